Source: an optimization exercise on an open RTL-to-GDS flow (aim: small area and a short achievable clock period). Production flows keep margins and buffers that such runs may drop. Only simulation tests tie the RTL to the original design; equivalence was not proved. Order is by start time. A run may have started before the one above it ended, and the first run may already hold edits. The series may have gaps, and a smaller design here may also do less where the tests do not look.

`flow/run.sh`:
```
#!/bin/bash
# synth_recipe.tcl (not shown) runs the flow's synth.tcl, then flattens the netlist and writes it again
# the make line also repeats each setting of config.mk as NAME=value (left out here)
make -C /OpenROAD-flow-scripts/flow DESIGN_CONFIG=/design/flow/config.mk WORK_HOME=/design/flow/orfs CLKGATE_MAP_FILE= SYNTH_SCRIPT=/design/flow/synth_recipe.tcl finish
```
`flow/config.mk`:
```
export PLATFORM = sky130hd
export DESIGN_NAME = saturation_multi
export DESIGN_NICKNAME = saturation_multi
export VERILOG_FILES = /design/flow/design.v
export SDC_FILE = /design/flow/constraint.sdc
export NUM_CORES = 4
export LEC_CHECK = 0
export CAP_MARGIN = 20
export CORE_MARGIN = 2
export CORE_UTILIZATION = 40
export SLEW_MARGIN = 20
```
`flow/constraint.sdc`:
```
create_clock -name core_clock -period 18.0 [get_ports {clock}]
set_input_delay 3.6000 -clock core_clock [delete_from_list [all_inputs] [get_ports {clock}]]
set_output_delay 3.6000 -clock core_clock [all_outputs]
set_load 0.01 [all_outputs]
```
`flow/design.v`:
```
package sat_pkg;
    localparam int W_MAX     = 64;
    localparam int DEF_N_BIT = 32;
    localparam int DZ_BIT    = DEF_N_BIT + 1;
    typedef logic signed [W_MAX-1:0] wide_t;
    function automatic wide_t clamp(
        input wide_t x,
        input wide_t lo,
        input wide_t hi
    );
        if (x > hi) clamp = hi;
        else if (x < lo) clamp = lo;
        else clamp = x;
    endfunction
    function automatic wide_t sext(
        input logic [W_MAX-1:0] x,
        input int               n
    );
        wide_t r;
        for (int i = 0; i < W_MAX; i++) begin
            r[i] = (i < n) ? x[i] : x[n-1];
        end
        sext = r;
    endfunction
    function automatic logic [W_MAX-1:0] cnt_max(input int n);
        cnt_max = {W_MAX{1'b1}} >> (W_MAX - n);
    endfunction
endpackage
module sat_channel
#(
    parameter int     N_BIT     = sat_pkg::DEF_N_BIT,
    parameter int     DZ_W      = sat_pkg::DZ_BIT,
    parameter int     CNT_BIT   = 16,
    parameter int     RATE_STEP = 8,
    parameter longint PREV_INIT = 0
) (
    input  logic                    clock,
    input  logic                    reset,
    input  logic                    en,
    input  logic signed [N_BIT-1:0] u,
    input  logic signed [N_BIT-1:0] lim_hi,
    input  logic signed [N_BIT-1:0] lim_lo,
    input  logic                    gt,
    input  logic                    lt,
    input  logic                    cnt_clear,
    input  logic                    ld_ok,
    input  logic signed [N_BIT-1:0] ld_hi,
    input  logic signed [N_BIT-1:0] ld_lo,
    output logic signed [N_BIT-1:0] u_sat,
    output logic signed [DZ_W-1:0]  u_dz,
    output logic                    sat_hi,
    output logic                    sat_lo,
    output logic [CNT_BIT-1:0]      sat_cnt,
    output logic                    rate_act
);
    localparam logic [sat_pkg::W_MAX-1:0]   CMAX_W = sat_pkg::cnt_max(CNT_BIT);
    localparam logic [CNT_BIT-1:0] CMAX   = CMAX_W[CNT_BIT-1:0];
    sat_pkg::wide_t u_w;
    sat_pkg::wide_t hi_w;
    sat_pkg::wide_t lo_w;
    sat_pkg::wide_t tgt_w;
    sat_pkg::wide_t out_w;
    sat_pkg::wide_t dz_w;
    assign u_w   = sat_pkg::sext(sat_pkg::W_MAX'(u), N_BIT);
    assign hi_w  = sat_pkg::sext(sat_pkg::W_MAX'(lim_hi), N_BIT);
    assign lo_w  = sat_pkg::sext(sat_pkg::W_MAX'(lim_lo), N_BIT);
    assign tgt_w = gt ? hi_w : (lt ? lo_w : u_w);
    assign dz_w  = u_w - out_w;
    localparam logic signed [N_BIT-1:0] PREV_RST = N_BIT'(PREV_INIT);
    localparam sat_pkg::wide_t STEP_HI = sat_pkg::wide_t'(RATE_STEP);
    localparam sat_pkg::wide_t STEP_LO = -STEP_HI;
    logic signed [N_BIT-1:0] prev;
    sat_pkg::wide_t prev_w;
    sat_pkg::wide_t delta_w;
    sat_pkg::wide_t step_w;
    sat_pkg::wide_t nxt_w;
    sat_pkg::wide_t clip_w;
    logic  ract;
    logic  unused_rate;
    assign prev_w  = sat_pkg::sext(sat_pkg::W_MAX'(prev), N_BIT);
    assign delta_w = tgt_w - prev_w;
    assign step_w  = sat_pkg::clamp(delta_w, STEP_LO, STEP_HI);
    assign out_w   = prev_w + step_w;
    assign ract    = (step_w != delta_w);
    assign nxt_w   = en ? out_w : prev_w;
    assign clip_w  = sat_pkg::clamp(nxt_w,
                           sat_pkg::sext(sat_pkg::W_MAX'(ld_lo), N_BIT),
                           sat_pkg::sext(sat_pkg::W_MAX'(ld_hi), N_BIT));
    assign unused_rate = ^clip_w[sat_pkg::W_MAX-1:N_BIT];
    always_ff @(posedge clock or posedge reset) begin
        if (reset) begin
            prev <= PREV_RST;
        end else if (ld_ok) begin
            prev <= clip_w[N_BIT-1:0];
        end else if (en) begin
            prev <= out_w[N_BIT-1:0];
        end
    end
    always_ff @(posedge clock or posedge reset) begin
        if (reset) begin
            rate_act <= 1'b0;
        end else if (en) begin
            rate_act <= ract;
        end
    end
    logic unused_hi;
    assign unused_hi = ^dz_w[sat_pkg::W_MAX-1:DZ_W];
    always_ff @(posedge clock or posedge reset) begin
        if (reset) begin
            u_sat  <= '0;
            u_dz   <= '0;
            sat_hi <= 1'b0;
            sat_lo <= 1'b0;
        end else if (en) begin
            u_sat  <= out_w[N_BIT-1:0];
            u_dz   <= dz_w[DZ_W-1:0];
            sat_hi <= gt;
            sat_lo <= lt;
        end
    end
    always_ff @(posedge clock or posedge reset) begin
        if (reset) begin
            sat_cnt <= '0;
        end else if (cnt_clear) begin
            sat_cnt <= '0;
        end else if (en && (gt || lt) && (sat_cnt != CMAX)) begin
            sat_cnt <= sat_cnt + 1'b1;
        end
    end
endmodule
module saturation_multi
#(
    parameter int     N_BIT       = sat_pkg::DEF_N_BIT,
    parameter int     N_CH        = 4,
    parameter longint UPPER_LIMIT = 100,
    parameter longint LOWER_LIMIT = 0,
    parameter int     CNT_BIT     = 16,
    parameter int     RATE_STEP   = 8
) (
    input  logic                        clock,
    input  logic                        reset,
    input  logic                        in_valid,
    input  logic [N_CH*N_BIT-1:0]       u,
    input  logic                        lim_load,
    input  logic signed [N_BIT-1:0]     lim_upper,
    input  logic signed [N_BIT-1:0]     lim_lower,
    input  logic                        cnt_clear,
    output logic                        out_valid,
    output logic [N_CH*N_BIT-1:0]       u_sat,
    output logic [N_CH*(N_BIT+1)-1:0]   u_dz,
    output logic [N_CH-1:0]             sat_hi,
    output logic [N_CH-1:0]             sat_lo,
    output logic [N_CH*CNT_BIT-1:0]     sat_cnt,
    output logic                        lim_err,
    output logic [N_CH-1:0]             rate_act
);
    localparam int DW = N_BIT + 1;
    localparam longint PREV_INIT =
        (LOWER_LIMIT > 0) ? LOWER_LIMIT :
        ((UPPER_LIMIT < 0) ? UPPER_LIMIT : 64'sd0);
    localparam logic signed [N_BIT-1:0] UP_RST = N_BIT'(UPPER_LIMIT);
    localparam logic signed [N_BIT-1:0] LO_RST = N_BIT'(LOWER_LIMIT);
    logic signed [N_BIT-1:0] lim_hi;
    logic signed [N_BIT-1:0] lim_lo;
    logic                    ld_ok;
    logic                    v1;
    logic                    v2;
    logic [N_CH*N_BIT-1:0]   u1;
    logic signed [N_BIT-1:0] hi1;
    logic signed [N_BIT-1:0] lo1;
    logic [N_CH-1:0]         gt_c;
    logic [N_CH-1:0]         lt_c;
    logic [N_CH-1:0]         gt1;
    logic [N_CH-1:0]         lt1;
    assign ld_ok     = lim_load && (lim_lower <= lim_upper);
    assign out_valid = v2;
    always_ff @(posedge clock or posedge reset) begin
        if (reset) begin
            lim_hi  <= UP_RST;
            lim_lo  <= LO_RST;
            lim_err <= 1'b0;
        end else if (ld_ok) begin
            lim_hi  <= lim_upper;
            lim_lo  <= lim_lower;
            lim_err <= 1'b0;
        end else if (lim_load) begin
            lim_err <= 1'b1;
        end
    end
    always_ff @(posedge clock or posedge reset) begin
        if (reset) begin
            v1  <= 1'b0;
            v2  <= 1'b0;
            u1  <= '0;
            hi1 <= UP_RST;
            lo1 <= LO_RST;
            gt1 <= '0;
            lt1 <= '0;
        end else begin
            v1 <= in_valid;
            v2 <= v1;
            if (in_valid) begin
                u1  <= u;
                hi1 <= lim_hi;
                lo1 <= lim_lo;
                gt1 <= gt_c;
                lt1 <= lt_c;
            end
        end
    end
    for (genvar k = 0; k < N_CH; k++) begin : g_ch
        logic signed [N_BIT-1:0] uk;
        logic signed [N_BIT-1:0] u1k;
        assign uk      = u[k*N_BIT +: N_BIT];
        assign u1k     = u1[k*N_BIT +: N_BIT];
        assign gt_c[k] = uk > lim_hi;
        assign lt_c[k] = uk < lim_lo;
        sat_channel #(
            .N_BIT    (N_BIT),
            .DZ_W     (DW),
            .CNT_BIT  (CNT_BIT),
            .RATE_STEP(RATE_STEP),
            .PREV_INIT(PREV_INIT)
        ) u_chan (
            .clock    (clock),
            .reset    (reset),
            .en       (v1),
            .u        (u1k),
            .lim_hi   (hi1),
            .lim_lo   (lo1),
            .gt       (gt1[k]),
            .lt       (lt1[k]),
            .cnt_clear(cnt_clear),
            .ld_ok    (ld_ok),
            .ld_hi    (lim_upper),
            .ld_lo    (lim_lower),
            .u_sat    (u_sat[k*N_BIT +: N_BIT]),
            .u_dz     (u_dz[k*DW +: DW]),
            .sat_hi   (sat_hi[k]),
            .sat_lo   (sat_lo[k]),
            .sat_cnt  (sat_cnt[k*CNT_BIT +: CNT_BIT]),
            .rate_act (rate_act[k])
        );
    end
endmodule
```
==> out/metrics.yaml, run 1 <==
run_status: "no timing/DRC/antenna violations"
drv_cap: 0
dr.pass1.iters: 6
slowest_stage: "dfrtp_2"
r2r_cells: 62
synth_area_leaders: "dfrtp_1 22%, ha_1 20%, o21ai_0 5.3%"
clockBufferDepth: 3
gp_congestion: 1.07
grt_use_total_pct: 35.5
cts.repair.resized: 0
multiInputGateArea_mm2: 0.0588
die_w_um: 454
startpoint_type: "flip-flop"
dieArea_mm2: 0.206
synth_common_cells: "1309 x ha_1, 863 x o21ai_0, 725 x dfrtp_1"
cts_hold_buf: 0
syn-instance-count: 9664
fillers: 19800
arrival_ps: 17390
ios: 535
hold_path.class: "reg -> reg"
setup_viol: 0
hpwlAfterDp_um: 309000
drive_gt1_share_pct: 8.12
grt_pass1_wl_um: 535000
max_clock_freq_mhz: 59.5
htreeDepth: 3
min_to: "lo1[20]"
tightestPinTransition_ps: 1250
ys_seq_area_share_pct: 22.6
r2r_end: "g_ch[3].u_chan.prev[0]"
rrSetupSlack_ps: 1200
crit_required_ps: 18590
synth_area_per_cell_um2: 8.37
period_needed_ps: 16800
core_area_mm2: 0.201
via_per_inst: 6.22
clkTransAtPathRegs_ps: 60
start_util_pct: 40.1
grt_max_degree: 159
ant_nets: 0
hp-start: "lim_lo[20]"
drt-total-wl_um: 378000
synth_cell_types: 94
finalHoldViolCount: 0
drt_iter0_drc: 8892
ys_ff_latch: 731
r2r-start: "lt1[3]"
synth_edf_count: 0
fin_crit_sh_pct: 93.3
cts_tree: "built"
rsz0062_at_grt: "no"
clock-sinks: 731
grt_overflow_total: 0
root_buffer: "clkbuf_16"
final-seq-area_mm2: 0.0183
synth_top_area_cell: "dfrtp_1"
nets: 11600
drv_slew: 0
dieHeight_um: 454
slew-limit-headroom_pct: 16.6
cp-end-kind: "flip-flop"
slowest_delay_ps: 830
num_vias: 80000
antenna_found_initial: 33
tns_ps: 0
critPathKind: "reg -> reg"
cp_max_fo: 33
hold_path_depth: 1
wl_per_cell_um: 29.4
place.port_buffers: 534
synth_top_area_share_pct: 22.4
synthesis.area_mm2: 0.0809
post-synth-top-count-cell: "ha_1"
synthFlopType: "dfrtp_1"
syn2layout_area_growth_pct: 15.0
cts_buffers: 96
route.detailed.drc: 0
clk_latency_ps: 760
yosys_warnings: 2
synth-async-reset-ratio_pct: 100
grt_pass1_vias: 74200
postCtsSetupBuffers: 0
syn_nets: 11200
skew_ps: 34.6
rows: 165
cells in the final DEF, fill, tap and decap left out, drive strengths merged, types with 84 or more instances in the layout:
master / netlist / final
inv: 661 / 666
buf: 59 / 179
and3: 84 / 84
dfrtp: 725 / 725
nor3: 148 / 148
xnor2: 280 / 280
mux2: 311 / 311
nand3: 152 / 152
o21ai: 874 / 874
o21a: 198 / 198
nand2b: 140 / 140
clkbuf: 308 / 131
mux2i: 155 / 155
nand4: 256 / 256
a21oi: 699 / 699
clkdlybuf4s50: 0 / 532
ha: 1309 / 1309
a31oi: 156 / 156
nor2b: 147 / 147
nor2: 558 / 558
a21o: 552 / 552
nand2: 630 / 630
xor2: 171 / 171
cell type report:
class                           count  share of cell area (%)
Clock inverter                     43                   0.569
Antenna cell                        9                  0.0242
Clock buffer                      131                    2.92
Inverter                          662                    2.69
Multi-Input combinational cell   7904                    63.3
Sequential cell                   731                    19.7
Timing Repair Buffer              711                    7.27
Tap cell                         2672                    3.59
worst max path at each step:
stage                 from                       to  slack, ps  cells after the start
floorplan            reset   g_ch[0].u_chan.prev[0]       4390                      1
global placement    lt1[3]   g_ch[3].u_chan.prev[0]       2090                     62
global route        lt1[3]  g_ch[3].u_chan.prev[21]        400                     62
finish              lt1[3]   g_ch[3].u_chan.prev[0]       1200                     62
detailed placement  lt1[3]   g_ch[3].u_chan.prev[0]       1900                     62
CTS                 lt1[3]   g_ch[3].u_chan.prev[0]       1840                     62
worst max-delay path, delay by kind of cell (launching register included):
kind,cells,cell delay [ps]
buf+inv,6,1280
fa+ha+maj,6,2040
compound gates,30,8120
flops,1,830
simple gates,19,4090
mux,1,150
flip-flops by register name, indices dropped and copies added (netlist names), 4 cells and up:
register and flops:
g_ch.u_chan.rate_act 4, u1 128, lim_lo 32, g_ch.u_chan.sat_lo 4, lo1 32, lt1 4
g_ch.u_chan.sat_hi 4, g_ch.u_chan.u_dz 132, gt1 4, g_ch.u_chan.sat_cnt 64, g_ch.u_chan.u_sat 128, hi1 32
g_ch.u_chan.prev 128, lim_hi 32
per-layer routing:
layer	track usage (%)	share of wire [%]	routed length, um	vias up
met5	0	0.041	156	-
met2	51.9	41	156000	3667
met3	6.56	8.1	30700	841
met4	22.8	7.6	28600	22
li1	-	-	-	36600
met1	47.7	43	162000	38800
cell families after synthesis:
group | after synthesis | synth area share (%)
simple gates | 2480 | 15.4
fa+ha+maj | 1325 | 20.6
buf+inv | 1029 | 4.87
compound gates | 3181 | 25.3
xor+xnor | 452 | 4.91
mux | 466 | 6.25
flops | 731 | 22.6
metrics by stage:
stage	setup slack, ps	utilization [%]	hold WS, ps	instance area [um2]	cells
5_1_grt	404	46.2	497	93000	12900
3_5_place_dp	1900	44.5	476	89700	12700
6_report	1200	46.2	482	93000	12900
2_1_floorplan	4390	-	352	80900	9664
3_3_place_gp	2090	44.5	467	89700	12700
4_1_cts	1840	46.2	462	93000	12900
Power of run 1 is not shown: default switching activity piles up to over one toggle a cycle in this logic, so the estimate is an artifact.
==> inputs of run 2 (changes only) <==
==> flow/design.v (replaced) <==
module saturation_multi (
    input  logic          clock,
    input  logic          reset,
    input  logic          in_valid,
    input  logic [127:0]  u,
    input  logic          lim_load,
    input  logic [31:0]   lim_upper,
    input  logic [31:0]   lim_lower,
    input  logic          cnt_clear,
    output logic          out_valid,
    output logic [127:0]  u_sat,
    output logic [131:0]  u_dz,
    output logic [3:0]    sat_hi,
    output logic [3:0]    sat_lo,
    output logic [63:0]   sat_cnt,
    output logic          lim_err,
    output logic [3:0]    rate_act
);
    logic               v1;
    logic [127:0]       u1;
    logic               ld_d;
    logic signed [31:0] rq_hi, rq_lo;
    logic signed [31:0] lim_hi, lim_lo;
    logic               ld_ok_d;
    logic signed [31:0] req_hi, req_lo;
    assign req_hi = lim_upper;
    assign req_lo = lim_lower;
    assign ld_ok_d = ld_d && (rq_lo <= rq_hi);
    always_ff @(posedge clock) begin
        u1    <= u;
        rq_hi <= lim_upper;
        rq_lo <= lim_lower;
    end
    always_ff @(posedge clock or posedge reset) begin
        if (reset) begin
            v1        <= 1'b0;
            out_valid <= 1'b0;
            ld_d      <= 1'b0;
            lim_hi    <= 32'sd100;
            lim_lo    <= 32'sd0;
            lim_err   <= 1'b0;
        end else begin
            v1        <= in_valid;
            out_valid <= v1;
            ld_d      <= lim_load;
            if (ld_ok_d) begin
                lim_hi <= rq_hi;
                lim_lo <= rq_lo;
            end
            if (lim_load)
                lim_err <= (req_lo > req_hi);
        end
    end
    for (genvar k = 0; k < 4; k++) begin : g_ch
        logic signed [31:0] uk, prev_raw, prev, tgt, out;
        logic signed [32:0] delta, dz;
        logic               gt, lt, up, dn;
        logic [15:0]        cnt;
        assign uk = u1[k*32 +: 32];
        always_comb begin
            prev = prev_raw;
            if (ld_ok_d) begin
                if (prev_raw > rq_hi)      prev = rq_hi;
                else if (prev_raw < rq_lo) prev = rq_lo;
            end
        end
        assign gt    = uk > lim_hi;
        assign lt    = uk < lim_lo;
        assign tgt   = gt ? lim_hi : (lt ? lim_lo : uk);
        assign delta = {tgt[31], tgt} - {prev[31], prev};
        assign up    = delta > 33'sd8;
        assign dn    = delta < -33'sd8;
        assign out   = up ? prev + 32'sd8 : (dn ? prev - 32'sd8 : tgt);
        assign dz    = {uk[31], uk} - {out[31], out};
        always_ff @(posedge clock or posedge reset) begin
            if (reset) begin
                prev_raw <= '0;
            end else begin
                prev_raw <= v1 ? out : prev;
            end
        end
        always_ff @(posedge clock or posedge reset) begin
            if (reset) begin
                u_sat[k*32 +: 32] <= '0;
                u_dz[k*33 +: 33]  <= '0;
                sat_hi[k]         <= 1'b0;
                sat_lo[k]         <= 1'b0;
                rate_act[k]       <= 1'b0;
            end else if (v1) begin
                u_sat[k*32 +: 32] <= out;
                u_dz[k*33 +: 33]  <= dz;
                sat_hi[k]         <= gt;
                sat_lo[k]         <= lt;
                rate_act[k]       <= up | dn;
            end
        end
        always_ff @(posedge clock or posedge reset) begin
            if (reset) begin
                cnt <= '0;
            end else if (cnt_clear) begin
                cnt <= '0;
            end else if (v1 && (gt || lt) && (cnt != 16'hffff)) begin
                cnt <= cnt + 16'd1;
            end
        end
        assign sat_cnt[k*16 +: 16] = cnt;
    end
endmodule
==> out/metrics.yaml, run 2 <==
run_status: "no timing/DRC/antenna violations"
placed_area_mm2: 0.0716  # -20%
drive_gt1_share_pct: 8.04  # -0.077 points
core_area_mm2: 0.158  # -22%
synth_cell_types: 113  # +20%
setup_viol: 0  # unchanged
final_common_cell: "ha_1"
synthFlopType: "dfrtp_1"
startpoint_type: "flip-flop"
synth_area_per_cell_um2: 8.43  # +0.74%
slew-limit-headroom_pct: 8.68  # -7.9 points
syn_nets: 8573  # -23%
nets: 9059  # -22%
die_w_um: 402  # -11%
post-synth-top-count-cell: "ha_1"
period_needed_ps: 14300  # -2500 ps
rsz0062_at_grt: "no"
synth_top_area_share_pct: 20.9  # -1.6 points
grt_max_degree: 151  # -5.0%
cp_max_fo: 33  # unchanged
dr.pass1.iters: 7  # +1
grt_pass1_wl_um: 474000  # -11%
htreeDepth: 3  # unchanged
skew_ps: 70.5  # +36.0 ps
critPathKind: "reg -> reg"
synth_edf_count: 0  # unchanged
yosys_warnings: 1  # -1
fin_crit_sh_pct: 79.4  # -14 points
ios: 535  # unchanged
syn2layout_area_growth_pct: 17.9
final_cell_mix: "840 x ha_1, 582 x a21oi_1, 556 x nor2_1, 546 x nand2_1, 533 x clkdlybuf4s50_1"
tns_ps: 0  # unchanged
syn-instance-count: 7528  # -22%
drv_slew: 0  # unchanged
grt_overflow_total: 0  # unchanged
crit_required_ps: 18610  # +20 ps
drv_cap: 0  # unchanged
dieHeight_um: 402  # -11%
drt_iter0_drc: 8764  # -1.4%
fin_area_mm2: 0.0748  # -20%
hpwlAfterDp_um: 265000  # -14%
synth-async-reset-ratio_pct: 73.5  # -27 points
slowest_delay_ps: 690  # -140 ps
cts_tree: "built"
wl_per_cell_um: 33.4  # +14%
root_buffer: "clkbuf_16"
slowest_stage: "nand2_1"
synth_common_cells: "840 x ha_1, 582 x a21oi_1, 559 x nor2_1"
ys_seq_area_share_pct: 27.0  # +4.4 points
route.detailed.drc: 0  # unchanged
hold_path.class: "reg -> reg"
ant_nets: 0  # unchanged
clkTransAtPathRegs_ps: 60  # about the same
synthesis.area_mm2: 0.0635  # -22%
top_register: "u_dz"
cts_hold_buf: 0  # unchanged
clk_latency_ps: 770  # about the same
synth_top_area_cell: "dfrtp_1"
grt_use_total_pct: 40.5  # +5.1 points
place.port_buffers: 534  # unchanged
antenna_found_initial: 37  # +12%
ys_ff_latch: 724  # -0.96%
cts.repair.resized: 0  # unchanged
dieArea_mm2: 0.162  # -21%
cts_buffers: 90  # -6.3%
largest_reg_flops: 132  # unchanged
num_vias: 66700  # -17%
postCtsSetupBuffers: 0  # unchanged
cp-end-kind: "flip-flop"
arrival_ps: 14910  # -2480 ps
clockBufferDepth: 3  # unchanged
synth_area_leaders: "dfrtp_1 21%, ha_1 17%, dfxtp_1 6.1%"
tightestPinTransition_ps: 1370  # +122 ps
via_per_inst: 6.54  # +5.3%
clock-sinks: 724  # -0.96%
gp_congestion: 1.08  # +0.26%
start_util_pct: 40.2  # about the same
max_clock_freq_mhz: 69.9  # +17%
finalHoldViolCount: 0  # unchanged
drt-total-wl_um: 340000  # -10%
grt_pass1_vias: 62700  # -16%
rows: 146  # -12%
==> run 2: cell types whose count changed after synthesis, sizes merged, moves of 75 or more <==
cell,previous run,this run
nand2,630,546
dfrtp,725,529
a21o,552,243
ha,1309,840
dfxtp,0,192
o21a,198,86
o21ai,874,492
xnor2,280,178
o22ai,15,95
a21oi,699,584
inv,661,373
clkbuf,308,233
mux2,311,104
==> run 2: layout make-up <==
class / count / area (um2)
clock buffers: 125 / 2530
fillers: 15300 / 83200
inverters: 384 / 1450
well taps: 2072 / 2590
flip-flops and latches: 724 / 17200
diodes: 21 / 52.6
multi-input cells: 6086 / 43600
repair buffers: 728 / 6850
clock inverters: 45 / 574
==> run 2: logic make-up after synthesis <==
kind of cell / share of synthesized area (%)
muxes: 4.07
adders and majority gates: 16.8
DFF: 27.0
buffers and inverters: 4.51
xor gates and xnor gates: 4.35
and+or+nand+nor: 18.9
AOI/OAI and AO/OA: 24.3
==> run 2: final timing paths <==
kind	start	endpoint	slack (ps)	depth (start not counted)
hold / removal	u_sat[99]	u_sat[99]	480	1
hold reg to reg	u_sat[99]	u_sat[99]	480	1
max in group asynchronous	reset	u_dz[28]	12320	4
min in group asynchronous	reset	u_sat[118]	3360	2
setup reg to reg	rq_hi[31]	u_dz[96]	3700	44
setup / recovery	rq_hi[31]	u_dz[96]	3700	44
==> run 2: metrics by stage <==
step                util [%]  hold slack, ps  setup slack [ps]  std cells
detailed placement      45.3             473              4150       9993
CTS                     47.3             488              4070      10200
floorplan                  -             446              7040       7528
global route            47.3             502              2970      10200
finish                  47.4             481              3700      10200
global placement        45.3             464              4230       9992
==> run 2: per-layer routing <==
layer | vias up | track usage [%] | wire [um]
met4 | 33 | 25.7 | 25300
met3 | 977 | 12.3 | 37400
met2 | 4047 | 58.8 | 140000
met5 | - | 0.506 | 362
met1 | 32400 | 52.2 | 137000
li1 | 29200 | - | -
==> run 2: critical path, delay by kind of cell, from the launching register on <==
family,cells,cell delay (ps)
compound gates,19,5680
simple gates,13,4320
buf+inv,6,1790
fa+ha+maj,4,1400
flops,1,480
mux,1,260
xor+xnor,1,150
Power of run 2 is not shown: the default activity estimate is doubtful for this run.
==> inputs of run 3 (changes only) <==
==> flow/design.v (replaced) <==
module sm_in (
    input  logic [127:0] u,
    input  logic [31:0]  cur_hi,
    input  logic [31:0]  cur_lo,
    input  logic [31:0]  req_hi,
    input  logic [31:0]  req_lo,
    output logic [3:0]   gt,
    output logic [3:0]   lt,
    output logic         req_bad     
);
    logic signed [31:0] s_hi, s_lo, s_rhi, s_rlo;
    assign s_hi  = cur_hi;
    assign s_lo  = cur_lo;
    assign s_rhi = req_hi;
    assign s_rlo = req_lo;
    assign req_bad = s_rlo > s_rhi;
    for (genvar k = 0; k < 4; k++) begin : g_ch
        logic signed [31:0] uk;
        assign uk    = u[k*32 +: 32];
        assign gt[k] = uk > s_hi;
        assign lt[k] = uk < s_lo;
    end
endmodule
module sm_stage2 (
    input  logic [31:0] uk,         
    input  logic [31:0] hi,         
    input  logic [31:0] lo,
    input  logic        gt,         
    input  logic        lt,         
    input  logic [31:0] prev_raw,   
    input  logic        sel_hi,     
    input  logic        sel_lo,     
    input  logic [31:0] ld_hi,      
    input  logic [31:0] ld_lo,
    input  logic        en,         
    input  logic [31:0] rq_hi,      
    input  logic [31:0] rq_lo,
    output logic [31:0] out,        
    output logic [32:0] dz,         
    output logic        ract,       
    output logic [31:0] prev_nxt,   
    output logic        over_hi,    
    output logic        under_lo    
);
    logic [31:0]        prev, tgt;
    logic signed [31:0] s_nxt, s_rhi, s_rlo;
    logic signed [32:0] delta;
    logic               up, dn;
    assign prev  = sel_hi ? ld_hi : (sel_lo ? ld_lo : prev_raw);
    assign tgt   = gt ? hi : (lt ? lo : uk);
    assign delta = {tgt[31], tgt} - {prev[31], prev};
    assign up    = !delta[32] && ((|delta[31:4]) || (delta[3] && (|delta[2:0])));
    assign dn    = delta[32] && !(&delta[31:3]);
    assign out   = up ? prev + 32'd8 : (dn ? prev - 32'd8 : tgt);
    assign dz    = {uk[31], uk} - {out[31], out};
    assign ract  = up | dn;
    assign prev_nxt = en ? out : prev;
    assign s_nxt    = prev_nxt;
    assign s_rhi    = rq_hi;
    assign s_rlo    = rq_lo;
    assign over_hi  = s_nxt > s_rhi;
    assign under_lo = s_nxt < s_rlo;
endmodule
module saturation_multi (
    input  logic          clock,
    input  logic          reset,
    input  logic          in_valid,
    input  logic [127:0]  u,
    input  logic          lim_load,
    input  logic [31:0]   lim_upper,
    input  logic [31:0]   lim_lower,
    input  logic          cnt_clear,
    output logic          out_valid,
    output logic [127:0]  u_sat,
    output logic [131:0]  u_dz,
    output logic [3:0]    sat_hi,
    output logic [3:0]    sat_lo,
    output logic [63:0]   sat_cnt,
    output logic          lim_err,
    output logic [3:0]    rate_act
);
    logic          v1;
    logic [127:0]  u1;
    logic [3:0]    gt1, lt1;
    logic          ld_ok_d;             
    logic [31:0]   rq_hi, rq_lo;        
    logic [31:0]   lim_hi, lim_lo;      
    logic [31:0]   cur_hi, cur_lo;      
    logic          req_bad;
    logic [3:0]    gt_c, lt_c;
    assign cur_hi = ld_ok_d ? rq_hi : lim_hi;
    assign cur_lo = ld_ok_d ? rq_lo : lim_lo;
    sm_in u_in (
        .u(u), .cur_hi(cur_hi), .cur_lo(cur_lo),
        .req_hi(lim_upper), .req_lo(lim_lower),
        .gt(gt_c), .lt(lt_c), .req_bad(req_bad)
    );
    always_ff @(posedge clock) begin
        u1    <= u;
        gt1   <= gt_c;
        lt1   <= lt_c;
        rq_hi <= lim_upper;
        rq_lo <= lim_lower;
    end
    always_ff @(posedge clock or posedge reset) begin
        if (reset) begin
            v1        <= 1'b0;
            out_valid <= 1'b0;
            ld_ok_d   <= 1'b0;
            lim_hi    <= 32'd100;
            lim_lo    <= 32'd0;
            lim_err   <= 1'b0;
        end else begin
            v1        <= in_valid;
            out_valid <= v1;
            ld_ok_d   <= lim_load && !req_bad;
            lim_hi    <= cur_hi;
            lim_lo    <= cur_lo;
            if (lim_load)
                lim_err <= req_bad;
        end
    end
    for (genvar k = 0; k < 4; k++) begin : g_ch
        logic [31:0] prev_raw, out, prev_nxt;
        logic [32:0] dz;
        logic        ract, fl_hi, fl_lo, over_hi, under_lo;
        logic [15:0] cnt;
        sm_stage2 u_s2 (
            .uk(u1[k*32 +: 32]), .hi(lim_hi), .lo(lim_lo),
            .gt(gt1[k]), .lt(lt1[k]),
            .prev_raw(prev_raw),
            .sel_hi(ld_ok_d && fl_hi), .sel_lo(ld_ok_d && fl_lo),
            .ld_hi(rq_hi), .ld_lo(rq_lo), .en(v1),
            .rq_hi(lim_upper), .rq_lo(lim_lower),
            .out(out), .dz(dz), .ract(ract),
            .prev_nxt(prev_nxt), .over_hi(over_hi), .under_lo(under_lo)
        );
        always_ff @(posedge clock) begin
            fl_hi <= over_hi;
            fl_lo <= under_lo;
        end
        always_ff @(posedge clock or posedge reset) begin
            if (reset) begin
                prev_raw <= '0;
            end else begin
                prev_raw <= prev_nxt;
            end
        end
        always_ff @(posedge clock or posedge reset) begin
            if (reset) begin
                u_sat[k*32 +: 32] <= '0;
                u_dz[k*33 +: 33]  <= '0;
                sat_hi[k]         <= 1'b0;
                sat_lo[k]         <= 1'b0;
                rate_act[k]       <= 1'b0;
            end else if (v1) begin
                u_sat[k*32 +: 32] <= out;
                u_dz[k*33 +: 33]  <= dz;
                sat_hi[k]         <= gt1[k];
                sat_lo[k]         <= lt1[k];
                rate_act[k]       <= ract;
            end
        end
        always_ff @(posedge clock or posedge reset) begin
            if (reset) begin
                cnt <= '0;
            end else if (cnt_clear) begin
                cnt <= '0;
            end else if (v1 && (gt1[k] || lt1[k]) && !(&cnt)) begin
                cnt <= cnt + 16'd1;
            end
        end
        assign sat_cnt[k*16 +: 16] = cnt;
    end
endmodule
==> flow/flow/run.sh (new file) <==
#!/bin/bash
# Standard layout with two changes: ABC maps the logic to a delay target
# (the input-path compares for delay alone), and repair_timing is asked
# for extra setup slack.
set -euo pipefail
export FLOW_FLOW_DIR=$PWD/flow
{ head -n 1 synth_recipe.tcl; cat flow/abc_wrap.tcl; tail -n +2 synth_recipe.tcl; } > my_synth.tcl
bash standard.sh SYNTH_SCRIPT=$PWD/my_synth.tcl ADDER_MAP_FILE= SETUP_SLACK_MARGIN=11 finish > standard.log 2>&1
==> flow/flow/abc_core.script (new file) <==
strash
dch
map -D 4000
topo
buffer
upsize -D 4000
dnsize -D 4000
==> flow/flow/abc_fast.script (new file) <==
strash
dch
map
topo
buffer
upsize
dnsize
==> flow/flow/abc_wrap.tcl (new file) <==
# ABC in two passes: the input-path compares (module sm_in) mapped for
# delay alone, the rest of the design for area at a delay target.
proc abc {args} {
    set i [lsearch -exact $args -script]
    set fast [lreplace $args $i [expr {$i + 1}] -script $::env(FLOW_FLOW_DIR)/abc_fast.script]
    set core [lreplace $args $i [expr {$i + 1}] -script $::env(FLOW_FLOW_DIR)/abc_core.script]
    yosys abc {*}$fast sm_in
    yosys abc {*}$core
}
==> flow/standard.sh (new file) <==
#!/bin/bash
# synth_recipe.tcl (not shown) runs the flow's synth.tcl, then flattens the netlist and writes it again
# the make line also repeats each setting of config.mk as NAME=value (left out here)
make -C /OpenROAD-flow-scripts/flow DESIGN_CONFIG=/design/flow/config.mk WORK_HOME=/design/flow/orfs CLKGATE_MAP_FILE= SYNTH_SCRIPT=/design/flow/synth_recipe.tcl "${@:-finish}"
--- a/flow/config.mk
+++ b/flow/config.mk
@@ -10,2 +10,3 @@
 export CORE_UTILIZATION = 40
 export SLEW_MARGIN = 20
+export SYNTH_HIERARCHICAL = 1
removed: flow/run.sh
==> out/metrics.yaml, run 3 <==
ys_ff_latch: 740  # +2.2%
ys_seq_area_share_pct: 27.5  # +0.49 points
max_clock_freq_mhz: 142  # +100%
clock-sinks: 740  # +2.2%
synthesis.area_mm2: 0.0635  # about the same
drt_iter0_drc: 11200  # +27%
dieHeight_um: 403  # about the same
rows: 146  # unchanged
final_cell_mix: "2916 x nand2_1, 1253 x nor2_1, 1165 x inv_1, 534 x clkdlybuf4s50_1, 527 x dfrtp_1"
grt_overflow_total: 0  # unchanged
htreeDepth: 3  # unchanged
die_w_um: 403  # about the same
grt_pass1_vias: 70100  # +12%
clk_latency_ps: 750  # -20 ps
synth_cell_types: 91  # -19%
final_common_cell: "nand2_1"
drv_cap: 0  # unchanged
run_status: "no timing/DRC/antenna violations"
cts_buffers: 92  # +2.2%
synth_area_leaders: "dfrtp_1 21%, nand2_1 17%, nor2_1 8.5%"
arrival_ps: 7760  # -7150 ps
ant_nets: 0  # unchanged
synth_top_area_cell: "dfrtp_1"
num_vias: 78700  # +18%
synth_edf_count: 0  # unchanged
cp_max_fo: 29  # -12%
syn-instance-count: 10200  # +36%
slowest_stage: "dfxtp_1"
yosys_warnings: 7  # +6
grt_use_total_pct: 44.9  # +4.3 points
cp_top_family: "simple AND/OR/NAND/NOR gates"
top_register: "u_dz"
worst_path_most_repeated_cell: "nand2_1"
slew-limit-headroom_pct: 15.0  # +6.3 points
cts_hold_buf: 0  # unchanged
setup_viol: 0  # unchanged
clockBufferDepth: 3  # unchanged
rsz0062_at_grt: "yes"
synthFlopType: "dfrtp_1"
crit_required_ps: 18700  # +90 ps
finalHoldViolCount: 0  # unchanged
syn_nets: 10400  # +22%
via_per_inst: 5.99  # -8.5%
start_util_pct: 40.2  # about the same
tns_ps: 0  # unchanged
root_buffer: "clkbuf_16"
gp_congestion: 1.09  # +1.6%
core_area_mm2: 0.158  # unchanged
cp-end-kind: "flip-flop"
fin_crit_sh_pct: 39.2  # -40 points
post-synth-top-count-cell: "nand2_1"
period_needed_ps: 7060  # -7240 ps
ios: 535  # unchanged
syn2layout_area_growth_pct: 25.9
path_buf_inv: 7  # +1
nets: 11200  # +23%
skew_ps: 53.4  # -17.2 ps
drt-total-wl_um: 383000  # +12%
clkTransAtPathRegs_ps: 70  # about the same
synth_area_per_cell_um2: 6.20  # -26%
largest_reg_flops: 132  # unchanged
drv_slew: 0  # unchanged
place.port_buffers: 534  # unchanged
slowest_delay_ps: 980  # +290 ps
hpwlAfterDp_um: 299000  # +13%
synth_common_cells: "2951 x nand2_1, 1434 x nor2_1, 1167 x inv_1"
hold_path.class: "reg -> reg"
grt_pass1_wl_um: 520000  # +9.7%
dr.pass1.iters: 8  # +1
route.detailed.drc: 0  # unchanged
cts_tree: "built"
startpoint_type: "flip-flop"
dieArea_mm2: 0.162  # about the same
wl_per_cell_um: 29.1  # -13%
synth-async-reset-ratio_pct: 71.9  # -1.6 points
grt_max_degree: 157  # +4.0%
tightestPinTransition_ps: 1260  # -108 ps
critPathKind: "reg -> reg"
drive_gt1_share_pct: 16.3  # +8.3 points
synth_top_area_share_pct: 20.8  # about the same
antenna_found_initial: 45  # +22%
==> run 3: cell count changes in the layout (fill, tap and decap cells not counted), moves of 130 or more <==
cell,delta
o211ai_1,+130
inv_2,+279
o21ai_1,+263
inv_1,+794
nor2_1,+697
ha_1,-840
mux2i_1,-138
nand2_1,+2370
a21o_1,-235
nor2_2,+209
==> run 3: cell type report <==
class / count / area (um2)
diodes: 25 / 62.6
clock buffers: 129 / 2670
clock inverters: 43 / 544
fillers: 16300 / 78000
inverters: 1478 / 5650
multi-input cells: 7802 / 42400
flip-flops and latches: 740 / 17500
well taps: 2072 / 2590
repair buffers: 856 / 8520
repair inverters: 2 / 17.5
==> run 3: Yosys stat by module, one instance, submodules excluded <==
| module | cells inside | flip-flops and latches | cell area [um2] | times used |
|---|---|---|---|---|
| saturation_multi | 2184 | 740 | 23300 | 1 |
| sm_in | 1352 | 0 | 6300 | 1 |
| sm_stage2 | 1678 | 0 | 8480 | 4 |
==> run 3: path summary, 6_finish.rpt <==
kind | startpoint | slack [ps] | end | depth (start not counted)
min in group asynchronous | reset | 3470 | u_sat[36] | 3
max in group asynchronous | reset | 11470 | u_sat[120] | 6
min reg2reg | u_sat[121] | 470 | u_sat[121] | 2
max | rq_hi[2] | 10940 | g_ch[0].fl_hi | 33
min | u_sat[121] | 470 | u_sat[121] | 2
max reg2reg | rq_hi[2] | 10940 | g_ch[0].fl_hi | 33
==> run 3: per-stage QoR <==
stage               cell area, um2  utilization (%)  std cells  worst slack, ps  hold slack [ps]
CTS                          76000             48.1      13000            11000              472
global placement             70700             44.7      12700             8090              455
floorplan                    63500                -      10200             7170              478
finish                       80000             50.6      13100            10940              469
global route                 79900             50.6      13100            10860              489
detailed placement           70700             44.7      12700             7970              458
==> run 3: repair_timing <==
action,CTS,global route
gates cloned,15,18
pin swaps,50,160
setup buffers,80,151
setup endpoints to repair,399,93
gates resized for setup,270,568
==> run 3: kinds of logic (layout without fill, tap and decap cells) <==
logic type,Yosys count,in the layout,share of synthesized area [%]
DFF,740,740,27.5
buffers and inverters,1716,2508,10.9
and+or+nand+nor,5349,5357,35.7
xor gates and xnor gates,310,310,4.32
adders and majority gates,1,1,0.0158
AOI/OAI and AO/OA,2132,2134,21.6
other,0,25,0
==> run 3: metal layers <==
metal / GRT usage (%) / wire length (um)
met5: 0.773 / 529
met4: 27.1 / 27800
met3: 17.9 / 55800
met2: 60.8 / 147000
met1: 59.1 / 151000
==> run 3: worst register-to-register path, delay by kind of cell (launching register included) <==
kind,cells,cell delay [ps]
simple gates,16,2710
flops,1,980
xor+xnor,1,260
buf+inv,7,1230
compound gates,9,1840
Power of run 3 is not shown: the default activity estimate is doubtful for this run.
==> inputs of run 4 (changes only) <==
--- a/flow/design.v
+++ b/flow/design.v
@@ -87,5 +87,5 @@
     logic [31:0]   lim_hi, lim_lo;      
     logic [31:0]   cur_hi, cur_lo;      
-    logic          req_bad;
+    logic          req_bad, ld_ok;
     logic [3:0]    gt_c, lt_c;
     assign cur_hi = ld_ok_d ? rq_hi : lim_hi;
@@ -96,4 +96,5 @@
         .gt(gt_c), .lt(lt_c), .req_bad(req_bad)
     );
+    assign ld_ok = lim_load && !req_bad;
     always_ff @(posedge clock) begin
         u1    <= u;
@@ -114,5 +115,5 @@
             v1        <= in_valid;
             out_valid <= v1;
-            ld_ok_d   <= lim_load && !req_bad;
+            ld_ok_d   <= ld_ok;
             lim_hi    <= cur_hi;
             lim_lo    <= cur_lo;
@@ -124,5 +125,5 @@
         logic [31:0] prev_raw, out, prev_nxt;
         logic [32:0] dz;
-        logic        ract, fl_hi, fl_lo, over_hi, under_lo;
+        logic        ract, sel_hi, sel_lo, over_hi, under_lo;
         logic [15:0] cnt;
         sm_stage2 u_s2 (
@@ -130,5 +131,5 @@
             .gt(gt1[k]), .lt(lt1[k]),
             .prev_raw(prev_raw),
-            .sel_hi(ld_ok_d && fl_hi), .sel_lo(ld_ok_d && fl_lo),
+            .sel_hi(sel_hi), .sel_lo(sel_lo),
             .ld_hi(rq_hi), .ld_lo(rq_lo), .en(v1),
             .rq_hi(lim_upper), .rq_lo(lim_lower),
@@ -136,7 +137,12 @@
             .prev_nxt(prev_nxt), .over_hi(over_hi), .under_lo(under_lo)
         );
-        always_ff @(posedge clock) begin
-            fl_hi <= over_hi;
-            fl_lo <= under_lo;
+        always_ff @(posedge clock or posedge reset) begin
+            if (reset) begin
+                sel_hi <= 1'b0;
+                sel_lo <= 1'b0;
+            end else begin
+                sel_hi <= ld_ok && over_hi;
+                sel_lo <= ld_ok && under_lo;
+            end
         end
         always_ff @(posedge clock or posedge reset) begin
==> flow/flow/run.sh (replaced) <==
#!/bin/bash
# Standard layout with these changes: ABC maps the logic to a delay target
# (the input-path compares for delay alone), ports are buffered with buf_2
# cells, and repair_timing is asked for extra setup slack.
set -euo pipefail
export FLOW_FLOW_DIR=$PWD/flow
{ head -n 1 synth_recipe.tcl; cat flow/abc_wrap.tcl; tail -n +2 synth_recipe.tcl; } > my_synth.tcl
bash standard.sh SYNTH_SCRIPT=$PWD/my_synth.tcl ADDER_MAP_FILE= \
    "BUFFER_PORTS_ARGS=-buffer_cell sky130_fd_sc_hd__buf_2" \
    SETUP_SLACK_MARGIN=11.5 finish > standard.log 2>&1
==> flow/flow/abc_core.script (replaced) <==
strash
dch
map -D 3500
strash
dch
map -D 3500
topo
buffer
upsize -D 3500
dnsize -D 3500
--- a/flow/config.mk
+++ b/flow/config.mk
@@ -8,5 +8,6 @@
 export CAP_MARGIN = 20
 export CORE_MARGIN = 2
-export CORE_UTILIZATION = 40
+export CORE_UTILIZATION = 45
+export CTS_BUF_LIST = sky130_fd_sc_hd__clkbuf_4 sky130_fd_sc_hd__clkbuf_8
 export SLEW_MARGIN = 20
 export SYNTH_HIERARCHICAL = 1
==> out/metrics.yaml, run 4 <==
run_status: "no timing/DRC/antenna violations"
hpwlAfterDp_um: 268000  # -10%
ant_nets: 0  # unchanged
hold_path.class: "reg -> reg"
yosys_warnings: 7  # unchanged
cts_tree: "built"
clockBufferDepth: 3  # unchanged
clkTransAtPathRegs_ps: 50  # -20 ps
fillers: 14400  # -11%
tns_ps: 0  # unchanged
nets: 11200  # +0.69%
grt_use_total_pct: 46.9  # +2.0 points
top_register: "u_dz"
drv_cap: 0  # unchanged
cp_max_fo: 10  # -66%
synth_area_leaders: "dfrtp_1 21%, nand2_1 18%, nor2_1 7.9%"
crit_path_end: "g_ch[2].sel_lo"
syn2layout_area_growth_pct: 17.3
grt_pass1_vias: 70300  # +0.34%
ys_seq_area_share_pct: 27.5  # -0.051 points
slowest_delay_ps: 720  # -260 ps
skew_ps: 44.7  # -8.67 ps
post-synth-top-count-cell: "nand2_1"
grt_pass1_wl_um: 493000  # -5.2%
setup_viol: 0  # unchanged
cp-end-kind: "flip-flop"
ios: 535  # unchanged
dieArea_mm2: 0.145  # -11%
start_util_pct: 45.2  # +5.0 points
period_needed_ps: 6690  # -371 ps
root_buffer: "clkbuf_8"
drv_slew: 0  # unchanged
synth_top_area_share_pct: 21.1  # +0.23 points
synth_area_per_cell_um2: 6.11  # -1.4%
r2r_cells: 30  # -9.1%
crit_chain: "buf_2, inv_1, a22oi_1, nand2_1, nor3_1, nand4_1, o21bai_1, a31oi_1, nor2_1, buf_4, inv_1, nor2_1"
via_per_inst: 6.08  # +1.6%
core_area_mm2: 0.141  # -11%
largest_reg_flops: 132  # unchanged
synth_edf_count: 0  # unchanged
synth_common_cells: "3133 x nand2_1, 1345 x nor2_1, 1241 x inv_1"
ys_ff_latch: 740  # unchanged
r2r_end: "u_dz[65]"
clk_latency_ps: 960  # +210 ps
rsz0062_at_grt: "yes"
gp_congestion: 1.09  # -0.37%
drive_gt1_share_pct: 16.9  # +0.56 points
grt_util_met3_pct: 16.0  # -1.8 points
route.detailed.drc: 0  # unchanged
cts_buffers: 139  # +51%
use_met2_pct: 64.4  # +3.6 points
slowest_stage: "a31oi_1"
final_cell_mix: "3097 x nand2_1, 1232 x inv_1, 1222 x nor2_1, 564 x o21ai_0, 534 x buf_2"
r2r-start: "lim_hi[0]"
use_met1_pct: 59.5  # +0.34 points
startpoint_type: "primary input"
arrival_ps: 7460  # -300 ps
synth_cell_types: 81  # -11%
finalHoldViolCount: 0  # unchanged
htreeDepth: 4  # +1
synthesis.area_mm2: 0.0638  # +0.41%
dieHeight_um: 380  # -5.5%
drt-total-wl_um: 357000  # -6.6%
grt-busiest-layer: "met2"
rows: 138  # -5.5%
clock-sinks: 740  # unchanged
crit_required_ps: 18780  # +80 ps
drt_iter0_drc: 11400  # +2.3%
place.port_buffers: 534  # unchanged
cts_hold_buf: 0  # unchanged
critPathKind: "in -> reg"
final_common_cell: "nand2_1"
dr.pass1.iters: 10  # +2
synth_top_area_cell: "dfrtp_1"
startpoint: "lim_upper[19]"
syn-instance-count: 10400  # +1.8%
max_clock_freq_mhz: 150  # +5.5%
antenna_found_initial: 51  # +13%
fin_crit_sh_pct: 37.2  # -2.1 points
tightestPinTransition_ps: 1230  # -26.9 ps
synth-async-reset-ratio_pct: 73.0  # +1.1 points
grt_overflow_total: 0  # unchanged
syn_nets: 10600  # +1.8%
wl_per_cell_um: 27.3  # -6.3%
rrSetupSlack_ps: 11480  # +540 ps
grt_max_degree: 126  # -20%
synthFlopType: "dfrtp_1"
num_vias: 79700  # +1.3%
die_w_um: 380  # -5.5%
slew-limit-headroom_pct: 17.7  # +2.7 points
[run 4: area by class of cell]
class / instances / area, um2 / area share (%)
Multi-Input combinational cell: 8149 / 42300 / 56.5
Tap cell: 1890 / 2360 / 3.16
Clock buffer: 212 / 2620 / 3.51
Inverter: 1311 / 5060 / 6.77
Sequential cell: 740 / 17600 / 23.6
Antenna cell: 53 / 133 / 0.177
Timing Repair Buffer: 708 / 4290 / 5.73
Clock inverter: 44 / 470 / 0.629
[run 4: layer usage]
layer	vias up	share of wire, %
li1	35800	-
met1	37000	38
met2	5545	39
met3	1278	13
met4	28	10
met5	-	0.079
[run 4: stage by stage]
stage	cells	util [%]	area, um2	hold WS [ps]	setup slack (ps)
floorplan	10400	-	63800	436	7060
global placement	12700	48.2	68000	448	9970
detailed placement	12700	48.2	68000	453	9850
CTS	13000	51.0	71900	468	11450
global route	13100	53.0	74800	483	11310
finish	13100	53.1	74800	463	11310
[run 4: worst min path at each step]
stage	start	end	slack, ps	cells after the start
final	u_sat[44]	u_sat[44]	460	2
after floorplan	gt1[1]	sat_hi[1]	440	2
after CTS	u_dz[37]	u_dz[37]	470	2
after global routing	u_dz[4]	u_dz[4]	480	2
after global placement	u_dz[0]	u_dz[0]	450	2
after detailed placement	u_dz[91]	u_dz[91]	450	2
[run 4: modules after synthesis, one instance, submodules excluded]
module	cells inside	cell area, um2	copies in the design	flops+latches
saturation_multi	2009	22900	1	740
sm_in	1352	6300	1	0
sm_stage2	1769	8640	4	0
[run 4: repair_timing]
item,in CTS,in global routing
setup buffers,26,82
gates resized for setup,173,596
gates cloned,6,8
endpoints found under the setup margin,126,115
pin swaps,16,104
[run 4: logic make-up (layout without fill, tap and decap cells)]
group,after synthesis,after routing,share of synthesized area [%]
AOI/OAI and AO/OA,2221,2228,21.0
xor gates and xnor gates,209,209,2.87
adders and majority gates,1,1,0.0157
buffers and inverters,1560,2275,9.88
DFF,740,740,27.5
muxes,64,64,1.13
other,0,53,0
and+or+nand+nor,5642,5647,37.6
[run 4: worst max-delay path, delay by kind of cell]
family,cells,cell delay (ps)
buf+inv,4,1470
compound gates,3,1220
simple gates,5,1140
Power of run 4 is left out: the tool's default activity adds up to more than one toggle a clock period on the data nets, which glitch-free logic cannot reach.
==> inputs of run 5 (changes only) <==
--- a/flow/design.v
+++ b/flow/design.v
@@ -1,18 +1,22 @@
+module sm_req (
+    input  logic [31:0] req_hi,
+    input  logic [31:0] req_lo,
+    output logic        req_bad
+);
+    logic signed [31:0] s_rhi, s_rlo;
+    assign s_rhi   = req_hi;
+    assign s_rlo   = req_lo;
+    assign req_bad = s_rlo > s_rhi;
+endmodule
 module sm_in (
     input  logic [127:0] u,
     input  logic [31:0]  cur_hi,
     input  logic [31:0]  cur_lo,
-    input  logic [31:0]  req_hi,
-    input  logic [31:0]  req_lo,
     output logic [3:0]   gt,
-    output logic [3:0]   lt,
-    output logic         req_bad     
+    output logic [3:0]   lt
 );
-    logic signed [31:0] s_hi, s_lo, s_rhi, s_rlo;
+    logic signed [31:0] s_hi, s_lo;
     assign s_hi  = cur_hi;
     assign s_lo  = cur_lo;
-    assign s_rhi = req_hi;
-    assign s_rlo = req_lo;
-    assign req_bad = s_rlo > s_rhi;
     for (genvar k = 0; k < 4; k++) begin : g_ch
         logic signed [31:0] uk;
@@ -91,9 +95,6 @@
     assign cur_hi = ld_ok_d ? rq_hi : lim_hi;
     assign cur_lo = ld_ok_d ? rq_lo : lim_lo;
-    sm_in u_in (
-        .u(u), .cur_hi(cur_hi), .cur_lo(cur_lo),
-        .req_hi(lim_upper), .req_lo(lim_lower),
-        .gt(gt_c), .lt(lt_c), .req_bad(req_bad)
-    );
+    sm_in u_in (.u(u), .cur_hi(cur_hi), .cur_lo(cur_lo), .gt(gt_c), .lt(lt_c));
+    sm_req u_req (.req_hi(lim_upper), .req_lo(lim_lower), .req_bad(req_bad));
     assign ld_ok = lim_load && !req_bad;
     always_ff @(posedge clock) begin
==> flow/flow/run.sh (replaced) <==
#!/bin/bash
# Standard layout with these changes: ABC maps the logic to a delay target
# (input-path compares to tighter targets), ports are buffered with buf_1
# cells, clock tree synthesis adds no dummy loads, and repair_timing is
# asked for extra setup slack.
set -euo pipefail
export FLOW_FLOW_DIR=$PWD/flow
{ head -n 1 synth_recipe.tcl; cat flow/abc_wrap.tcl; tail -n +2 synth_recipe.tcl; } > my_synth.tcl
bash standard.sh SYNTH_SCRIPT=$PWD/my_synth.tcl ADDER_MAP_FILE= \
    "BUFFER_PORTS_ARGS=-buffer_cell sky130_fd_sc_hd__buf_1" \
    "CTS_ARGS=-sink_clustering_enable -repair_clock_nets -dont_use_dummy_load -buf_list {sky130_fd_sc_hd__clkbuf_4 sky130_fd_sc_hd__clkbuf_8}" \
    SETUP_SLACK_MARGIN=11.5 finish > standard.log 2>&1
==> flow/flow/abc_in.script (new file) <==
strash
dch
map -D 2500
strash
dch
map -D 2500
topo
buffer
upsize -D 2500
dnsize -D 2500
==> flow/flow/abc_wrap.tcl (replaced) <==
# ABC in three passes, each to its own delay target: the limit-request
# check (module sm_req) for delay alone, the stage-1 sample compares
# (module sm_in) to a tight target, the rest of the design to a looser one.
proc abc {args} {
    set i [lsearch -exact $args -script]
    set dir $::env(FLOW_FLOW_DIR)
    yosys abc {*}[lreplace $args $i [expr {$i + 1}] -script $dir/abc_fast.script] sm_req
    yosys abc {*}[lreplace $args $i [expr {$i + 1}] -script $dir/abc_in.script] sm_in
    yosys abc {*}[lreplace $args $i [expr {$i + 1}] -script $dir/abc_core.script]
}
--- a/flow/config.mk
+++ b/flow/config.mk
@@ -8,5 +8,5 @@
 export CAP_MARGIN = 20
 export CORE_MARGIN = 2
-export CORE_UTILIZATION = 45
+export CORE_UTILIZATION = 55
 export CTS_BUF_LIST = sky130_fd_sc_hd__clkbuf_4 sky130_fd_sc_hd__clkbuf_8
 export SLEW_MARGIN = 20
==> out/metrics.yaml, run 5 <==
rrSetupSlack_ps: 11460  # -20 ps
cp_top_family: "compound AO/OA/AOI/OAI gates"
syn_nets: 10300  # -3.0%
dieHeight_um: 342  # -10%
slew-limit-headroom_pct: 11.8  # -5.9 points
root_buffer: "clkbuf_8"
clock-sinks: 740  # unchanged
critPathKind: "in -> reg"
cts_hold_buf: 0  # unchanged
crit_chain: "buf_1, inv_1, a2111oi_0, o2111ai_1, a2111o_1, nor3_1, inv_1, a2111oi_4, nor3_1"
hold_path.class: "reg -> reg"
wl_per_cell_um: 27.4  # +0.42%
final-seq-area_mm2: 0.0176  # about the same
arrival_ps: 7290  # -170 ps
top_register: "u_dz"
dieArea_mm2: 0.117  # -19%
drv_cap: 0  # unchanged
cts_buffers: 134  # -3.6%
finalNonFillerCells: 12400  # -5.5%
ant_nets: 0  # unchanged
r2r_cells: 35  # +17%
synth-async-reset-ratio_pct: 73.0  # unchanged
nets: 11000  # -2.0%
die_w_um: 342  # -10%
cp.depth: 9  # -3
grt_pass1_wl_um: 466000  # -5.4%
slowest_stage: "a2111oi_4"
antenna_found_initial: 49  # -3.9%
htreeDepth: 4  # unchanged
largest_reg_flops: 132  # unchanged
ys_ff_latch: 740  # unchanged
hp-start: "u_sat[118]"
gp_congestion: 1.14  # +4.9%
top_layer_used: "met5"
ys_seq_area_share_pct: 28.0  # +0.49 points
finalHoldViolCount: 0  # unchanged
wl_met3_um: 59300  # +24%
synth_edf_count: 0  # unchanged
syn-instance-count: 10100  # -3.1%
synthesis.area_mm2: 0.0627  # -1.8%
grt_overflow_total: 0  # unchanged
fillers: 10500  # -28%
period_needed_ps: 6600  # -87.2 ps
synth_top_area_cell: "dfrtp_1"
dr.pass1.iters: 14  # +4
rows: 123  # -11%
clkTransAtPathRegs_ps: 60  # about the same
core_area_mm2: 0.113  # -20%
clk_latency_ps: 880  # -80 ps
max_clock_freq_mhz: 151  # +1.3%
rsz0062_at_grt: "yes"
cts_tree: "built"
final_cell_mix: "2771 x nand2_1, 1258 x inv_1, 1219 x nor2_1, 556 x o21ai_0, 532 x buf_1"
hold_path_depth: 2  # unchanged
cp-end-kind: "flip-flop"
startpoint_type: "primary input"
num_vias: 81300  # +2.0%
place.port_buffers: 534  # unchanged
grt_pass1_vias: 70300  # +0.027%
r2r_end: "g_ch[2].sel_lo"
synth_cell_types: 82  # +1.2%
drive_gt1_share_pct: 12.4  # -4.5 points
r2r-start: "lim_hi[3]"
drt_iter0_drc: 13600  # +19%
grt_max_degree: 147  # +17%
synth_top_area_share_pct: 21.4  # +0.38 points
fin_crit_sh_pct: 36.7  # -0.48 points
ios: 535  # unchanged
place_inst: 12000  # -5.1%
run_status: "no timing/DRC/antenna violations"
grt_use_total_pct: 54.6  # +7.7 points
skew_ps: 91.6  # +46.9 ps
multiInputGateArea_mm2: 0.0416  # -1.5%
hpwlAfterDp_um: 245000  # -8.5%
syn2layout_area_growth_pct: 15.8
drt-total-wl_um: 339000  # -5.1%
startpoint: "u[92]"
tns_ps: 0  # unchanged
clockBufferDepth: 3  # unchanged
post-synth-top-count-cell: "nand2_1"
wl_met2_um: 126000  # -9.1%
synth_common_cells: "2811 x nand2_1, 1346 x nor2_1, 1270 x inv_1"
path_buf_inv: 3  # -1
start_util_pct: 55.5  # +10 points
final_common_cell: "nand2_1"
tightestPinTransition_ps: 1320  # +82.7 ps
synth_area_per_cell_um2: 6.19  # +1.4%
cp_max_fo: 4  # -6
via_per_inst: 6.56  # +7.9%
wl_met1_um: 116000  # -14%
route.detailed.drc: 0  # unchanged
synth_area_leaders: "dfrtp_1 21%, nand2_1 17%, nor2_1 8.1%"
drv_slew: 0  # unchanged
setup_viol: 0  # unchanged
min_to: "u_sat[118]"
yosys_warnings: 7  # unchanged
slowest_delay_ps: 880  # +160 ps
synthFlopType: "dfrtp_1"
crit_required_ps: 18690  # -90 ps
run 5: cell types whose count changed after synthesis, moves of 11 or more:
| cell | change |
|---|---|
| nand2_1 | -322 |
| nand4_1 | -58 |
| o22ai_1 | +56 |
| inv_1 | +29 |
| inv_2 | -24 |
| a22oi_1 | +20 |
| a211oi_1 | +16 |
| a31oi_1 | -16 |
| nor3_1 | -15 |
| o21bai_1 | -15 |
| a2111oi_0 | +13 |
| o211ai_1 | +13 |
| nand3b_1 | -12 |
| a41oi_1 | -11 |
run 5: worst max path at each step:
stage | endpoint | slack, ps
4_1_cts | u_dz[128] | 11450
2_1_floorplan | g_ch[0].cnt[0] | 7060
5_1_grt | g_ch[3].sel_hi | 11260
3_3_place_gp | u_dz[128] | 9690
6_report | gt1[2] | 11400
3_5_place_dp | u_dz[128] | 9710
run 5: worst min-delay path: stages, from the launching register on:
cell and delay, ps:
dfrtp_1 330, nand2_1 50, nand2_1 40
run 5: layout make-up:
cell class | count | share of cell area (%)
Antenna cell | 61 | 0.210
Tap cell | 1500 | 2.59
Clock buffer | 134 | 2.54
Sequential cell | 740 | 24.3
Multi-Input combinational cell | 7822 | 57.3
Inverter | 1316 | 7.06
Timing Repair Buffer | 814 | 5.95
run 5: timing repair:
item	in CTS	in global routing
endpoints found under the setup margin	187	117
setup buffers	24	129
endpoints found under the hold margin	0	0
pin swaps	11	111
cloned	5	7
resized for setup	162	693
run 5: modules after synthesis, one instance, submodules excluded:
| module | copies in the design | cell area [um2] | flip-flops and latches |
|---|---|---|---|
| saturation_multi | 1 | 22900 | 740 |
| sm_in | 1 | 4320 | 0 |
| sm_req | 1 | 855 | 0 |
| sm_stage2 | 4 | 8640 | 0 |
run 5: cell families after synthesis:
group	count (synthesis)	synth area share [%]
compound gates	2320	22.6
xor+xnor	204	2.85
buf+inv	1564	10.1
flops	740	28.0
mux	64	1.15
simple gates	5223	35.4
run 5: per-layer routing:
layer | track usage, % | up-vias
met5 | 1.47 | -
met4 | 45.2 | 22
met3 | 27.6 | 1885
met2 | 71.7 | 7112
met1 | 65.7 | 37200
li1 | - | 35100
run 5: through the flow:
step                      worst slack (ps)  hold WS [ps]  util (%)  instance area [um2]
after floorplan                       7060           436         -                62700
after global placement                9690           452      58.7                66200
after detailed placement              9710           456      58.7                66200
after CTS                            11450           469      61.0                68800
after global routing                 11260           483      64.2                72500
final                                11400           465      64.3                72600
Power of run 5 is left out for the same reason.
==> inputs of run 6 (changes only) <==
==> flow/flow/run.sh (replaced) <==
#!/bin/bash
# Standard layout with these changes: adders are mapped Brent-Kung (no
# Kogge-Stone extra map), ABC maps the logic to a delay target
# (input-path compares to tighter targets), ports are buffered with buf_1
# cells, and repair_timing is asked for extra setup slack.
set -euo pipefail
export FLOW_FLOW_DIR=$PWD/flow
{ head -n 1 synth_recipe.tcl; cat flow/abc_wrap.tcl; tail -n +2 synth_recipe.tcl; } > my_synth.tcl
bash standard.sh SYNTH_SCRIPT=$PWD/my_synth.tcl ADDER_MAP_FILE= SYNTH_OPERATIONS_ARGS=-booth \
    "BUFFER_PORTS_ARGS=-buffer_cell sky130_fd_sc_hd__buf_1" \
    SETUP_SLACK_MARGIN=11.5 finish > standard.log 2>&1
--- a/flow/config.mk
+++ b/flow/config.mk
@@ -8,5 +8,5 @@
 export CAP_MARGIN = 20
 export CORE_MARGIN = 2
-export CORE_UTILIZATION = 55
+export CORE_UTILIZATION = 50
 export CTS_BUF_LIST = sky130_fd_sc_hd__clkbuf_4 sky130_fd_sc_hd__clkbuf_8
 export SLEW_MARGIN = 20
==> out/metrics.yaml, run 6 <==
run_status: "no timing/DRC/antenna violations"
root_buffer: "clkbuf_8"
grt_use_total_pct: 48.8  # -5.8 points
cp_top_family: "simple AND/OR/NAND/NOR gates"
grt_overflow_total: 0  # unchanged
cts_tree: "built"
final_cell_mix: "2379 x nand2_1, 1133 x inv_1, 936 x nor2_1, 531 x buf_1, 493 x dfrtp_1"
ys_seq_area_share_pct: 29.1  # +1.2 points
syn2layout_area_growth_pct: 17.9
detailedPlace.worstSlack_ps: 10030  # +314 ps
slowest_delay_ps: 810  # -70 ps
hpwlAfterDp_um: 228000  # -6.8%
synthesis.area_mm2: 0.0601  # -4.0%
dieHeight_um: 351  # +2.7%
yosys_warnings: 7  # unchanged
synth_top_area_cell: "dfrtp_1"
ys_ff_latch: 740  # unchanged
largest_reg_flops: 132  # unchanged
via_per_inst: 6.23  # -5.1%
clockBufferDepth: 3  # unchanged
critPathKind: "in -> reg"
synth_edf_count: 0  # unchanged
grt_pass1_wl_um: 432000  # -7.4%
num_vias: 72400  # -11%
drt-total-wl_um: 319000  # -6.0%
wl_per_cell_um: 27.4  # about the same
nets: 10100  # -8.6%
cp-end-kind: "flip-flop"
arrival_ps: 7500  # +210 ps
ios: 535  # unchanged
grt_pass1_vias: 62500  # -11%
tightestPinTransition_ps: 1350  # +32.6 ps
htreeDepth: 4  # unchanged
crit_required_ps: 18780  # +90 ps
dr.pass1.iters: 10  # -4
path_buf_inv: 4  # +1
syn-instance-count: 9139  # -9.6%
grt_max_degree: 182  # +24%
slew-limit-headroom_pct: 9.85  # -1.9 points
rsz0062_at_grt: "yes"
synthFlopType: "dfrtp_1"
finalNonFillerCells: 11600  # -6.1%
clkTransAtPathRegs_ps: 60  # about the same
ant_nets: 0  # unchanged
dieArea_mm2: 0.123  # +5.5%
rows: 127  # +3.3%
timing.final.ws_setup_ps: 11290  # -110 ps
max_clock_freq_mhz: 149  # -1.6%
final_common_cell: "nand2_1"
drt_iter0_drc: 10600  # -22%
period_needed_ps: 6710  # +110 ps
drv_cap: 0  # unchanged
synth_cell_types: 87  # +6.1%
post-synth-top-count-cell: "nand2_1"
top_register: "u_dz"
tns_ps: 0  # unchanged
start_util_pct: 50.2  # -5.3 points
cts_hold_buf: 0  # unchanged
finalHoldViolCount: 0  # unchanged
synth_area_leaders: "dfrtp_1 22%, nand2_1 15%, inv_1 7.1%"
route.detailed.drc: 0  # unchanged
antenna_found_initial: 39  # -20%
clock-sinks: 740  # unchanged
gp_congestion: 1.13  # -1.4%
synth_common_cells: "2403 x nand2_1, 1140 x inv_1, 991 x nor2_1"
fin_crit_sh_pct: 37.3  # +0.61 points
skew_ps: 67.2  # -24.4 ps
slowest_stage: "buf_1"
syn_nets: 9336  # -9.5%
clk_latency_ps: 890  # about the same
crit_chain: "buf_1, inv_1, nand2_1, nand2_1, nor2_1, nand4_1, nor3_1, a311oi_1, buf_4, nor2_1, inv_1, nor2_1"
place.port_buffers: 534  # unchanged
setup_viol: 0  # unchanged
cp_max_fo: 8  # +4
synth_top_area_share_pct: 22.4  # +0.90 points
place_inst: 11100  # -7.4%
drv_slew: 0  # unchanged
hold_path.class: "reg -> reg"
drive_gt1_share_pct: 15.5  # +3.1 points
startpoint_type: "primary input"
core_area_mm2: 0.120  # +6.1%
synth_area_per_cell_um2: 6.58  # +6.2%
die_w_um: 351  # +2.7%
worst_path_most_repeated_cell: "nor2_1"
cts_buffers: 136  # +1.5%
synth-async-reset-ratio_pct: 73.0  # unchanged
-- run 6: per-module statistics from Yosys (local to each module, per instance) --
module	copies in the design	cells	flops+latches
sm_in	1	822	0
sm_req	1	171	0
saturation_multi	1	2014	740
sm_stage2	4	1533	0
-- run 6: cells by family after synthesis --
family                   count (synthesis)  share of synthesized area, %
AND/OR/NAND/NOR                       4451                          32.3
multiplexers                            64                          1.20
AO/OA/AOI/OAI                         2166                          23.8
buffers and inverters                 1503                          10.5
flip-flops                             740                          29.1
adder cells (fa/ha/maj)                  8                         0.133
XOR/XNOR                               207                          3.02
-- run 6: path summary, 6_finish.rpt --
kind	from	endpoint	slack [ps]	cells past startpoint
max	lim_upper[15]	g_ch[2].sel_hi	11290	12
min	u_sat[75]	u_sat[75]	460	2
max reg2reg	rq_hi[8]	u_dz[98]	11570	30
min reg2reg	u_sat[75]	u_sat[75]	460	2
max in group asynchronous	reset	g_ch[3].sel_hi	12390	5
min in group asynchronous	reset	u_sat[74]	2760	2
-- run 6: through the flow --
step	hold WS [ps]	utilization, %	area (um2)
final	465	59.2	70900
after global routing	480	59.2	70800
after CTS	471	56.1	67100
after detailed placement	456	53.0	63400
after global placement	451	53.0	63400
after floorplan	436	-	60100
-- run 6: worst register-to-register path: cells and delay by family, from the launching register on --
kind | cells | cell delay (ps)
AND/OR/NAND/NOR | 19 | 3070
AO/OA/AOI/OAI | 8 | 1680
flip-flops | 1 | 1110
buffers and inverters | 3 | 440
-- run 6: per-layer routing --
| metal | vias up | global-route usage [%] | share of wire [%] |
|---|---|---|---|
| li1 | 32100 | - | - |
| met1 | 33500 | 61.2 | 36 |
| met2 | 5444 | 64.5 | 37 |
| met3 | 1385 | 18.9 | 15 |
| met4 | 16 | 42.4 | 11 |
| met5 | - | 2.16 | 0.072 |
-- run 6: area by class of cell --
cell class / count / area, um2
multi-input cells: 6900 / 38000
well taps: 1612 / 2020
repair buffers: 851 / 5170
clock buffers: 213 / 2690
inverters: 1248 / 4900
flip-flops and latches: 740 / 17700
diodes: 30 / 75.1
clock inverters: 38 / 309
repair inverters: 2 / 20.0
fillers: 11600 / 48800
-- run 6: timing repair --
item	in CTS	in global routing
setup endpoints to repair	145	110
setup buffers	26	166
hold endpoints to repair	0	0
gates cloned	0	21
pin swaps	14	127
gates resized for setup	162	512
Power of run 6 is not shown: the default activity estimate is doubtful for this run.
==> inputs of run 7 (changes only) <==
==> flow/flow/run.sh (replaced) <==
#!/bin/bash
set -euo pipefail
export FLOW_FLOW_DIR=$PWD/flow
{ head -n 1 synth_recipe.tcl; cat flow/abc_wrap.tcl; tail -n +2 synth_recipe.tcl; } > my_synth.tcl
ARGS=(SYNTH_SCRIPT=$PWD/my_synth.tcl ADDER_MAP_FILE= SYNTH_OPERATIONS_ARGS=-booth
      "BUFFER_PORTS_ARGS=-buffer_cell sky130_fd_sc_hd__buf_1"
      "CTS_ARGS=-sink_clustering_enable -repair_clock_nets -dont_use_dummy_load -buf_list {sky130_fd_sc_hd__clkbuf_4 sky130_fd_sc_hd__clkbuf_8}")
bash standard.sh "${ARGS[@]}" SETUP_SLACK_MARGIN=11.75 cts > standard_cts.log 2>&1
bash standard.sh "${ARGS[@]}" SETUP_SLACK_MARGIN=11 finish > standard.log 2>&1
--- a/flow/config.mk
+++ b/flow/config.mk
@@ -8,5 +8,5 @@
 export CAP_MARGIN = 20
 export CORE_MARGIN = 2
-export CORE_UTILIZATION = 50
+export CORE_UTILIZATION = 55
 export CTS_BUF_LIST = sky130_fd_sc_hd__clkbuf_4 sky130_fd_sc_hd__clkbuf_8
 export SLEW_MARGIN = 20
==> out/metrics.yaml, run 7 <==
rsz0062_at_grt: "yes"
drt-total-wl_um: 311000  # -2.3%
drive_gt1_share_pct: 10.7  # -4.7 points
synth_top_area_share_pct: 22.4  # unchanged
placed_area_mm2: 0.0632  # -0.36%
synthesis.area_mm2: 0.0601  # unchanged
grt_pass1_vias: 64200  # +2.7%
clk_latency_ps: 900  # about the same
synth_area_leaders: "dfrtp_1 22%, nand2_1 15%, inv_1 7.1%"
period_needed_ps: 6820  # +109 ps
clock-sinks: 740  # unchanged
dieArea_mm2: 0.112  # -9.0%
hpwlAfterDp_um: 227000  # -0.75%
ys_ff_latch: 740  # unchanged
synthFlopType: "dfrtp_1"
synth_area_per_cell_um2: 6.58  # unchanged
crit_required_ps: 18730  # -50 ps
slew-limit-headroom_pct: 12.4  # +2.6 points
ys_seq_area_share_pct: 29.1  # unchanged
die_w_um: 335  # -4.6%
post-synth-top-count-cell: "nand2_1"
largest_reg_flops: 132  # unchanged
clkTransAtPathRegs_ps: 60  # about the same
clockBufferDepth: 3  # unchanged
finalHoldViolCount: 0  # unchanged
nets: 9912  # -1.6%
antenna_found_initial: 50  # +28%
fin_crit_sh_pct: 37.9  # +0.61 points
final_common_cell: "nand2_1"
drv_cap: 0  # unchanged
tns_ps: 0  # unchanged
cts_tree: "built"
cts_buffers: 135  # -0.74%
fin_area_mm2: 0.0663  # -6.4%
rows: 121  # -4.7%
r2r_cells: 29  # -3.3%
hold_path.class: "reg -> reg"
dr.pass1.iters: 14  # +4
final_cell_mix: "2394 x nand2_1, 1138 x inv_1, 985 x nor2_1, 533 x buf_1, 500 x dfrtp_1"
setup_viol: 0  # unchanged
drv_slew: 0  # unchanged
top_register: "u_dz"
core_area_mm2: 0.109  # -9.2%
startpoint_type: "flip-flop"
dieHeight_um: 335  # -4.6%
critPathKind: "reg -> reg"
skew_ps: 77.8  # +10.6 ps
num_vias: 72200  # -0.28%
route.detailed.drc: 0  # unchanged
cp-end-kind: "flip-flop"
synth_cell_types: 87  # unchanged
via_per_inst: 6.46  # +3.8%
grt_use_total_pct: 53.9  # +5.0 points
yosys_warnings: 7  # unchanged
ios: 535  # unchanged
cp_max_fo: 30  # +22
arrival_ps: 7550  # +50 ps
synth-async-reset-ratio_pct: 73.0  # unchanged
max_clock_freq_mhz: 147  # -1.6%
syn_nets: 9336  # unchanged
slowest_stage: "dfrtp_1"
synth_top_area_cell: "dfrtp_1"
worst_path_most_repeated_cell: "nand2_1"
grt_pass1_wl_um: 436000  # +1.1%
root_buffer: "clkbuf_8"
synth_edf_count: 0  # unchanged
tightestPinTransition_ps: 1310  # -36.1 ps
drt_iter0_drc: 10300  # -3.0%
run_status: "no timing/DRC/antenna violations"
grt_overflow_total: 0  # unchanged
slowest_delay_ps: 1200  # +390 ps
cts_hold_buf: 0  # unchanged
synth_common_cells: "2403 x nand2_1, 1140 x inv_1, 991 x nor2_1"
wl_per_cell_um: 27.8  # +1.7%
place.port_buffers: 534  # unchanged
syn-instance-count: 9139  # unchanged
grt_max_degree: 139  # -24%
ant_nets: 0  # unchanged
hold_path_depth: 2  # unchanged
start_util_pct: 55.3  # +5.1 points
gp_congestion: 1.13  # +0.12%
syn2layout_area_growth_pct: 10.3
htreeDepth: 4  # unchanged
## run 7: cell types whose count changed in the layout (fill, tap and decap cells not counted), moves of 28 or more
cell / before / now
clkbuf_4: 40 / 0
o21ai_4: 79 / 43
buf_4: 249 / 133
buf_12: 33 / 5
o21ai_0: 414 / 463
clkbuf_8: 176 / 135
nor2_2: 78 / 36
nor2_1: 936 / 985
## run 7: per-stage QoR
step	instances	hold slack, ps	util, %	setup WS, ps
detailed placement	10900	456	58.1	10000
floorplan	9139	436	-	7060
CTS	11100	470	60.8	11730
global placement	10900	451	58.1	10010
global route	11100	485	60.9	10950
finish	11200	466	61.0	11180
## run 7: cell families after synthesis
group	count (synthesis)	share of synthesized area, %
AND/OR/NAND/NOR	4451	32.3
AO/OA/AOI/OAI	2166	23.8
buffers and inverters	1503	10.5
flip-flops	740	29.1
XOR/XNOR	207	3.02
multiplexers	64	1.20
adder cells (fa/ha/maj)	8	0.133
## run 7: per-layer routing
metal,track usage [%],vias to the layer above,wire length (um)
li1,-,31700,-
met1,64.4,33100,109000
met2,72.5,5794,117000
met3,24.0,1550,50000
met4,47.0,30,35000
met5,2.13,-,439
## run 7: path summary, 6_finish.rpt
kind	endpoint	slack (ps)	from
hold / removal	u_sat[44]	470	u_sat[44]
setup / recovery	g_ch[0].sel_lo	11180	lim_lo[20]
max in group asynchronous	u_dz[115]	12350	reset
hold reg to reg	u_sat[44]	470	u_sat[44]
setup reg to reg	g_ch[0].sel_lo	11180	lim_lo[20]
min in group asynchronous	out_valid	2780	reset
## run 7: final cells by class
class | instances | area, um2
Sequential cell | 740 | 17600
Timing Repair inverter | 2 | 17.5
Antenna cell | 52 | 130
Timing Repair Buffer | 690 | 3340
Fill cell | 10300 | 42400
Inverter | 1248 | 4830
Clock buffer | 135 | 1860
Multi-Input combinational cell | 6898 | 36700
Tap cell | 1414 | 1770
## run 7: worst max-delay path: cells and delay by family (launching register included)
family                     cells  cell delay (ps)
and+or+nand+nor               11             1310
AOI/OAI and AO/OA             13             3170
DFF                            1             1200
adders and majority gates      1              330
buffers and inverters          4              630
## run 7: modules after synthesis, one instance, submodules excluded
module	cells inside	flops+latches	copies in the design
sm_stage2	1533	0	4
sm_in	822	0	1
sm_req	171	0	1
saturation_multi	2014	740	1
## run 7: timing repair
| item | CTS | global route |
|---|---|---|
| setup buffers | 42 | 0 |
| cloned | 4 | 0 |
| pin swaps | 26 | 1 |
| resized for setup | 245 | 18 |
| setup endpoints to repair | 199 | 6 |
Power of run 7 is not shown: the default activity estimate is doubtful for this run.
==> inputs of run 8 (changes only) <==
==> flow/flow/run.sh (replaced) <==
#!/bin/bash
# Standard layout with these changes: adders are mapped Brent-Kung (no
# Kogge-Stone extra map), ABC maps the logic to delay targets (input-path
# compares to tighter ones), ports are buffered with buf_1 cells, clock tree
# synthesis adds no dummy loads, and repair_timing is asked for extra setup
# slack.
set -euo pipefail
export FLOW_FLOW_DIR=$PWD/flow
{ head -n 1 synth_recipe.tcl; cat flow/abc_wrap.tcl; tail -n +2 synth_recipe.tcl; } > my_synth.tcl
bash standard.sh SYNTH_SCRIPT=$PWD/my_synth.tcl ADDER_MAP_FILE= SYNTH_OPERATIONS_ARGS=-booth \
    "BUFFER_PORTS_ARGS=-buffer_cell sky130_fd_sc_hd__buf_1" \
    "CTS_ARGS=-sink_clustering_enable -repair_clock_nets -dont_use_dummy_load -buf_list {sky130_fd_sc_hd__clkbuf_4 sky130_fd_sc_hd__clkbuf_8}" \
    SETUP_SLACK_MARGIN=11.5 finish > standard.log 2>&1
==> out/metrics.yaml, run 8 <==
slew-limit-headroom_pct: 15.6  # +3.1 points
htreeDepth: 4  # unchanged
crit_required_ps: 18720  # about the same
drt-total-wl_um: 323000  # +3.7%
critPathKind: "reg -> reg"
grt_use_total_pct: 53.5  # -0.37 points
tightestPinTransition_ps: 1270  # -46.9 ps
dieArea_mm2: 0.112  # unchanged
dieHeight_um: 335  # unchanged
synth_top_area_share_pct: 22.4  # unchanged
start_util_pct: 55.3  # unchanged
rrSetupSlack_ps: 11360  # +180 ps
grt_overflow_total: 0  # unchanged
drv_slew: 0  # unchanged
grt_max_degree: 139  # unchanged
placed_area_mm2: 0.0632  # unchanged
final_cell_mix: "2355 x nand2_1, 1129 x inv_1, 920 x nor2_1, 533 x buf_1, 482 x dfrtp_1"
cts_tree: "built"
fillers: 9815  # -4.6%
finalHoldViolCount: 0  # unchanged
wl_per_cell_um: 28.4  # +1.9%
tns_ps: 0  # unchanged
top_register: "u_dz"
dr.pass1.iters: 13  # -1
run_status: "no timing/DRC/antenna violations"
max_clock_freq_mhz: 151  # +2.7%
synth_area_per_cell_um2: 6.58  # unchanged
route.detailed.drc: 0  # unchanged
ios: 535  # unchanged
cts_hold_buf: 0  # unchanged
synth_common_cells: "2403 x nand2_1, 1140 x inv_1, 991 x nor2_1"
r2r_end: "g_ch[0].sel_lo"
rsz0062_at_grt: "yes"
cp_max_fo: 12  # -60%
gp_congestion: 1.13  # unchanged
r2r_cells: 28  # -3.4%
drt_iter0_drc: 11800  # +15%
place.port_buffers: 534  # unchanged
ant_nets: 0  # unchanged
hp-start: "u_sat[44]"
ys_ff_latch: 740  # unchanged
fin_area_mm2: 0.0704  # +6.1%
rows: 121  # unchanged
fin_crit_sh_pct: 36.9  # -0.98 points
clkTransAtPathRegs_ps: 60  # about the same
antenna_found_initial: 47  # -6.0%
die_w_um: 335  # unchanged
place_inst: 10900  # unchanged
period_needed_ps: 6640  # -177 ps
synth_area_leaders: "dfrtp_1 22%, nand2_1 15%, inv_1 7.1%"
core_area_mm2: 0.109  # unchanged
clockBufferDepth: 3  # unchanged
clock-sinks: 740  # unchanged
syn2layout_area_growth_pct: 17.1
synth-async-reset-ratio_pct: 73.0  # unchanged
arrival_ps: 7370  # -180 ps
via_per_inst: 6.56  # +1.6%
synth_top_area_cell: "dfrtp_1"
slowest_stage: "dfxtp_1"
yosys_warnings: 7  # unchanged
drv_cap: 0  # unchanged
r2r-start: "rq_lo[16]"
final_common_cell: "nand2_1"
synthesis.area_mm2: 0.0601  # unchanged
cts_buffers: 135  # unchanged
grt_pass1_wl_um: 433000  # -0.78%
drive_gt1_share_pct: 15.9  # +5.1 points
hold_path_depth: 2  # unchanged
slowest_delay_ps: 920  # -280 ps
synth_cell_types: 87  # unchanged
finalNonFillerCells: 11400  # +1.8%
startpoint_type: "flip-flop"
syn_nets: 9336  # unchanged
largest_reg_flops: 132  # unchanged
synth_edf_count: 0  # unchanged
num_vias: 74700  # +3.4%
hpwlAfterDp_um: 227000  # unchanged
skew_ps: 79.1  # +1.31 ps
root_buffer: "clkbuf_8"
ys_seq_area_share_pct: 29.1  # unchanged
synthFlopType: "dfrtp_1"
clk_latency_ps: 890  # about the same
hold_path.class: "reg -> reg"
nets: 10100  # +2.0%
post-synth-top-count-cell: "nand2_1"
cp-end-kind: "flip-flop"
setup_viol: 0  # unchanged
grt_pass1_vias: 63800  # -0.67%
syn-instance-count: 9139  # unchanged
min_to: "u_sat[44]"
-- run 8: cell counts after synthesis --
No cell type changed its count.
-- run 8: worst max-delay path: cells and delay by family (launching register included) --
family	cells	cell delay (ps)
AOI/OAI and AO/OA	16	3790
and+or+nand+nor	9	1330
buffers and inverters	3	410
DFF	1	920
-- run 8: logic make-up after synthesis --
| logic type | count (synthesis) | share of synthesized area [%] |
|---|---|---|
| AND/OR/NAND/NOR | 4451 | 32.3 |
| adder cells (fa/ha/maj) | 8 | 0.133 |
| buffers and inverters | 1503 | 10.5 |
| multiplexers | 64 | 1.20 |
| AO/OA/AOI/OAI | 2166 | 23.8 |
| flip-flops | 740 | 29.1 |
| XOR/XNOR | 207 | 3.02 |
-- run 8: through the flow --
step                utilization [%]  hold slack [ps]  worst slack [ps]
detailed placement             58.1              456             10000
global placement               58.1              451             10010
global route                   64.7              485             11210
finish                         64.8              467             11360
floorplan                         -              436              7060
CTS                            60.3              470             11500
-- run 8: timing repair --
action / in CTS / in global routing
setup endpoints to repair: 135 / 108
resized for setup: 138 / 686
cloned: 0 / 25
setup buffers: 14 / 206
pin swaps: 6 / 198
-- run 8: how the worst max path moves through the flow --
stage | start | end | slack [ps]
after global placement | lt1[0] | g_ch[0].sel_lo | 10010
final | rq_lo[16] | g_ch[0].sel_lo | 11360
after CTS | g_ch[0].sel_lo | g_ch[0].sel_lo | 11500
after floorplan | reset | g_ch[0].cnt[0] | 7060
after detailed placement | lt1[0] | g_ch[0].sel_lo | 10000
after global routing | lt1[1] | g_ch[1].sel_hi | 11210
-- run 8: cell type report --
cell class                      count  area (um2)  share of cell area (%)
Antenna cell                       52         130                   0.185
Inverter                         1248        4950                    7.03
Sequential cell                   740       17700                    25.2
Multi-Input combinational cell   6903       38500                    54.7
Timing Repair Buffer              884        5410                    7.68
Clock buffer                      135        1860                    2.64
Tap cell                         1414        1770                    2.51
Timing Repair inverter              2        22.5                  0.0320
-- run 8: per-layer routing --
layer	global-route usage [%]	routed length, um	up-vias
met5	2.78	443	-
met4	46.7	38200	22
met3	24.0	53000	1969
met2	71.7	121000	6326
met1	64.0	110000	34200
li1	-	-	32100
-- run 8: per-module statistics from Yosys (local to each module, per instance) --
module,copies in the design,flops+latches
sm_stage2,4,0
sm_req,1,0
sm_in,1,0
saturation_multi,1,740
Power of run 8 is left out: the tool's default activity adds up to more than one toggle a clock period on the data nets, which glitch-free logic cannot reach.
==> inputs of run 9 (changes only) <==
==> flow/flow/abc_core.script (replaced) <==
strash
dch
map -D 4000
strash
dch
map -D 4000
topo
buffer
upsize -D 4000
dnsize -D 4000
==> out/metrics.yaml, run 9 <==
top_register: "u_dz"
start_util_pct: 55.4  # about the same
via_per_inst: 6.25  # -4.8%
grt_overflow_total: 0  # unchanged
ys_seq_area_share_pct: 30.6  # +1.4 points
cts_buffers: 135  # unchanged
root_buffer: "clkbuf_8"
cp-end-kind: "flip-flop"
hold_path.class: "reg -> reg"
skew_ps: 87.5  # +8.35 ps
period_needed_ps: 6760  # +115 ps
synthAdderAreaFrac_pct: 0.140  # +0.0066 points
drive_gt1_share_pct: 17.5  # +1.6 points
antenna_found_initial: 37  # -21%
syn2layout_area_growth_pct: 22.6
grt_pass1_wl_um: 382000  # -12%
final_cell_mix: "2282 x nand2_1, 1155 x inv_1, 938 x nor2_1, 534 x buf_1, 525 x dfrtp_1"
crit_path_end: "g_ch[2].sel_hi"
htreeDepth: 4  # unchanged
setup_viol: 0  # unchanged
rrSetupSlack_ps: 11240  # -120 ps
worst_path_most_repeated_cell: "nor2_4"
gp_congestion: 1.12  # -1.0%
r2r_end: "g_ch[2].sel_hi"
synth-simple-area-share_pct: 32.4  # +0.11 points
critPathKind: "reg -> reg"
place.port_buffers: 534  # unchanged
synth_common_cells: "2403 x nand2_1, 1196 x inv_1, 1103 x nor2_1"
largest_reg_flops: 132  # unchanged
r2r-start: "lim_hi[3]"
synth_top_area_cell: "dfrtp_1"
drv_cap: 0  # unchanged
run_status: "no timing/DRC/antenna violations"
synthMuxAreaShare_pct: 1.26  # +0.059 points
synth_top_area_share_pct: 23.5  # +1.1 points
nets: 9950  # -1.6%
synth_comb_area_leader: "simple AND/OR/NAND/NOR gates"
startpoint_type: "flip-flop"
synth_area_leaders: "dfrtp_1 23%, nand2_1 16%, inv_1 7.8%"
dr.pass1.iters: 10  # -3
ios: 535  # unchanged
synth-async-reset-ratio_pct: 73.0  # unchanged
arrival_ps: 7490  # +120 ps
drt-total-wl_um: 273000  # -15%
synth_compound_area_share_pct: 21.7  # -2.1 points
syn-instance-count: 8887  # -2.8%
startpoint: "lim_hi[3]"
grt_use_total_pct: 47.6  # -5.9 points
slowest_stage: "dfrtp_1"
drt_iter0_drc: 9556  # -19%
core_area_mm2: 0.103  # -4.8%
grt_pass1_vias: 62100  # -2.7%
finalHoldViolCount: 0  # unchanged
synth_cell_types: 90  # +3.4%
synthFlopType: "dfrtp_1"
cts_tree: "built"
crit_required_ps: 18730  # about the same
route.detailed.drc: 0  # unchanged
synth_edf_count: 0  # unchanged
post-synth-top-count-cell: "nand2_1"
dieHeight_um: 327  # -2.3%
drv_slew: 0  # unchanged
fin_crit_sh_pct: 37.6  # +0.64 points
r2r_cells: 37  # +32%
synthesis.area_mm2: 0.0573  # -4.7%
slowest_delay_ps: 730  # -190 ps
ant_nets: 0  # unchanged
grt_max_degree: 120  # -14%
rsz0062_at_grt: "yes"
final_common_cell: "nand2_1"
rows: 118  # -2.5%
wl_per_cell_um: 24.4  # -14%
dieArea_mm2: 0.107  # -4.6%
fillers: 9168  # -6.6%
syn_nets: 9084  # -2.7%
clock-sinks: 740  # unchanged
tightestPinTransition_ps: 1260  # -5.16 ps
die_w_um: 327  # -2.3%
yosys.area_share.xor_xnor_pct: 3.41  # +0.39 points
tns_ps: 0  # unchanged
cp_max_fo: 5  # -7
clk_latency_ps: 860  # -30 ps
yosys_warnings: 7  # unchanged
num_vias: 69700  # -6.7%
hpwlAfterDp_um: 201000  # -11%
max_clock_freq_mhz: 148  # -1.7%
clockBufferDepth: 3  # unchanged
ys_ff_latch: 740  # unchanged
clkTransAtPathRegs_ps: 60  # about the same
slew-limit-headroom_pct: 15.9  # +0.34 points
synth_area_per_cell_um2: 6.45  # -2.0%
==> run 9: routing by layer <==
metal	vias to the layer above	wire [um]	GRT usage, %
li1	31100	-	-
met3	1234	40600	15.4
met5	-	186	0.444
met1	32300	101000	62.4
met2	5061	109000	67.6
met4	12	22100	29.9
==> run 9: cell type report <==
type | count | area (um2) | area share, %
antenna | 30 | 75.1 | 0.107
tap | 1380 | 1730 | 2.46
sequential | 740 | 17600 | 25.0
clock buffer | 135 | 1860 | 2.64
multi-input combinational | 6651 | 37500 | 53.4
timing repair buffer | 950 | 6450 | 9.19
timing repair inverter | 3 | 31.3 | 0.0445
inverter | 1272 | 5010 | 7.13
==> run 9: worst max-delay path, delay by kind of cell, from the launching register on <==
kind,cells,cell delay (ps)
flip-flops,1,730
buffers and inverters,6,740
AND/OR/NAND/NOR,22,3670
AO/OA/AOI/OAI,9,1480
==> run 9: cells by family (layout without fill, tap and decap cells) <==
group,after synthesis,in the layout
XOR/XNOR,223,223
other,0,30
buffers and inverters,1503,2360
multiplexers,64,64
AND/OR/NAND/NOR,4399,4406
AO/OA/AOI/OAI,1950,1950
adder cells (fa/ha/maj),8,8
flip-flops,740,740
==> run 9: worst min path at each step <==
stage	endpoint	startpoint	cells past startpoint
3_3_place_gp	u_sat[49]	u_sat[49]	2
6_report	u_dz[127]	u_dz[127]	2
3_5_place_dp	u_sat[49]	u_sat[49]	2
2_1_floorplan	sat_lo[1]	lt1[1]	2
4_1_cts	u_dz[127]	u_dz[127]	2
5_1_grt	u_dz[53]	u_dz[53]	2
==> run 9: Yosys stat by module, one instance, submodules excluded <==
module,area (um2),cells,copies in the design,flops+latches
saturation_multi,23000,2014,1,740
sm_in,4210,822,1,0
sm_req,860,171,1,0
sm_stage2,7300,1470,4,0
==> run 9: per-stage QoR <==
step           util, %  instance area, um2  setup slack [ps]  cells  hold WS [ps]
2_1_floorplan        -               57300              7060   8887           470
3_3_place_gp      58.4               60400              9550  10700           453
3_5_place_dp      58.4               60400              9580  10700           456
4_1_cts           63.7               65900             11390  11000           469
5_1_grt           67.9               70200             11130  11200           491
6_report          67.9               70300             11240  11200           464
==> run 9: timing repair <==
action | CTS | global route
pin swaps | 117 | 306
gates resized for setup | 506 | 734
setup endpoints to repair | 234 | 105
hold buffers | 0 | 0
setup buffers | 137 | 167
cloned | 26 | 11
Power of run 9 is left out for the same reason.
==> inputs of run 10 (changes only) <==
==> flow/flow/run.sh (replaced) <==
#!/bin/bash
set -euo pipefail
export FLOW_FLOW_DIR=$PWD/flow
{ head -n 1 synth_recipe.tcl; cat flow/abc_wrap.tcl; tail -n +2 synth_recipe.tcl; } > my_synth.tcl
ARGS=(SYNTH_SCRIPT=$PWD/my_synth.tcl ADDER_MAP_FILE= SYNTH_OPERATIONS_ARGS=-booth
      "BUFFER_PORTS_ARGS=-buffer_cell sky130_fd_sc_hd__buf_1"
      "CTS_ARGS=-sink_clustering_enable -repair_clock_nets -dont_use_dummy_load -buf_list {sky130_fd_sc_hd__clkbuf_4 sky130_fd_sc_hd__clkbuf_8}")
bash standard.sh "${ARGS[@]}" SETUP_SLACK_MARGIN=11.75 cts > standard_cts.log 2>&1
bash standard.sh "${ARGS[@]}" SETUP_SLACK_MARGIN=11 finish > standard.log 2>&1
==> out/metrics.yaml, run 10 <==
run_status: "no timing/DRC/antenna violations"
syn-instance-count: 8887  # unchanged
tightestPinTransition_ps: 1240  # -21.2 ps
num_vias: 69200  # -0.79%
yosys_warnings: 7  # unchanged
placed_area_mm2: 0.0604  # unchanged
fillers: 9403  # +2.6%
dieArea_mm2: 0.107  # unchanged
critPathKind: "reg -> reg"
ys_seq_area_share_pct: 30.6  # unchanged
clockBufferDepth: 3  # unchanged
syn2layout_area_growth_pct: 19.3
drv_slew: 0  # unchanged
hold-worst-slack_ps: 465  # +0.180 ps
fin_crit_sh_pct: 38.3  # +0.73 points
htreeDepth: 4  # unchanged
post-synth-top-count-cell: "nand2_1"
final_common_cell: "nand2_1"
slew-limit-headroom_pct: 16.4  # +0.54 points
grt_util_met3_pct: 16.6  # +1.2 points
synth_area_per_cell_um2: 6.45  # unchanged
drv_cap: 0  # unchanged
cts_tree: "built"
synth_area_leaders: "dfrtp_1 23%, nand2_1 16%, inv_1 7.8%"
use_met2_pct: 69.2  # +1.5 points
via_per_inst: 6.20  # -0.66%
skew_ps: 95.5  # +8.01 ps
top_register: "u_dz"
max_clock_freq_mhz: 145  # -1.9%
rows: 118  # unchanged
die_w_um: 327  # unchanged
syn_nets: 9084  # unchanged
synthFlopType: "dfrtp_1"
synth-async-reset-ratio_pct: 73.0  # unchanged
synth_common_cells: "2403 x nand2_1, 1196 x inv_1, 1103 x nor2_1"
hpwlAfterDp_um: 201000  # unchanged
ant_nets: 0  # unchanged
synthesis.area_mm2: 0.0573  # unchanged
slowest_stage: "a2111oi_2"
wl_per_cell_um: 24.1  # -1.2%
arrival_ps: 7610  # +120 ps
fin_area_mm2: 0.0684  # -2.7%
synth_cell_types: 90  # unchanged
drive_gt1_share_pct: 14.3  # -3.2 points
rsz0062_at_grt: "no"
grt_overflow_total: 0  # unchanged
drt_iter0_drc: 9365  # -2.0%
drt-total-wl_um: 269000  # -1.4%
synth_edf_count: 0  # unchanged
place.port_buffers: 534  # unchanged
place_inst: 10700  # unchanged
grt_pass1_vias: 63400  # +2.1%
setup_viol: 0  # unchanged
cp-end-kind: "flip-flop"
crit_required_ps: 18720  # about the same
finalNonFillerCells: 11100  # -0.13%
ios: 535  # unchanged
clkTransAtPathRegs_ps: 60  # about the same
antenna_found_initial: 37  # unchanged
grt-busiest-layer: "met2"
dieHeight_um: 327  # unchanged
core_area_mm2: 0.103  # unchanged
tns_ps: 0  # unchanged
grt_use_total_pct: 48.5  # +0.89 points
ys_ff_latch: 740  # unchanged
cp_max_fo: 6  # +1
startpoint_type: "flip-flop"
grt_pass1_wl_um: 389000  # +1.9%
root_buffer: "clkbuf_8"
clk_latency_ps: 890  # +30 ps
largest_reg_flops: 132  # unchanged
cts_hold_buf: 0  # unchanged
cts_buffers: 135  # unchanged
start_util_pct: 55.4  # unchanged
synth_top_area_cell: "dfrtp_1"
use_met1_pct: 62.4  # +0.063 points
slowest_delay_ps: 440  # -290 ps
nets: 9936  # -0.14%
finalHoldViolCount: 0  # unchanged
hold_path.class: "reg -> reg"
period_needed_ps: 6890  # +131 ps
dr.pass1.iters: 10  # unchanged
worst_path_most_repeated_cell: "buf_4"
clock-sinks: 740  # unchanged
final_cell_mix: "2334 x nand2_1, 1183 x inv_1, 1010 x nor2_1, 534 x buf_1, 528 x dfrtp_1"
grt_max_degree: 120  # unchanged
synth_top_area_share_pct: 23.5  # unchanged
route.detailed.drc: 0  # unchanged
gp_congestion: 1.12  # unchanged
-- run 10: changes by cell type in the layout (fill, tap and decap cells not counted), moves of 32 or more --
cell	previous run	this run
nor2_1	938	1010
nand2_1	2282	2334
nand2_2	122	78
o21ai_0	433	477
nor2_2	117	78
nor2_4	60	27
o21ai_4	76	44
-- run 10: worst paths after layout --
kind / startpoint / endpoint / slack, ps / cells after the start
max: g_ch[1].sel_hi / g_ch[1].sel_lo / 11110 / 43
min: u_sat[49] / u_sat[49] / 460 / 2
max reg2reg: g_ch[1].sel_hi / g_ch[1].sel_lo / 11110 / 43
min reg2reg: u_sat[49] / u_sat[49] / 460 / 2
max in group asynchronous: reset / u_sat[26] / 12980 / 5
min in group asynchronous: reset / g_ch[2].cnt[3] / 2690 / 2
-- run 10: final cells by class --
cell class | count | area, um2 | area share [%]
flip-flops and latches | 740 | 17500 | 25.7
well taps | 1380 | 1730 | 2.52
inverters | 1272 | 4960 | 7.26
diodes | 30 | 75.1 | 0.110
clock buffers | 135 | 1860 | 2.72
repair inverters | 2 | 17.5 | 0.0256
repair buffers | 937 | 6190 | 9.05
multi-input cells | 6651 | 36000 | 52.7
-- run 10: repair_timing --
action	4_1_cts	5_1_grt
cloned	30	0
resized for setup	661	105
setup buffers	263	34
pin swaps	181	59
endpoints found under the setup margin	358	36
-- run 10: kinds of logic after synthesis --
| logic type | after synthesis | share of synthesized area, % |
|---|---|---|
| AOI/OAI and AO/OA | 1950 | 21.7 |
| adders and majority gates | 8 | 0.140 |
| buffers and inverters | 1503 | 10.5 |
| and+or+nand+nor | 4399 | 32.4 |
| muxes | 64 | 1.26 |
| DFF | 740 | 30.6 |
| xor gates and xnor gates | 223 | 3.41 |
-- run 10: metal layers --
layer	share of wire (%)	wire, um
met1	37	99300
met4	7.9	21200
met2	40	108000
met3	15	40800
met5	0.050	134
-- run 10: per-stage QoR --
stage,util (%),worst slack [ps]
finish,66.1,11110
floorplan,-,7060
CTS,65.4,11480
global placement,58.4,9550
detailed placement,58.4,9580
global route,66.1,10960
-- run 10: modules after synthesis (local to each module, per instance) --
module,flops+latches,area (um2),copies in the design
saturation_multi,740,23000,1
sm_in,0,4210,1
sm_req,0,860,1
sm_stage2,0,7300,4
-- run 10: critical path: cells and delay by family, from the launching register on --
family / cells / cell delay (ps)
buffers and inverters: 20 / 2460
AO/OA/AOI/OAI: 8 / 1770
flip-flops: 1 / 420
AND/OR/NAND/NOR: 15 / 2100
Power of run 10 is left out for the same reason.

## separate check: timing with driven ports
No port has a modelled driver above. Below, the same layouts with a new extraction and two added sets of constraints. Step 1 sets driving cells, clkbuf_16 on the clock port and buf_2 on the other inputs (assumed; they add their load-dependent delay and slew). Step 2 also shifts input and output timing later by t, the mid clock arrival at the registers, as if the neighbouring blocks saw the same clock. Slacks: ideal ports / drivers / drivers and shift; pairs: ideal ports / drivers.
run | t (ns) | setup WS [ns] | worst register clock-pin slew, ns
run 1 | 0.843 | 1.200 / 1.200 / 1.200 | 0.07 / 0.07
run 2 | 0.818 | 3.701 / 3.701 / 3.701 | 0.08 / 0.08
run 3 | 0.826 | 10.940 / 10.940 / 10.717 | 0.07 / 0.07
run 4 | 1.023 | 11.311 / 11.360 / 10.337 | 0.08 / 0.08
run 5 | 0.920 | 11.398 / 11.452 / 10.532 | 0.07 / 0.07
run 6 | 0.942 | 11.288 / 11.336 / 10.394 | 0.08 / 0.08
run 7 | 0.941 | 11.179 / 11.179 / 10.631 | 0.07 / 0.07
run 8 | 0.938 | 11.356 / 11.356 / 10.639 | 0.07 / 0.07
run 9 | 0.901 | 11.241 / 11.241 / 10.469 | 0.07 / 0.07
run 10 | 0.934 | 11.110 / 11.110 / 10.496 | 0.07 / 0.07
After both steps every run listed still meets setup and hold. For run 4, which loses most, drivers alone change the setup slack by +0.049 ns; drivers and shift together by -0.974 ns. Setup slack includes reset recovery checks.
